This is an optimization exercise on Yosys and OpenROAD, whose aim is small area, not a production implementation.
Function was checked by simulation only, so behaviour that the tests miss may differ from the original.
Order is by start time. A run may have started before the one above it ended, and the first run may already hold edits.
Some runs may be left out. An edit can pass the tests and still lose a function that they never use.
No activity file was given, so power comes from the tool's default toggle rates.

**flow/config.mk**
```make
export PLATFORM = sky130hd
export DESIGN_NAME = dcache
export DESIGN_NICKNAME = dcache
export VERILOG_FILES = /design/flow/design.v
export SDC_FILE = /design/flow/constraint.sdc
export NUM_CORES = 4
export LEC_CHECK = 0
export CAP_MARGIN = 20
export CORE_MARGIN = 2
export CORE_UTILIZATION = 40
export PLACE_DENSITY = 0.6
export SETUP_SLACK_MARGIN = 0.3
export SLEW_MARGIN = 20
```
**flow/constraint.sdc**
```tcl
create_clock -name core_clock -period 12.0 [get_ports {CLK}]
set_input_delay 2.4000 -clock core_clock [delete_from_list [all_inputs] [get_ports {CLK}]]
set_output_delay 2.4000 -clock core_clock [all_outputs]
set_load 0.01 [all_outputs]
```
**flow/design.v**
```verilog
package dcache_pkg;
  typedef logic [32-1:0] word_t;
  typedef struct packed {
    logic                     valid;
    logic                     dirty;
    logic [(32 - 3 - 3)-1:0] tag;
    word_t [2-1:0] data;
  } dcache_frame_t;
  typedef enum logic [3:0] {
    IDLE,
    INV_REQ,
    EVICT_WB1,
    EVICT_WB2,
    FILL1,
    FILL2,
    FILL_DONE,
    SNOOP_WB1,
    SNOOP_WB2,
    SNOOP_TRANS
  } dcache_state_t;
endpackage
`timescale 1ns/1ps
module dcache_frame_array (
  input  logic                       CLK,
  input  logic                       nRST,
  input  logic [3-1:0]   idx,
  input  logic [3-1:0]   snoop_idx,
  input  logic [(32 - 3 - 3)-1:0]   tag,
  input  logic [(32 - 3 - 3)-1:0]   snoop_tag,
  input  logic                       wen,
  input  logic                       wword,
  input  dcache_pkg::word_t          wdat,
  input  logic                       set_valid,
  input  logic                       clear_valid,
  input  logic                       set_dirty,
  input  logic                       clear_dirty,
  input  logic                       write_tag,
  output logic                       hit,
  output logic                       snoop_hit,
  output dcache_pkg::dcache_frame_t  frame,
  output dcache_pkg::dcache_frame_t  snoop_frame
);
  localparam int N_SETS = 2**3;
  logic [N_SETS-1:0]         valid;
  logic [N_SETS-1:0]         dirty;
  logic [(32 - 3 - 3)-1:0]  tags [N_SETS];
  logic [2-1:0][32-1:0] data_mem [N_SETS];
  always_ff @(posedge CLK, negedge nRST)
  begin
    if (!nRST)
    begin
      valid <= '0;
      dirty <= '0;
    end
    else
    begin
      if (set_valid)
        valid[idx] <= 1'b1;
      else if (clear_valid)
        valid[idx] <= 1'b0;
      if (set_dirty)
        dirty[idx] <= 1'b1;
      else if (clear_dirty)
        dirty[idx] <= 1'b0;
    end
  end
  always_ff @(posedge CLK)
  begin
    if (write_tag)
      tags[idx] <= tag;
    if (wen)
      data_mem[idx][wword] <= wdat;
  end
  always_comb
  begin
    frame.valid = valid[idx];
    frame.dirty = dirty[idx];
    frame.tag   = tags[idx];
    frame.data  = data_mem[idx];
  end
  always_comb
  begin
    snoop_frame.valid = valid[snoop_idx];
    snoop_frame.dirty = dirty[snoop_idx];
    snoop_frame.tag   = tags[snoop_idx];
    snoop_frame.data  = data_mem[snoop_idx];
  end
  assign hit       = frame.valid && (frame.tag == tag);
  assign snoop_hit = snoop_frame.valid && (snoop_frame.tag == snoop_tag);
endmodule
`timescale 1ns/1ps
module dcache_ctrl (
  input  logic                       CLK,
  input  logic                       nRST,
  input  logic                       dmem_ren, dmem_wen,
  input  dcache_pkg::word_t          dmem_addr, dmem_store,
  output logic                       dhit,
  output dcache_pkg::word_t          dmem_load,
  input  logic                       dwait,
  input  dcache_pkg::word_t          dload,
  output logic                       dren, dwen,
  output dcache_pkg::word_t          daddr, dstore,
  input  logic                       cc_grant,
  output logic                       cc_inv_req,
  output dcache_pkg::word_t          cc_addr,
  input  logic                       snoop_req, snoop_excl,
  input  dcache_pkg::word_t          snoop_addr,
  output logic                       snoop_ack,
  output logic [3-1:0]   idx, snoop_idx,
  output logic [(32 - 3 - 3)-1:0]   tag, snoop_tag,
  output logic                       wword,
  output dcache_pkg::word_t          wdat,
  output logic                       way0_wen, way1_wen,
  output logic                       way0_set_valid, way1_set_valid,
  output logic                       way0_clear_valid, way1_clear_valid,
  output logic                       way0_set_dirty, way1_set_dirty,
  output logic                       way0_clear_dirty, way1_clear_dirty,
  output logic                       way0_write_tag, way1_write_tag,
  input  logic                       way0_hit, way1_hit,
  input  logic                       way0_snoop_hit, way1_snoop_hit,
  input  dcache_pkg::dcache_frame_t  way0_frame, way1_frame,
  input  dcache_pkg::dcache_frame_t  way0_snoop_frame, way1_snoop_frame
);
  localparam int N_SETS = 2**3;
  dcache_pkg::dcache_state_t state;
  dcache_pkg::dcache_state_t nxt_state;
  logic [N_SETS-1:0] lru;
  logic lru_upd;
  logic victim_q, pick;
  logic hit_way, dem_any;
  logic snoop_way, snoop_any;
  logic [3-1:0] dm_idx;
  logic dm_word;
  dcache_pkg::dcache_frame_t hit_fr;
  dcache_pkg::dcache_frame_t pick_fr;
  dcache_pkg::dcache_frame_t vic_fr;
  dcache_pkg::dcache_frame_t snoop_fr;
  dcache_pkg::dcache_state_t miss_state;
  logic [1:0] wen_v, set_valid_v, clear_valid_v;
  logic [1:0] set_dirty_v, clear_dirty_v, write_tag_v;
  assign dm_idx    = dmem_addr[3+2:3];
  assign dm_word   = dmem_addr[2];
  assign tag       = dmem_addr[32-1:3+3];
  assign snoop_idx = snoop_addr[3+2:3];
  assign snoop_tag = snoop_addr[32-1:3+3];
  assign idx = (state == dcache_pkg::SNOOP_WB1 || state == dcache_pkg::SNOOP_WB2 ||
               state == dcache_pkg::SNOOP_TRANS) ? snoop_idx : dm_idx;
  assign dem_any   = way0_hit | way1_hit;
  assign hit_way   = way1_hit;
  assign hit_fr    = hit_way ? way1_frame : way0_frame;
  assign snoop_any = way0_snoop_hit | way1_snoop_hit;
  assign snoop_way = way1_snoop_hit;
  assign snoop_fr  = snoop_way ? way1_snoop_frame : way0_snoop_frame;
  always_comb
  begin
    if (!way0_frame.valid)
      pick = 1'b0;
    else if (!way1_frame.valid)
      pick = 1'b1;
    else
      pick = lru[dm_idx];
  end
  assign pick_fr    = pick ? way1_frame : way0_frame;
  assign vic_fr     = victim_q ? way1_frame : way0_frame;
  assign miss_state = pick_fr.dirty ? dcache_pkg::EVICT_WB1 : dcache_pkg::FILL1;
  assign dmem_load = hit_fr.data[dm_word];
  assign cc_addr   = {dmem_addr[32-1:3], 3'b000};
  assign way0_wen         = wen_v[0];
  assign way1_wen         = wen_v[1];
  assign way0_set_valid   = set_valid_v[0];
  assign way1_set_valid   = set_valid_v[1];
  assign way0_clear_valid = clear_valid_v[0];
  assign way1_clear_valid = clear_valid_v[1];
  assign way0_set_dirty   = set_dirty_v[0];
  assign way1_set_dirty   = set_dirty_v[1];
  assign way0_clear_dirty = clear_dirty_v[0];
  assign way1_clear_dirty = clear_dirty_v[1];
  assign way0_write_tag   = write_tag_v[0];
  assign way1_write_tag   = write_tag_v[1];
  always_ff @(posedge CLK, negedge nRST)
  begin
    if (!nRST)
    begin
      state    <= dcache_pkg::IDLE;
      lru      <= '0;
      victim_q <= 1'b0;
    end
    else
    begin
      state <= nxt_state;
      if (lru_upd)
        lru[dm_idx] <= ~hit_way;
      if (state == dcache_pkg::IDLE || state == dcache_pkg::INV_REQ)
        victim_q <= pick;
    end
  end
  always_comb
  begin
    nxt_state     = state;
    dhit          = 1'b0;
    dren          = 1'b0;
    dwen          = 1'b0;
    daddr         = '0;
    dstore        = '0;
    cc_inv_req    = 1'b0;
    snoop_ack     = 1'b0;
    lru_upd       = 1'b0;
    wword         = 1'b0;
    wdat          = '0;
    wen_v         = '0;
    set_valid_v   = '0;
    clear_valid_v = '0;
    set_dirty_v   = '0;
    clear_dirty_v = '0;
    write_tag_v   = '0;
    case (state)
      dcache_pkg::IDLE:
      begin
        if (snoop_req)
        begin
          if (snoop_any && snoop_fr.dirty)
            nxt_state = dcache_pkg::SNOOP_WB1;
          else
            nxt_state = dcache_pkg::SNOOP_TRANS;
        end
        else if (dmem_ren)
        begin
          if (dem_any)
          begin
            dhit    = 1'b1;
            lru_upd = 1'b1;
          end
          else
            nxt_state = miss_state;
        end
        else if (dmem_wen)
        begin
          if (dem_any && hit_fr.dirty)
          begin
            dhit           = 1'b1;
            lru_upd        = 1'b1;
            wen_v[hit_way] = 1'b1;
            wword          = dm_word;
            wdat           = dmem_store;
          end
          else
            nxt_state = dcache_pkg::INV_REQ;
        end
      end
      dcache_pkg::INV_REQ:
      begin
        cc_inv_req = 1'b1;
        if (cc_grant)
          nxt_state = dem_any ? dcache_pkg::FILL_DONE : miss_state;
      end
      dcache_pkg::EVICT_WB1, dcache_pkg::EVICT_WB2:
      begin
        dwen   = 1'b1;
        daddr  = {vic_fr.tag, dm_idx, (state == dcache_pkg::EVICT_WB2), 2'b00};
        dstore = vic_fr.data[state == dcache_pkg::EVICT_WB2];
        if (!dwait)
          nxt_state = (state == dcache_pkg::EVICT_WB1) ? dcache_pkg::EVICT_WB2 : dcache_pkg::FILL1;
      end
      dcache_pkg::FILL1:
      begin
        dren  = 1'b1;
        daddr = {tag, dm_idx, 1'b0, 2'b00};
        if (!dwait)
        begin
          wen_v[victim_q]         = 1'b1;
          wdat                    = dload;
          write_tag_v[victim_q]   = 1'b1;
          clear_valid_v[victim_q] = 1'b1;
          clear_dirty_v[victim_q] = 1'b1;
          nxt_state               = dcache_pkg::FILL2;
        end
      end
      dcache_pkg::FILL2:
      begin
        dren  = 1'b1;
        daddr = {tag, dm_idx, 1'b1, 2'b00};
        if (!dwait)
        begin
          wen_v[victim_q]       = 1'b1;
          wword                 = 1'b1;
          wdat                  = dload;
          set_valid_v[victim_q] = 1'b1;
          nxt_state             = dcache_pkg::FILL_DONE;
        end
      end
      dcache_pkg::FILL_DONE:
      begin
        dhit    = 1'b1;
        lru_upd = 1'b1;
        if (dmem_wen)
        begin
          wen_v[hit_way]       = 1'b1;
          wword                = dm_word;
          wdat                 = dmem_store;
          set_dirty_v[hit_way] = 1'b1;
        end
        nxt_state = dcache_pkg::IDLE;
      end
      dcache_pkg::SNOOP_WB1, dcache_pkg::SNOOP_WB2:
      begin
        dwen   = 1'b1;
        daddr  = {snoop_addr[32-1:3], (state == dcache_pkg::SNOOP_WB2), 2'b00};
        dstore = snoop_fr.data[state == dcache_pkg::SNOOP_WB2];
        if (!dwait)
          nxt_state = (state == dcache_pkg::SNOOP_WB1) ? dcache_pkg::SNOOP_WB2 : dcache_pkg::SNOOP_TRANS;
      end
      dcache_pkg::SNOOP_TRANS:
      begin
        snoop_ack = 1'b1;
        if (snoop_any)
        begin
          clear_dirty_v[snoop_way] = 1'b1;
          if (snoop_excl)
            clear_valid_v[snoop_way] = 1'b1;
        end
        nxt_state = dcache_pkg::IDLE;
      end
      default:
        nxt_state = dcache_pkg::IDLE;
    endcase
  end
endmodule
`timescale 1ns/1ps
module dcache (
  input  logic               CLK,
  input  logic               nRST,
  input  logic               dmem_ren,
  input  logic               dmem_wen,
  input  dcache_pkg::word_t  dmem_addr,
  input  dcache_pkg::word_t  dmem_store,
  output logic               dhit,
  output dcache_pkg::word_t  dmem_load,
  input  logic               dwait,
  input  dcache_pkg::word_t  dload,
  output logic               dren,
  output logic               dwen,
  output dcache_pkg::word_t  daddr,
  output dcache_pkg::word_t  dstore,
  input  logic               cc_grant,
  output logic               cc_inv_req,
  output dcache_pkg::word_t  cc_addr,
  input  logic               snoop_req,
  input  logic               snoop_excl,
  input  dcache_pkg::word_t  snoop_addr,
  output logic               snoop_ack
);
  logic [3-1:0] idx, snoop_idx;
  logic [(32 - 3 - 3)-1:0] tag, snoop_tag;
  logic wword;
  dcache_pkg::word_t wdat;
  logic way0_wen, way1_wen;
  logic way0_set_valid, way1_set_valid;
  logic way0_clear_valid, way1_clear_valid;
  logic way0_set_dirty, way1_set_dirty;
  logic way0_clear_dirty, way1_clear_dirty;
  logic way0_write_tag, way1_write_tag;
  logic way0_hit, way1_hit;
  logic way0_snoop_hit, way1_snoop_hit;
  dcache_pkg::dcache_frame_t way0_frame, way1_frame;
  dcache_pkg::dcache_frame_t way0_snoop_frame, way1_snoop_frame;
  dcache_ctrl u_ctrl (.*);
  dcache_frame_array u_way0 (
    .CLK         (CLK),
    .nRST        (nRST),
    .idx         (idx),
    .snoop_idx   (snoop_idx),
    .tag         (tag),
    .snoop_tag   (snoop_tag),
    .wen         (way0_wen),
    .wword       (wword),
    .wdat        (wdat),
    .set_valid   (way0_set_valid),
    .clear_valid (way0_clear_valid),
    .set_dirty   (way0_set_dirty),
    .clear_dirty (way0_clear_dirty),
    .write_tag   (way0_write_tag),
    .hit         (way0_hit),
    .snoop_hit   (way0_snoop_hit),
    .frame       (way0_frame),
    .snoop_frame (way0_snoop_frame)
  );
  dcache_frame_array u_way1 (
    .CLK         (CLK),
    .nRST        (nRST),
    .idx         (idx),
    .snoop_idx   (snoop_idx),
    .tag         (tag),
    .snoop_tag   (snoop_tag),
    .wen         (way1_wen),
    .wword       (wword),
    .wdat        (wdat),
    .set_valid   (way1_set_valid),
    .clear_valid (way1_clear_valid),
    .set_dirty   (way1_set_dirty),
    .clear_dirty (way1_clear_dirty),
    .write_tag   (way1_write_tag),
    .hit         (way1_hit),
    .snoop_hit   (way1_snoop_hit),
    .frame       (way1_frame),
    .snoop_frame (way1_snoop_frame)
  );
endmodule
```
**flow/run.sh**
```bash
#!/bin/bash
# synth_recipe.tcl (not shown) runs the flow's synth.tcl, then flattens the netlist and writes it again
# the make line also repeats each setting of config.mk as NAME=value (left out here)
make -C /OpenROAD-flow-scripts/flow DESIGN_CONFIG=/design/flow/config.mk WORK_HOME=/design/flow/orfs CLKGATE_MAP_FILE= SYNTH_SCRIPT=/design/flow/synth_recipe.tcl finish
```
==> run summary, run 1 <==
Core ar.=176000 um2; root buffer cell=clkbuf_16; initial antenna violation count=7; # IOs=269; part of the Yosys area used for sequential elements=62.9%; Sink Count=1485; max layer used=met5; Cell Area, Synth=around 71000 um2; clock network fraction of total power=about 28%; met3 WL post-DR=around 32 mm; status=timing/DRC/antenna clean; crit path kind=in2out; final instance area=81700 um2; cts repair resizes=0; antenna viol nets, final=0; non-filler cells, final=7290; worst-skew pair later-pin latency=810 ps; P_leak=0.0246 uW; CP max-delay cell=a222oi_1; share of layout cells above drive strength 1=19.9%; relative slew slack=between 10% and 20%; Max Cap Viol=0; Routed wire per std cell=35.4 um; main area contributors after synthesis=edfxtp_1 (61%), mux4_2 (14%), o22ai_1 (4.8%); Min Hold Slack=485 ps; Req. time, crit path=approximately 9600 ps; Worst-path clk slew=~50 ps; worst-margin pin slew=between 1000 and 1500 ps; CTS Buf Count=161; Post-Route Setup TNS=0 ps; height of the die=424 um; final hold violation count=0; Synth Warn #=2; Core Rows=approximately 150; total track usage=28.0%; Final min period=11340 ps; DRC Markers=0; fin. max-slew vios=0; CTS tree=built; post-synthesis register bit count=~1.5k; nets=4956; RD Place Congestion=around 0.94; first-pass GRT wire length=359 mm; switching share of power=about 37%; met2 WL=~120 mm; startpoint type of the worst setup path=input pin; post-synthesis async set-or-reset flop share=3.03%; CP delay by family, top=compound AO/OA/AOI/OAI gates; final wirelength=between 200 and 300 mm; htree depth=4; Crit. End Element=output pin; Iter 0 DRT Violations=7768; number of global-route vias before repair=47.8k; largest net degree at the start of global routing=around 130; period utilization=94.5%; post-synth cell types=94; HP Class=reg2reg; Most used DFF post-synth=edfxtp_1; Congestion Overflow GR=0; Max Buffers Root-to-Sink=3; crit path cell chain=clkdlybuf4s50_1 -> nor3_1 -> a311oi_2 -> and2_4 -> inv_2 -> buf_12 -> nand2_1 -> o221ai_1 -> a222oi_1 -> xor2_1 -> nor2_1 -> nand4_1 -> o41ai_4 -> nand2_1 -> o21ai_1 -> clkdlybuf4s50_1; clock skew=55.5 ps; crit-path max cell delay=just under 700 ps; synthesized netlist cell count=around 4.6k; CP Max Fanout=27; fmax=88.2 MHz; largest area contributor in the netlist=edfxtp_1; Seq pwr share=35.2%; port bufs=258; WL met1=94.7 mm; Die ar.=180000 um2; Via density=6.88; Placed Cells incl. Taps=6988; most frequent cell after synthesis=edfxtp_1; dpl hpwl=154 mm; Pint=10800 uW; CP arrival=~9000 ps; Vias=50.2k; buffers plus inverters on the worst setup path=4; drt pass-1 iters=6; Max VDD drop=0.163 mV; RSZ-0062 raised after global routing=no; Post-synth EDFFs=1440; Synth top area share=between 60% and 70%; placed instance area=76500 um2; Synth top cells by count=edfxtp_1 (1440), o22ai_1 (543), mux4_2 (433); Die Span X=between 400 and 500 um; Avg Cell Area, Syn=15.3 um2; Initial Utilization=40.2%; final setup fails=0; Combinational Power Share=a little over a third; Layout area overhead=15.8%; Sw Pwr=6510 uW; PD cells=about 210 nW/um2
==> kinds of logic (layout without fill, tap and decap cells) <==
kind of cell	count (synthesis)	count (layout)	synth area share, %
adders and majority gates	8	8	0.142
other	1	11	0.00531
muxes	563	563	15.7
DFF	1485	1485	62.9
and+or+nand+nor	877	877	6.36
AOI/OAI and AO/OA	1150	1150	10.9
buffers and inverters	440	762	2.87
xor gates and xnor gates	94	94	1.17
==> metrics by stage <==
stage | setup slack, ps | utilization (%) | total power [uW]
4_1_cts | 504 | 46.5 | 17200
2_1_floorplan | 3080 | - | 9580
6_report | 659 | 46.5 | 17400
3_3_place_gp | 521 | 43.5 | 12300
5_1_grt | 612 | 46.5 | 17800
3_5_place_dp | 533 | 43.5 | 12300
==> final timing paths <==
check	slack (ps)	startpoint	cells past startpoint	end
max	660	dmem_addr[4]	16	dhit
min	480	u_ctrl.lru[7]	1	u_ctrl.lru[7]
max reg2reg	3310	u_ctrl.state[2]	17	u_way1.data_mem[3][35]
min reg2reg	480	u_ctrl.lru[7]	1	u_ctrl.lru[7]
max in group asynchronous	9900	nRST	1	u_ctrl.victim_q
min in group asynchronous	1610	nRST	1	async pin
==> metal layers <==
metal	GRT usage [%]	vias up
met5	0	-
met4	13.9	4
met3	7.24	649
met2	42.9	4019
met1	37.0	25724
li1	-	19784
==> layout by cell type, fill, tap and decap left out, types with 88 or more instances in the layout <==
cell / Yosys / routed
a21oi_1: 122 / 122
nor4_1: 88 / 88
nor2_1: 252 / 226
mux2i_1: 113 / 113
nand2_1: 176 / 167
o22ai_1: 543 / 543
o21ai_0: 111 / 109
edfxtp_1: 1440 / 1440
buf_4: 58 / 159
clkbuf_16: 0 / 163
mux4_2: 433 / 433
clkdlybuf4s50_1: 0 / 253
==> final cells by class <==
cell class	instances	area [um2]
inverter	17	65.1
clock buffer	200	4250
timing repair buffer	450	4480
tap	2340	2930
sequential	1485	44400
fill	15109	94000
clock inverter	95	977
antenna	6	15.0
multi-input combinational	2697	24700
==> what timing repair did <==
item,CTS,global route
endpoints found under the setup margin,0,12
hold buffers,0,0
setup buffers,0,1
==> sequential cells by signal, indices dropped and copies added (netlist names), named ones only <==
register         flops
u_way0.data_mem    512
u_ctrl.lru           8
u_ctrl.victim_q      1
u_way0.tags        208
u_way1.tags        208
u_way1.data_mem    512
u_ctrl.state         4
==> worst reg2reg max path: cells and delay by family (launching register included) <==
family / cells / cell delay, ps
buf+inv: 3 / 1010
simple gates: 8 / 3540
flops: 1 / 900
xor+xnor: 1 / 190
compound gates: 5 / 2690
==> power groups by stage <==
stage	combinational (uW)	sequential [uW]	clock (uW)
after floorplan	3450	6130	0
after global placement	6070	6210	0
after detailed placement	6090	6210	0
after CTS	6120	6110	4990
after global routing	6490	6130	5190
final	6290	6120	4950
==> inputs of run 2 (changes only) <==
==> flow/design.v (replaced) <==
package dcache_pkg;
  typedef logic [32-1:0] word_t;
endpackage
`timescale 1ns/1ps
module dcache (
  input  logic               CLK,
  input  logic               nRST,
  input  logic               dmem_ren,
  input  logic               dmem_wen,
  input  dcache_pkg::word_t  dmem_addr,
  input  dcache_pkg::word_t  dmem_store,
  output logic               dhit,
  output dcache_pkg::word_t  dmem_load,
  input  logic               dwait,
  input  dcache_pkg::word_t  dload,
  output logic               dren,
  output logic               dwen,
  output dcache_pkg::word_t  daddr,
  output dcache_pkg::word_t  dstore,
  input  logic               cc_grant,
  output logic               cc_inv_req,
  output dcache_pkg::word_t  cc_addr,
  input  logic               snoop_req,
  input  logic               snoop_excl,
  input  dcache_pkg::word_t  snoop_addr,
  output logic               snoop_ack
);
  localparam int IW = 3;
  localparam int TW = (32 - 3 - 3);
  localparam int WW = 32;
  localparam int NS = 2**IW;
  localparam logic [3:0] IDLE        = 4'd0;
  localparam logic [3:0] INV_REQ     = 4'd1;
  localparam logic [3:0] EVICT_WB1   = 4'd2;
  localparam logic [3:0] EVICT_WB2   = 4'd3;
  localparam logic [3:0] FILL1       = 4'd4;
  localparam logic [3:0] FILL2       = 4'd5;
  localparam logic [3:0] FILL_DONE   = 4'd6;
  localparam logic [3:0] SNOOP_WB1   = 4'd7;
  localparam logic [3:0] SNOOP_WB2   = 4'd8;
  localparam logic [3:0] SNOOP_TRANS = 4'd9;
  logic [3:0] state, nxt_state;
  logic [NS-1:0] valid0, valid1, dirty0, dirty1;
  logic [NS-1:0] lru;
  logic          victim_q;
  logic [TW-1:0] tag0 [NS];
  logic [TW-1:0] tag1 [NS];
  logic [WW-1:0] dat0 [NS][2];
  logic [WW-1:0] dat1 [NS][2];
  logic s_idle, s_inv, s_ewb1, s_ewb2, s_f1, s_f2, s_fd, s_swb1, s_swb2, s_st;
  assign s_idle = (state == IDLE);
  assign s_inv  = (state == INV_REQ);
  assign s_ewb1 = (state == EVICT_WB1);
  assign s_ewb2 = (state == EVICT_WB2);
  assign s_f1   = (state == FILL1);
  assign s_f2   = (state == FILL2);
  assign s_fd   = (state == FILL_DONE);
  assign s_swb1 = (state == SNOOP_WB1);
  assign s_swb2 = (state == SNOOP_WB2);
  assign s_st   = (state == SNOOP_TRANS);
  logic evict, snoop_wb, word2;
  assign evict    = s_ewb1 | s_ewb2;
  assign snoop_wb = s_swb1 | s_swb2;
  assign word2    = s_ewb2 | s_swb2 | s_f2;
  logic          snoop_mode;
  logic [IW-1:0] dm_idx, ridx;
  logic [TW-1:0] ctag;
  assign snoop_mode = (s_idle & snoop_req) | snoop_wb | s_st;
  assign dm_idx     = dmem_addr[IW+2:3];
  assign ridx       = snoop_mode ? snoop_addr[IW+2:3] : dm_idx;
  assign ctag       = snoop_mode ? snoop_addr[WW-1:IW+3] : dmem_addr[WW-1:IW+3];
  logic          rv0, rv1, rd0, rd1;
  logic [TW-1:0] rt0, rt1;
  logic          hit0, hit1, any, hdirty;
  assign rv0    = valid0[ridx];
  assign rv1    = valid1[ridx];
  assign rd0    = dirty0[ridx];
  assign rd1    = dirty1[ridx];
  assign rt0    = tag0[ridx];
  assign rt1    = tag1[ridx];
  assign hit0   = rv0 && (rt0 == ctag);
  assign hit1   = rv1 && (rt1 == ctag);
  assign any    = hit0 | hit1;
  assign hdirty = hit1 ? rd1 : rd0;
  logic pick, pick_dirty;
  assign pick       = !rv0 ? 1'b0 : (!rv1 ? 1'b1 : lru[ridx]);
  assign pick_dirty = pick ? rd1 : rd0;
  logic          rword, rway;
  logic [WW-1:0] r0, r1, rdata;
  assign rword = (evict | snoop_wb) ? word2 : dmem_addr[2];
  assign rway  = evict ? victim_q : hit1;
  assign r0    = dat0[ridx][rword];
  assign r1    = dat1[ridx][rword];
  assign rdata = rway ? r1 : r0;
  assign dmem_load = rdata;
  assign dstore    = rdata;
  assign cc_addr   = {dmem_addr[WW-1:3], 3'b000};
  assign daddr     = {(evict ? (victim_q ? rt1 : rt0) : ctag), ridx, word2, 2'b00};
  logic wr_hit, lru_upd;
  assign wr_hit = s_idle & !snoop_req & !dmem_ren & dmem_wen & any & hdirty;
  always_comb
  begin
    nxt_state  = state;
    dhit       = 1'b0;
    dren       = 1'b0;
    dwen       = 1'b0;
    cc_inv_req = 1'b0;
    snoop_ack  = 1'b0;
    case (state)
      IDLE:
      begin
        if (snoop_req)
          nxt_state = (any && hdirty) ? SNOOP_WB1 : SNOOP_TRANS;
        else if (dmem_ren)
        begin
          if (any)
            dhit = 1'b1;
          else
            nxt_state = pick_dirty ? EVICT_WB1 : FILL1;
        end
        else if (dmem_wen)
        begin
          if (any && hdirty)
            dhit = 1'b1;
          else
            nxt_state = INV_REQ;
        end
      end
      INV_REQ:
      begin
        cc_inv_req = 1'b1;
        if (cc_grant)
          nxt_state = any ? FILL_DONE : (pick_dirty ? EVICT_WB1 : FILL1);
      end
      EVICT_WB1:
      begin
        dwen = 1'b1;
        if (!dwait) nxt_state = EVICT_WB2;
      end
      EVICT_WB2:
      begin
        dwen = 1'b1;
        if (!dwait) nxt_state = FILL1;
      end
      FILL1:
      begin
        dren = 1'b1;
        if (!dwait) nxt_state = FILL2;
      end
      FILL2:
      begin
        dren = 1'b1;
        if (!dwait) nxt_state = FILL_DONE;
      end
      FILL_DONE:
      begin
        dhit      = 1'b1;
        nxt_state = IDLE;
      end
      SNOOP_WB1:
      begin
        dwen = 1'b1;
        if (!dwait) nxt_state = SNOOP_WB2;
      end
      SNOOP_WB2:
      begin
        dwen = 1'b1;
        if (!dwait) nxt_state = SNOOP_TRANS;
      end
      SNOOP_TRANS:
      begin
        snoop_ack = 1'b1;
        nxt_state = IDLE;
      end
      default:
        nxt_state = IDLE;
    endcase
  end
  assign lru_upd = (s_idle & !snoop_req & any & (dmem_ren | (!dmem_ren & dmem_wen & hdirty))) | s_fd;
  logic          fill_we, wen, wway, wword;
  logic [WW-1:0] wdat;
  assign fill_we = (s_f1 | s_f2) & !dwait;
  assign wen     = fill_we | wr_hit | (s_fd & dmem_wen);
  assign wway    = (s_f1 | s_f2) ? victim_q : hit1;
  assign wword   = (s_f1 | s_f2) ? s_f2 : dmem_addr[2];
  assign wdat    = (s_f1 | s_f2) ? dload : dmem_store;
  always_ff @(posedge CLK)
  begin
    for (int s = 0; s < NS; s++)
    begin
      if (s_f1 && !dwait && !victim_q && dm_idx == s)
        tag0[s] <= dmem_addr[WW-1:IW+3];
      if (s_f1 && !dwait && victim_q && dm_idx == s)
        tag1[s] <= dmem_addr[WW-1:IW+3];
      for (int k = 0; k < 2; k++)
      begin
        if (wen && !wway && dm_idx == s && wword == k)
          dat0[s][k] <= wdat;
        if (wen && wway && dm_idx == s && wword == k)
          dat1[s][k] <= wdat;
      end
    end
  end
  always_ff @(posedge CLK, negedge nRST)
  begin
    if (!nRST)
    begin
      state    <= IDLE;
      valid0   <= '0;
      valid1   <= '0;
      dirty0   <= '0;
      dirty1   <= '0;
      lru      <= '0;
      victim_q <= 1'b0;
    end
    else
    begin
      state <= nxt_state;
      if (s_idle || s_inv)
        victim_q <= pick;
      if (lru_upd)
        lru[dm_idx] <= ~hit1;
      if (s_f1 && !dwait)
      begin
        if (victim_q) begin valid1[dm_idx] <= 1'b0; dirty1[dm_idx] <= 1'b0; end
        else          begin valid0[dm_idx] <= 1'b0; dirty0[dm_idx] <= 1'b0; end
      end
      if (s_f2 && !dwait)
      begin
        if (victim_q) valid1[dm_idx] <= 1'b1;
        else          valid0[dm_idx] <= 1'b1;
      end
      if (s_fd && dmem_wen)
      begin
        if (hit1) dirty1[dm_idx] <= 1'b1;
        else      dirty0[dm_idx] <= 1'b1;
      end
      if (s_st && any)
      begin
        if (hit1) begin dirty1[ridx] <= 1'b0; if (snoop_excl) valid1[ridx] <= 1'b0; end
        else      begin dirty0[ridx] <= 1'b0; if (snoop_excl) valid0[ridx] <= 1'b0; end
      end
    end
  end
endmodule
==> run summary, run 2 <==
commonest non-fill, non-tap cell in the layout=edfxtp_1; initial antenna violation count=3; Congestion Overflow GR=0; Post-synth EDFFs=1440; Seq pwr share=37.4%; Avg Cell Area, Syn=15.7 um2; clock network fraction of total power=26.2%; main area contributors after synthesis=edfxtp_1 (73%), a22oi_1 (5.0%), dfrtp_1 (1.9%); final hold violation count=0; first-pass GRT wire length=273 mm; Layout area overhead=17.3%; Core Rows=141; dpl hpwl=107 mm; CP arrival=9080 ps; port bufs=258; busiest layer in global routing=met2; part of the Yosys area used for sequential elements=74.7%; post-synthesis async set-or-reset flop share=3.03%; # IOs=269; met2 Use GR=between 30% and 40%; Synth top area share=between 70 and 80%; synthesized netlist cell count=3789; most frequent cells in the layout=edfxtp_1 (1440), a22oi_1 (393), clkdlybuf4s50_1 (256), a21oi_1 (173), nand2_1 (170); non-filler cells, final=6110; Die ar.=152000 um2; root buffer cell=clkbuf_16; HP Class=reg2reg; PD cells=244 nW/um2; relative slew slack=18.7%; filler cell count=12.7k; nets=4219; Worst-path clk slew=~60 ps; CTS tree=built; Initial Utilization=around two fifths; post-synth cell types=95; Sink Count=1485; Routed wire per std cell=31.8 um; status=timing/DRC/antenna clean; Iter 0 DRT Violations=~5.6k; largest net degree at the start of global routing=65; routing usage on met1=between 30% and 40%; switching share of power=35.7%; Max VDD drop=0.200 mV; GR Layer Usage met3=4.54%; Core ar.=~150000 um2; Sw Pwr=6070 uW; Crit Reg-Reg Startpoint=state[3]; RSZ-0062 raised after global routing=no; largest area contributor in the netlist=edfxtp_1; antenna viol nets, final=0; fmax=87.1 MHz; Synth top cells by count=edfxtp_1 (1440), a22oi_1 (393), a21oi_1 (173); Most used DFF post-synth=edfxtp_1; final wirelength=around 190 mm; height of the die=389 um; startpoint type of the worst setup path=input pin; number of global-route vias before repair=around 37k; final setup fails=0; total track usage=~25%; Cell Area, Synth=~59000 um2; Final min period=11480 ps; clock skew=63.8 ps; worst hold start=dirty1[0]; Synth Warn #=5; Post-Route Setup TNS=0 ps; Pint=10900 uW; period utilization=95.7%; htree depth=4; CP Max Fanout=between 40 and 50; drt pass-1 iters=8; worst-margin pin slew=approximately 1200 ps; Largest regs=dat0 x512, dat1 x512; Placed Cells incl. Taps=approximately 5.8k; DRC Markers=0; Die Span X=389 um; worst-skew pair later-pin latency=800 ps; share of layout cells above drive strength 1=12.7%; CTS Buf Count=approximately 150; most frequent cell after synthesis=edfxtp_1; Min Hold Slack=507 ps; P_leak=0.0223 uW; fin. max-slew vios=0; post-synthesis register bit count=1485; crit path kind=in2out; RD Place Congestion=0.960; Crit. End Element=output pin; Max Cap Viol=0; Max Buffers Root-to-Sink=3; Combinational Power Share=36.3%; Req. time, crit path=9600 ps; Worst Setup SP=snoop_req; Via density=6.32; Vias=38.6k
## run 2: cell types whose count changed after synthesis, moves of 74 or more
cell      before  now
o22ai_1      543   18
mux4_2       433    4
nor2_1       252  154
a221oi_1      11  104
a22oi_1       76  393
clkbuf_1     250  158
a22o_1         7   81
## run 2: routing by layer
metal | part of all wire, % | vias to the layer above | wire, um
met5 | 0.0046 | - | 9
met1 | 40 | 19856 | 77800
met2 | 47 | 2380 | 90500
met4 | 3.0 | 2 | 5890
met3 | 10 | 318 | 20100
li1 | - | 16038 | -
## run 2: worst paths after layout
check | end | slack [ps] | depth (start not counted)
hold / removal | dirty1[0] | 510 | 2
max in group asynchronous | lru[7] | 9980 | 1
hold reg to reg | dirty1[0] | 510 | 2
setup reg to reg | dat0[13][20] | 3880 | 22
setup / recovery | dmem_load[1] | 520 | 23
min in group asynchronous | state[0] | 1620 | 1
## run 2: final cells by class
| type | count | area (um2) | share of cell area [%] |
|---|---|---|---|
| tap | 1930 | 2410 | 3.47 |
| timing repair buffer | 434 | 4200 | 6.04 |
| sequential | 1485 | 44400 | 63.7 |
| inverter | 25 | 93.8 | 0.135 |
| clock buffer | 192 | 4040 | 5.80 |
| clock inverter | 70 | 602 | 0.864 |
| antenna | 1 | 2.50 | 0.00359 |
| multi-input combinational | 1973 | 13900 | 20.0 |
## run 2: timing repair
| item | in CTS | in global routing |
|---|---|---|
| setup buffers | 0 | 2 |
| hold buffers | 0 | 0 |
| resized for setup | 0 | 4 |
| endpoints found under the setup margin | 0 | 25 |
## run 2: kinds of logic (layout without fill, tap and decap cells)
kind of cell               count (synthesis)  in the layout  synth area share, %
muxes                                    124            124                 2.28
AOI/OAI and AO/OA                       1078           1078                 13.5
DFF                                     1485           1485                 74.7
xor gates and xnor gates                  24             24                0.354
adders and majority gates                 12             12                0.249
buffers and inverters                    335            721                 2.75
other                                      1              6              0.00631
and+or+nand+nor                          730            730                 6.15
## run 2: worst max-delay path, cell delays in order
cell and delay, ps:
clkdlybuf4s50_1 510, nor2b_1 200, buf_4 220, o211ai_1 290, o211ai_4 190, inv_1 120
buf_4 270, ha_4 440, buf_12 280, nand2_1 90, nand3_1 110, a21oi_1 70
or3_1 510, a221o_1 400, o31ai_1 340, o2111ai_2 290, nor4_4 350, buf_4 190
mux2i_4 100, buf_12 210, mux2i_1 150, a221oi_1 640, clkdlybuf4s50_1 670
## run 2: per-stage QoR
stage	instance area, um2	power, uW	utilization, %	worst slack (ps)
final	69600	17000	47.2	522
after global routing	69600	17600	47.2	369
after CTS	69600	16900	47.2	478
after detailed placement	64900	12500	44.0	500
after global placement	64900	12500	44.0	577
after floorplan	59400	9800	-	926
## run 2: power by group through the flow
stage	logic, uW	clock network [uW]	registers [uW]
3_5_place_dp	6050	0	6460
6_report	6170	4460	6360
4_1_cts	6080	4500	6350
3_3_place_gp	6010	0	6450
5_1_grt	6490	4700	6370
2_1_floorplan	3380	0	6410
==> inputs of run 3 (changes only) <==
==> flow/flow/run.sh (new file) <==
#!/bin/bash
# Own layout flow: the standard flow with an area-oriented ABC script,
# a denser floorplan, small port buffers and a clock tree of small buffers
# without dummy loads.
set -euo pipefail
W=$(pwd)
export FLOW_WORK=$W
export AREA_ABC_SCRIPT=$W/flow/area.abc
export BUFFER_PORTS_ARGS="-buffer_cell sky130_fd_sc_hd__buf_1"
export CTS_ARGS="-sink_clustering_enable -repair_clock_nets -dont_use_dummy_load -buf_list {sky130_fd_sc_hd__clkbuf_4 sky130_fd_sc_hd__clkbuf_8}"
bash standard.sh SYNTH_SCRIPT=$W/flow/synth_abc.tcl finish > $W/flow_make.log 2>&1
==> flow/flow/area.abc (new file) <==
strash
ifraig
dc2
strash
&get -n
&dch -f
&nf -R 1000
&put
==> flow/flow/synth_abc.tcl (new file) <==
# The standard flow's synthesis, with ABC run on an area-oriented script. Registers are
# mapped before ABC runs, so they are the standard synthesis's.
proc abc {args} {
  set i [lsearch -exact $args -script]
  if {$i >= 0} {
    lset args [expr {$i+1}] $::env(AREA_ABC_SCRIPT)
  }
  yosys abc {*}$args
}
source $::env(FLOW_WORK)/synth_recipe.tcl
==> flow/standard.sh (new file) <==
#!/bin/bash
# synth_recipe.tcl (not shown) runs the flow's synth.tcl, then flattens the netlist and writes it again
# the make line also repeats each setting of config.mk as NAME=value (left out here)
make -C /OpenROAD-flow-scripts/flow DESIGN_CONFIG=/design/flow/config.mk WORK_HOME=/design/flow/orfs CLKGATE_MAP_FILE= SYNTH_SCRIPT=/design/flow/synth_recipe.tcl "${@:-finish}"
--- a/flow/config.mk
+++ b/flow/config.mk
@@ -7,7 +7,7 @@
 export LEC_CHECK = 0
 export CAP_MARGIN = 20
 export CORE_MARGIN = 2
-export CORE_UTILIZATION = 40
-export PLACE_DENSITY = 0.6
+export CORE_UTILIZATION = 65
+export PLACE_DENSITY = 0.75
 export SETUP_SLACK_MARGIN = 0.3
 export SLEW_MARGIN = 20
removed: flow/run.sh
==> run summary, run 3 <==
status=timing/DRC/antenna clean; Top cell by count, worst path=buf_4; final setup fails=0; Final min period=roughly 11000 ps; PD cells=roughly 230 nW/um2; worst-margin pin slew=1180 ps; final setup margin=932 ps; DRC Markers=0; CP delay by family, top=buffers and inverters; post-synthesis async set-or-reset flop share=around 3%; share of layout cells above drive strength 1=11.2%; Post-synth EDFFs=1440; worst-skew pair later-pin latency=940 ps; final hold violation count=0; dpl ws=around 1100 ps; main area contributors after synthesis=edfxtp_1 (78%), a222oi_1 (4.7%), dfrtp_1 (2.0%); part of the Yosys area used for sequential elements=79.8%; relative slew slack=21.5%; Largest regs=dat0 x512, dat1 x512; most frequent cell after synthesis=edfxtp_1; # IOs=269; fin. max-slew vios=0; Core ar.=85000 um2; CP arrival=8670 ps; Max Cap Viol=0; number of global-route vias before repair=35.2k; antenna viol nets, final=0; Most used DFF post-synth=edfxtp_1; Layout area overhead=12.0%; post-synth cell types=54; dpl hpwl=86.4 mm; CP Max Fanout=38; htree depth=4; RD Place Congestion=0.894; Synth top area share=between 70% and 80%; largest net degree at the start of global routing=65; crit-path max cell delay=810 ps; Iter 0 DRT Violations=6702; HP Class=reg2reg; nets=between 3k and 4k; crit path cell chain=buf_1 -> clkinv_1 -> o21ai_4 -> buf_4 -> ha_1 -> and2_2 -> buf_4 -> a222oi_1 -> a31oi_1 -> a21oi_1 -> xnor2_1 -> nand3_1 -> nor4_1 -> and3_1 -> o21ai_4 -> buf_4 -> o21ai_0 -> buf_1; Congestion Overflow GR=0; FF-to-FF path depth=27; Avg Cell Area, Syn=between 15 and 20 um2; final wirelength=roughly 160 mm; period utilization=between 90% and 100%; Post-Route Setup TNS=0 ps; Synth top cells by count=edfxtp_1 (1440), nand2_1 (291), a222oi_1 (263); Max Buffers Root-to-Sink=3; Req. time, crit path=9600 ps; synthesized netlist cell count=around 3.2k; port bufs=258; height of the die=just under 300 um; initial antenna violation count=3; cts repair resizes=0; CTS Buf Count=219; root buffer cell=clkbuf_8; first-pass GRT wire length=231 mm; Via density=7.34; post-CTS repair timing setup buffer count=0; Routed wire per std cell=33.5 um; Die ar.=just under 90000 um2; drt pass-1 iters=10; CP Depth=18; crit path kind=in2out; Core Rows=between 100 and 150; most frequent cells in the layout=edfxtp_1 (1440), nand2_1 (290), a222oi_1 (263), buf_1 (257), clkbuf_8 (219); startpoint type of the worst setup path=input pin; P_leak=slightly below 0.02 uW; CP max-delay cell=o21ai_0; Cell Area, Synth=roughly 56000 um2; clock skew=~130 ps; Die Span X=296 um; Vias=35.8k; Worst-path clk slew=60 ps; fmax=90.4 MHz; hold_buf cts=0; hold path depth=2; Crit. End Element=output pin; Initial Utilization=65.4%; Sink Count=roughly 1.5k; buffers plus inverters on the worst setup path=6; post-synthesis register bit count=1485; total power=14400 uW; largest area contributor in the netlist=edfxtp_1; total track usage=37.2%; Synth Warn #=5; commonest non-fill, non-tap cell in the layout=edfxtp_1; CTS tree=built; Max VDD drop=0.156 mV; RSZ-0062 raised after global routing=no
run 3: kinds of logic (layout without fill, tap and decap cells):
family                     count (synthesis)  after routing  share of synthesized area, %
buffers and inverters                     92            623                          1.07
xor gates and xnor gates                  26             26                         0.410
AOI/OAI and AO/OA                        817            817                          11.8
other                                      1              6                       0.00675
adders and majority gates                 11             11                         0.248
DFF                                     1485           1485                          79.8
muxes                                     29             29                         0.551
and+or+nand+nor                          734            734                          6.11
run 3: per-layer routing:
metal  routed length (um)  share of wire [%]  GRT usage [%]
met1                55300                 34           49.1
met3                22100                 14           7.61
met5                    7             0.0043              0
met4                 7710                4.7           17.7
met2                78100                 48           60.0
run 3: worst register-to-register path, stage by stage (launching register included):
cell,delay [ps]
dfrtp_1,640
nor3_1,220
a31oi_1,360
nand3_2,280
o21ai_4,400
buf_4,320
ha_1,330
and2_2,790
buf_4,350
a222oi_1,110
a31oi_1,270
a21oi_1,120
xnor2_1,430
nand2_1,100
nor4_1,320
nand3_1,180
nor3_4,290
buf_4,430
nor2b_1,150
a21oi_1,330
or4b_1,190
nor2_1,50
nor3_1,450
or2_1,950
clkinv_1,230
nand2_1,240
nor2_4,40
buf_4,350
run 3: final timing paths:
path | from | endpoint | slack [ps]
worst max-delay path | dmem_addr[3] | dmem_load[17] | 930
worst min-delay path | lru[1] | lru[1] | 480
worst max register to register | state[0] | dat1[1][8] | 2670
worst min register to register | lru[1] | lru[1] | 480
max in group asynchronous | nRST | valid0[5] | 9900
min in group asynchronous | nRST | dirty0[1] | 1600
run 3: per-stage QoR:
stage / utilization, % / instance area, um2 / hold slack [ps] / instances
2_1_floorplan: - / 55700 / 438 / 3199
3_3_place_gp: 69.5 / 59000 / 459 / 4648
3_5_place_dp: 69.6 / 59200 / 461 / 4652
4_1_cts: 73.1 / 62200 / 477 / 4871
5_1_grt: 73.3 / 62300 / 524 / 4875
6_report: 73.3 / 62300 / 483 / 4875
run 3: final cells by class:
cell class                 count  area (um2)
tap                         1144        1430
fill                        4999       22700
multi-input combinational   1622       11300
antenna                        1        2.50
timing repair buffer         379        2110
clock buffer                 219        3010
inverter                      25        93.8
sequential                  1485       44400
run 3: report_power, final:
part           internal [uW]  switching [uW]
clock network           1590            1670
logic                   1440            3460
registers               6230            52.4
total                   9270            5180
==> inputs of run 4 (changes only) <==
--- a/flow/design.v
+++ b/flow/design.v
@@ -42,7 +42,6 @@
   logic [3:0] state, nxt_state;
   logic [NS-1:0] valid0, valid1, dirty0, dirty1;
   logic [NS-1:0] lru;
-  logic          victim_q;
   logic [TW-1:0] tag0 [NS];
   logic [TW-1:0] tag1 [NS];
   logic [WW-1:0] dat0 [NS][2];
@@ -58,26 +57,39 @@
   assign s_swb1 = (state == SNOOP_WB1);
   assign s_swb2 = (state == SNOOP_WB2);
   assign s_st   = (state == SNOOP_TRANS);
-  logic evict, snoop_wb, word2;
+  logic evict, fill, snoop_wb, word2;
   assign evict    = s_ewb1 | s_ewb2;
+  assign fill     = s_f1 | s_f2;
   assign snoop_wb = s_swb1 | s_swb2;
   assign word2    = s_ewb2 | s_swb2 | s_f2;
   logic          snoop_mode;
   logic [IW-1:0] dm_idx, ridx;
-  logic [TW-1:0] ctag;
+  logic [TW-1:0] dm_tag, ctag;
   assign snoop_mode = (s_idle & snoop_req) | snoop_wb | s_st;
   assign dm_idx     = dmem_addr[IW+2:3];
+  assign dm_tag     = dmem_addr[WW-1:IW+3];
   assign ridx       = snoop_mode ? snoop_addr[IW+2:3] : dm_idx;
-  assign ctag       = snoop_mode ? snoop_addr[WW-1:IW+3] : dmem_addr[WW-1:IW+3];
+  assign ctag       = snoop_mode ? snoop_addr[WW-1:IW+3] : dm_tag;
+  logic [NS-1:0] rsel;
   logic          rv0, rv1, rd0, rd1;
   logic [TW-1:0] rt0, rt1;
-  logic          hit0, hit1, any, hdirty;
-  assign rv0    = valid0[ridx];
-  assign rv1    = valid1[ridx];
-  assign rd0    = dirty0[ridx];
-  assign rd1    = dirty1[ridx];
-  assign rt0    = tag0[ridx];
-  assign rt1    = tag1[ridx];
+  always_comb
+  begin
+    for (int s = 0; s < NS; s++)
+      rsel[s] = (ridx == s);
+    rt0 = '0;
+    rt1 = '0;
+    for (int s = 0; s < NS; s++)
+    begin
+      rt0 = rt0 | (tag0[s] & {TW{rsel[s]}});
+      rt1 = rt1 | (tag1[s] & {TW{rsel[s]}});
+    end
+  end
+  assign rv0 = valid0[ridx];
+  assign rv1 = valid1[ridx];
+  assign rd0 = dirty0[ridx];
+  assign rd1 = dirty1[ridx];
+  logic hit0, hit1, any, hdirty;
   assign hit0   = rv0 && (rt0 == ctag);
   assign hit1   = rv1 && (rt1 == ctag);
   assign any    = hit0 | hit1;
@@ -86,18 +98,28 @@
   assign pick       = !rv0 ? 1'b0 : (!rv1 ? 1'b1 : lru[ridx]);
   assign pick_dirty = pick ? rd1 : rd0;
   logic          rword, rway;
-  logic [WW-1:0] r0, r1, rdata;
+  logic [WW-1:0] rdata;
   assign rword = (evict | snoop_wb) ? word2 : dmem_addr[2];
-  assign rway  = evict ? victim_q : hit1;
-  assign r0    = dat0[ridx][rword];
-  assign r1    = dat1[ridx][rword];
-  assign rdata = rway ? r1 : r0;
+  assign rway  = (evict | fill) ? pick : hit1;
+  always_comb
+  begin
+    rdata = '0;
+    for (int s = 0; s < NS; s++)
+      for (int k = 0; k < 2; k++)
+      begin
+        rdata = rdata | (dat0[s][k] & {WW{rsel[s] && rword == k && !rway}});
+        rdata = rdata | (dat1[s][k] & {WW{rsel[s] && rword == k &&  rway}});
+      end
+  end
   assign dmem_load = rdata;
   assign dstore    = rdata;
   assign cc_addr   = {dmem_addr[WW-1:3], 3'b000};
-  assign daddr     = {(evict ? (victim_q ? rt1 : rt0) : ctag), ridx, word2, 2'b00};
-  logic wr_hit, lru_upd;
-  assign wr_hit = s_idle & !snoop_req & !dmem_ren & dmem_wen & any & hdirty;
+  assign daddr     = {(rway ? rt1 : rt0), ridx, word2, 2'b00};
+  logic miss_fill, fill_start;
+  assign miss_fill  = !any && !pick_dirty;
+  assign fill_start = (s_idle && !snoop_req && dmem_ren && miss_fill) ||
+                      (s_inv && cc_grant && miss_fill) ||
+                      (s_ewb2 && !dwait);
   always_comb
   begin
     nxt_state  = state;
@@ -176,22 +198,23 @@
         nxt_state = IDLE;
     endcase
   end
-  assign lru_upd = (s_idle & !snoop_req & any & (dmem_ren | (!dmem_ren & dmem_wen & hdirty))) | s_fd;
-  logic          fill_we, wen, wway, wword;
+  logic wr_hit, lru_upd;
+  assign wr_hit  = s_idle && !snoop_req && !dmem_ren && dmem_wen && any && hdirty;
+  assign lru_upd = (s_idle && !snoop_req && dmem_ren && any) || wr_hit || s_fd;
+  logic          wen, wway, wword;
   logic [WW-1:0] wdat;
-  assign fill_we = (s_f1 | s_f2) & !dwait;
-  assign wen     = fill_we | wr_hit | (s_fd & dmem_wen);
-  assign wway    = (s_f1 | s_f2) ? victim_q : hit1;
-  assign wword   = (s_f1 | s_f2) ? s_f2 : dmem_addr[2];
-  assign wdat    = (s_f1 | s_f2) ? dload : dmem_store;
+  assign wen   = (fill && !dwait) || wr_hit || (s_fd && dmem_wen);
+  assign wway  = fill ? pick : hit1;
+  assign wword = fill ? s_f2 : dmem_addr[2];
+  assign wdat  = fill ? dload : dmem_store;
   always_ff @(posedge CLK)
   begin
     for (int s = 0; s < NS; s++)
     begin
-      if (s_f1 && !dwait && !victim_q && dm_idx == s)
-        tag0[s] <= dmem_addr[WW-1:IW+3];
-      if (s_f1 && !dwait && victim_q && dm_idx == s)
-        tag1[s] <= dmem_addr[WW-1:IW+3];
+      if (fill_start && !pick && dm_idx == s)
+        tag0[s] <= dm_tag;
+      if (fill_start && pick && dm_idx == s)
+        tag1[s] <= dm_tag;
       for (int k = 0; k < 2; k++)
       begin
         if (wen && !wway && dm_idx == s && wword == k)
@@ -205,30 +228,27 @@
   begin
     if (!nRST)
     begin
-      state    <= IDLE;
-      valid0   <= '0;
-      valid1   <= '0;
-      dirty0   <= '0;
-      dirty1   <= '0;
-      lru      <= '0;
-      victim_q <= 1'b0;
+      state  <= IDLE;
+      valid0 <= '0;
+      valid1 <= '0;
+      dirty0 <= '0;
+      dirty1 <= '0;
+      lru    <= '0;
     end
     else
     begin
       state <= nxt_state;
-      if (s_idle || s_inv)
-        victim_q <= pick;
       if (lru_upd)
         lru[dm_idx] <= ~hit1;
-      if (s_f1 && !dwait)
-      begin
-        if (victim_q) begin valid1[dm_idx] <= 1'b0; dirty1[dm_idx] <= 1'b0; end
-        else          begin valid0[dm_idx] <= 1'b0; dirty0[dm_idx] <= 1'b0; end
+      if (fill_start)
+      begin
+        if (pick) begin valid1[dm_idx] <= 1'b0; dirty1[dm_idx] <= 1'b0; end
+        else      begin valid0[dm_idx] <= 1'b0; dirty0[dm_idx] <= 1'b0; end
       end
       if (s_f2 && !dwait)
       begin
-        if (victim_q) valid1[dm_idx] <= 1'b1;
-        else          valid0[dm_idx] <= 1'b1;
+        if (pick) valid1[dm_idx] <= 1'b1;
+        else      valid0[dm_idx] <= 1'b1;
       end
       if (s_fd && dmem_wen)
       begin
==> flow/flow/run.sh (replaced) <==
#!/bin/bash
# Own layout flow: the standard flow with an area-oriented ABC script,
# a denser floorplan, small port buffers and a clock tree of small buffers
# without dummy loads.
set -euo pipefail
W=$(pwd)
export FLOW_WORK=$W
export AREA_ABC_SCRIPT=$W/flow/area.abc
export BUFFER_PORTS_ARGS="-buffer_cell sky130_fd_sc_hd__buf_1"
export CTS_ARGS="-sink_clustering_enable -repair_clock_nets -dont_use_dummy_load -buf_list {sky130_fd_sc_hd__clkbuf_8} -sink_clustering_size 18 -sink_clustering_max_diameter 60"
bash standard.sh SYNTH_SCRIPT=$W/flow/synth_abc.tcl finish > $W/flow_make.log 2>&1
--- a/flow/config.mk
+++ b/flow/config.mk
@@ -7,7 +7,7 @@
 export LEC_CHECK = 0
 export CAP_MARGIN = 20
 export CORE_MARGIN = 2
-export CORE_UTILIZATION = 65
-export PLACE_DENSITY = 0.75
+export CORE_UTILIZATION = 60
+export PLACE_DENSITY = 0.7
 export SETUP_SLACK_MARGIN = 0.3
 export SLEW_MARGIN = 20
==> run summary, run 4 <==
total track usage=34.1%; adder-cell share of the synthesized area=less than 1%; Cell Area, Synth=55000 um2; Max Cap Viol=0; Reg2Reg Setup Slack=2930 ps; Congestion Overflow GR=0; startpoint type of the worst setup path=input pin; Worst-path clk slew=80 ps; hold_buf cts=0; fmax=86.6 MHz; final setup fails=0; CP arrival=between 9000 and 10000 ps; fin. max-slew vios=0; first-pass GRT wire length=around 230 mm; final instance area=60600 um2; post-synthesis register bit count=1484; Via density=7.25; Worst Setup SP=snoop_req; filler cell count=roughly 6.1k; Synth top cells by count=edfxtp_1 (1440), a222oi_1 (290), nand2_1 (210); post-synth cell types=46; Initial Utilization=60.2%; most frequent cells in the layout=edfxtp_1 (1440), a222oi_1 (290), buf_1 (257), nand2_1 (204), a22oi_1 (203); Seq pwr share=50.9%; Crit Reg-Reg Startpoint=state[2]; switching share of power=34.6%; Post-synth EDFFs=1440; clock skew=115 ps; Pint=just over 8000 uW; drt pass-1 iters=9; mux cell area share after synthesis=0.806%; Post-Route Utilization=between 60 and 70%; placed instance area=58800 um2; Most used DFF post-synth=edfxtp_1; worst-margin pin slew=1220 ps; Req. time, crit path=9600 ps; Vias=33.9k; part of the Yosys area used for sequential elements=80.7%; height of the die=roughly 310 um; Synth top area share=78.7%; Crit. End Element=output pin; CP delay by family, top=simple AND/OR/NAND/NOR gates; Max Buffers Root-to-Sink=3; Die Span X=307 um; port bufs=258; Critical R2R Capture=dat0[0][18]; Synth Warn #=5; htree depth=3; commonest non-fill, non-tap cell in the layout=edfxtp_1; clock network fraction of total power=between 10% and 20%; Worst Hold Path EP=lru[3]; Max VDD drop=~0.29 mV; crit-path max cell delay=between 500 and 600 ps; main area contributors after synthesis=edfxtp_1 (79%), a222oi_1 (5.3%), a22oi_1 (2.8%); relative slew slack=18.7%; CTS Buf Count=approximately 100; Routed wire per std cell=34.8 um; Final min period=around 12000 ps; sequential cell area=44300 um2; DRC Markers=0; FF-to-FF path depth=27; final hold violation count=0; Iter 0 DRT Violations=~6.5k; Largest regs=dat0 x512, dat1 x512; Compound-Gate Fraction of Synth Area=11.3%; CP Max Fanout=19; Combinational Power Share=31.6%; XOR/XNOR Fraction of Synth Area=0.255%; post-synthesis async set-or-reset flop share=2.96%; worst hold start=lru[3]; buffers plus inverters on the worst setup path=7; HP Class=reg2reg; # IOs=approximately 270; status=timing/DRC/antenna clean; Avg Cell Area, Syn=between 15 and 20 um2; Multi-input gate area=10700 um2; Sw Pwr=4350 uW; P_leak=0.0189 uW; antenna viol nets, final=0; Core ar.=91200 um2; Die ar.=roughly 94000 um2; hold path depth=2; root buffer cell=clkbuf_8; largest family of logic cells by synthesized area=compound AO/OA/AOI/OAI gates; synthesized netlist cell count=3035; dpl hpwl=94.4 mm; final wirelength=162 mm; most frequent cell after synthesis=edfxtp_1; largest area contributor in the netlist=edfxtp_1; period utilization=96.2%; RSZ-0062 raised after global routing=no; initial antenna violation count=1; crit path kind=in2out; Sink Count=1484; PD cells=between 200 and 250 nW/um2; Layout area overhead=10.3%; simple-gate area share of the yosys netlist=5.63%; CP max-delay cell=mux2i_4; total power=12600 uW; number of global-route vias before repair=32.7k; Post-Route Setup TNS=0 ps; CTS tree=built; nets=around 3.6k; share of layout cells above drive strength 1=10.8%; RD Place Congestion=approximately 0.9; worst-skew pair later-pin latency=800 ps; largest net degree at the start of global routing=52; Core Rows=111
run 4: cell count changes in the layout (fill, tap and decap cells not counted), moves of 44 or more:
cell,before,now
a21oi_1,89,45
o21ai_0,101,32
clkbuf_8,219,103
a22oi_1,121,203
a221oi_1,115,55
nand2_1,290,204
run 4: power groups by stage:
| stage | clock [uW] | combinational (uW) | sequential (uW) |
|---|---|---|---|
| floorplan | 0 | 2330 | 6480 |
| global placement | 0 | 3770 | 6500 |
| detailed placement | 0 | 3850 | 6510 |
| CTS | 2230 | 3860 | 6390 |
| global route | 2380 | 4200 | 6410 |
| finish | 2210 | 3970 | 6400 |
run 4: area by class of cell:
cell class | instances | area share, %
Clock buffer | 103 | 2.34
Sequential cell | 1484 | 73.1
Tap cell | 1186 | 2.45
Timing Repair Buffer | 409 | 4.19
Multi-Input combinational cell | 1461 | 17.7
Inverter | 28 | 0.182
Antenna cell | 2 | 0.00825
run 4: through the flow:
step	setup slack [ps]	hold slack [ps]	std cells
finish	454	540	4673
detailed placement	243	507	4556
floorplan	31.2	467	3039
CTS	445	524	4659
global route	312	575	4673
global placement	343	496	4554
run 4: worst max-delay path by stage:
| stage | cells past startpoint | endpoint | slack (ps) |
|---|---|---|---|
| after global routing | 27 | dmem_load[23] | 310 |
| after detailed placement | 25 | dstore[2] | 240 |
| after global placement | 22 | dstore[2] | 340 |
| final | 26 | dmem_load[14] | 450 |
| after CTS | 25 | dstore[2] | 450 |
| after floorplan | 21 | dstore[16] | 30 |
run 4: logic make-up (layout without fill, tap and decap cells):
logic type / count (synthesis) / in the layout
flip-flops: 1484 / 1484
multiplexers: 43 / 43
buffers and inverters: 95 / 540
other: 1 / 7
XOR/XNOR: 16 / 16
adder cells (fa/ha/maj): 9 / 9
AO/OA/AOI/OAI: 740 / 740
AND/OR/NAND/NOR: 647 / 648
run 4: layer usage:
metal | share of wire [%] | global-route usage [%] | vias up
met5 | 0 | 0 | -
met4 | 2.7 | 8.53 | 0
met3 | 14 | 6.95 | 269
met2 | 46 | 52.2 | 2544
met1 | 38 | 51.0 | 17159
li1 | - | - | 13898
run 4: tightest hold or removal path, stage by stage, from the launching register on:
cell and delay [ps]:
dfrtp_1 360, o21ai_0 90, o41ai_1 60
run 4: what timing repair did:
| item | 4_1_cts | 5_1_grt |
|---|---|---|
| setup buffers | 0 | 1 |
| gates resized for setup | 2 | 12 |
| setup endpoints to repair | 6 | 42 |
| pin swaps | 0 | 1 |
| cloned | 0 | 1 |
==> inputs of run 5 (changes only) <==
--- a/flow/design.v
+++ b/flow/design.v
@@ -96,7 +96,7 @@
   assign hdirty = hit1 ? rd1 : rd0;
   logic pick, pick_dirty;
   assign pick       = !rv0 ? 1'b0 : (!rv1 ? 1'b1 : lru[ridx]);
-  assign pick_dirty = pick ? rd1 : rd0;
+  assign pick_dirty = pick ? (rv1 & rd1) : (rv0 & rd0);
   logic          rword, rway;
   logic [WW-1:0] rdata;
   assign rword = (evict | snoop_wb) ? word2 : dmem_addr[2];
@@ -231,35 +231,45 @@
       state  <= IDLE;
       valid0 <= '0;
       valid1 <= '0;
-      dirty0 <= '0;
-      dirty1 <= '0;
-      lru    <= '0;
     end
     else
     begin
       state <= nxt_state;
-      if (lru_upd)
-        lru[dm_idx] <= ~hit1;
       if (fill_start)
       begin
-        if (pick) begin valid1[dm_idx] <= 1'b0; dirty1[dm_idx] <= 1'b0; end
-        else      begin valid0[dm_idx] <= 1'b0; dirty0[dm_idx] <= 1'b0; end
+        if (pick) valid1[dm_idx] <= 1'b0;
+        else      valid0[dm_idx] <= 1'b0;
       end
       if (s_f2 && !dwait)
       begin
         if (pick) valid1[dm_idx] <= 1'b1;
         else      valid0[dm_idx] <= 1'b1;
       end
-      if (s_fd && dmem_wen)
-      begin
-        if (hit1) dirty1[dm_idx] <= 1'b1;
-        else      dirty0[dm_idx] <= 1'b1;
-      end
-      if (s_st && any)
-      begin
-        if (hit1) begin dirty1[ridx] <= 1'b0; if (snoop_excl) valid1[ridx] <= 1'b0; end
-        else      begin dirty0[ridx] <= 1'b0; if (snoop_excl) valid0[ridx] <= 1'b0; end
-      end
+      if (s_st && any && snoop_excl)
+      begin
+        if (hit1) valid1[ridx] <= 1'b0;
+        else      valid0[ridx] <= 1'b0;
+      end
+    end
+  end
+  always_ff @(posedge CLK)
+  begin
+    if (lru_upd)
+      lru[dm_idx] <= ~hit1;
+    if (fill_start)
+    begin
+      if (pick) dirty1[dm_idx] <= 1'b0;
+      else      dirty0[dm_idx] <= 1'b0;
+    end
+    if (s_fd && dmem_wen)
+    begin
+      if (hit1) dirty1[dm_idx] <= 1'b1;
+      else      dirty0[dm_idx] <= 1'b1;
+    end
+    if (s_st && any)
+    begin
+      if (hit1) dirty1[ridx] <= 1'b0;
+      else      dirty0[ridx] <= 1'b0;
     end
   end
 endmodule
==> flow/flow/run.sh (replaced) <==
#!/bin/bash
# Own layout flow: the standard flow with an area-oriented ABC script,
# a denser floorplan, small port buffers and a clock tree of small buffers
# without dummy loads.
set -euo pipefail
W=$(pwd)
export FLOW_WORK=$W
export AREA_ABC_SCRIPT=$W/flow/area.abc
export BUFFER_PORTS_ARGS="-buffer_cell sky130_fd_sc_hd__buf_1"
export CTS_ARGS="-sink_clustering_enable -repair_clock_nets -dont_use_dummy_load -buf_list {sky130_fd_sc_hd__clkbuf_8} -sink_clustering_size 16 -sink_clustering_max_diameter 50"
bash standard.sh SYNTH_SCRIPT=$W/flow/synth_abc.tcl finish > $W/flow_make.log 2>&1
==> flow/flow/area.abc (replaced) <==
strash
dc2
dc2
strash
&get -n
&synch2
&nf -R 1000
&put
--- a/flow/config.mk
+++ b/flow/config.mk
@@ -9,5 +9,5 @@
 export CORE_MARGIN = 2
 export CORE_UTILIZATION = 60
 export PLACE_DENSITY = 0.7
-export SETUP_SLACK_MARGIN = 0.3
+export SETUP_SLACK_MARGIN = 0.1
 export SLEW_MARGIN = 20
==> run summary, run 5 <==
status=timing/DRC/antenna clean; Congestion Overflow GR=0; synthesized netlist cell count=just over 3k; Most used DFF post-synth=edfxtp_1; Via density=roughly 7.3; final wirelength=between 150 and 200 mm; final hold violation count=0; PD cells=222 nW/um2; largest area contributor in the netlist=edfxtp_1; antenna viol nets, final=0; CP arrival=9220 ps; Core ar.=approximately 90000 um2; CP Depth=24; CP Max Fanout=20; drt pass-1 iters=7; Cell Area, Synth=54800 um2; filler cell count=5893; placed instance area=slightly below 60000 um2; CTS tree=built; worst-margin pin slew=between 1000 and 1500 ps; Avg Cell Area, Syn=about 18 um2; crit-path max cell delay=720 ps; worst-skew pair later-pin latency=850 ps; buffers plus inverters on the worst setup path=5; Crit. End Element=output pin; Max Buffers Root-to-Sink=3; post-synthesis async set-or-reset flop share=between 1 and 1.5%; final setup fails=0; port bufs=258; Synth Warn #=5; post-synth cell types=50; Synth top cells by count=edfxtp_1 (1448), nand2_1 (266), a222oi_1 (246); root buffer cell=clkbuf_8; nets=3689; most frequent cells in the layout=edfxtp_1 (1448), nand2_1 (263), buf_1 (257), a222oi_1 (246), a22oi_1 (185); Worst-path clk slew=70 ps; Max Cap Viol=0; share of layout cells above drive strength 1=11.3%; HP Class=reg2reg; Post-Route Utilization=67.6%; Iter 0 DRT Violations=6991; Die Span X=306 um; Initial Utilization=between 60% and 70%; Largest regs=dat0 x512, dat1 x512; Vias=34.6k; startpoint type of the worst setup path=input pin; # IOs=269; most frequent cell after synthesis=edfxtp_1; total track usage=36.2%; part of the Yosys area used for sequential elements=a little over 80%; Sink Count=1484; final instance area=61000 um2; relative slew slack=about a fifth; DRC Markers=0; Routed wire per std cell=36.3 um; hold path depth=2; largest net degree at the start of global routing=34; total power=13600 uW; CP delay by family, top=simple AND/OR/NAND/NOR gates; htree depth=4; Placed Cells incl. Taps=4573; CP max-delay cell=or4_4; number of global-route vias before repair=approximately 34k; Synth top area share=79.3%; post-synthesis register bit count=1484; RSZ-0062 raised after global routing=no; Final min period=11620 ps; crit path cell chain=buf_1 -> nand3_1 -> nand3_4 -> nor2_1 -> a21oi_4 -> buf_4 -> ha_2 -> a222oi_1 -> and3_1 -> xnor2_1 -> nand4_1 -> nor4_1 -> o2111ai_1 -> or4_4 -> o21ai_4 -> nand2b_1 -> buf_4 -> nor2_4 -> buf_4 -> a222oi_1 -> nand3_1 -> a2111oi_1 -> nand3_1 -> buf_1; clock skew=86.9 ps; commonest non-fill, non-tap cell in the layout=edfxtp_1; first-pass GRT wire length=between 200 and 250 mm; hold_buf cts=0; fin. max-slew vios=0; crit path kind=in2out; Max VDD drop=0.188 mV; initial antenna violation count=3; height of the die=306 um; FF-to-FF path depth=22; fmax=roughly 86 MHz; Layout area overhead=11.3%; CTS Buf Count=134; Req. time, crit path=9600 ps; main area contributors after synthesis=edfxtp_1 (79%), a222oi_1 (4.5%), a22oi_1 (2.5%); dpl hpwl=99.4 mm; period utilization=96.8%; Die ar.=93800 um2; non-filler cells, final=4723; P_leak=0.0189 uW; Core Rows=110; Post-synth EDFFs=1448; RD Place Congestion=0.920
==> run 5: area by class of cell <==
class | instances | area, um2 | share of cell area, %
Antenna cell | 5 | 12.5 | 0.0205
Tap cell | 1176 | 1470 | 2.41
Inverter | 22 | 86.3 | 0.141
Timing Repair Buffer | 423 | 2650 | 4.34
Multi-Input combinational cell | 1479 | 10700 | 17.5
Sequential cell | 1484 | 44300 | 72.6
Clock buffer | 134 | 1840 | 3.02
==> run 5: worst register-to-register path, cell delays in order, from the launching register on <==
cell and delay, ps:
dfrtp_1 640, nor3_1 130, a31oi_1 370, nand3_4 190, a21oi_2 330, clkinv_1 300
nand2_2 250, buf_4 260, o22ai_1 100, o21ai_0 800, o21ai_0 310, a2111oi_0 480
nand3_1 160, nor4_1 300, nor4b_1 340, buf_4 240, nand2b_1 70, mux2i_1 420
nand3_1 190, o21ai_0 550, nand3_1 710, nor2_4 1160, buf_4 490
==> run 5: path summary, 6_finish.rpt <==
kind                            from           end  slack, ps
setup / recovery           snoop_req  dmem_load[6]        380
setup reg to reg            state[0]   dat0[2][27]       2930
min in group asynchronous       nRST     valid0[1]       1580
hold / removal             dirty0[1]     dirty0[1]        520
hold reg to reg            dirty0[1]     dirty0[1]        520
max in group asynchronous       nRST     valid1[1]      10170
==> run 5: timing repair <==
action                     4_1_cts  5_1_grt
setup buffers                    3        4
pin swaps                        1        2
setup endpoints to repair       16       48
hold endpoints to repair         0        0
gates resized for setup          2        9
==> run 5: report_power, final <==
group	internal (uW)	switching [uW]	leakage [uW]	total, uW
Clock	997	1530	0.000963	2520
Combinational	1370	3320	0.00453	4690
Sequential	6290	57.2	0.0134	6350
==> run 5: cell families (layout without fill, tap and decap cells) <==
logic type | after synthesis | after routing | share of synthesized area, %
flops | 1484 | 1484 | 80.8
compound gates | 726 | 726 | 11.0
simple gates | 662 | 662 | 5.53
buf+inv | 89 | 579 | 1.07
mux | 48 | 48 | 0.911
xor+xnor | 29 | 29 | 0.463
fa+ha+maj | 9 | 9 | 0.205
other cells | 1 | 10 | 0.00684
==> run 5: stage by stage <==
step	setup slack (ps)	setup TNS, ps	hold slack (ps)
finish	380	0	519
global route	131	0	552
CTS	112	0	515
detailed placement	-168	-755	506
global placement	46.5	0	500
floorplan	165	0	482
==> run 5: per-layer routing <==
metal / track usage [%] / vias up / wire length, um
met5: 0 / - / 13
met4: 17.2 / 2 / 8620
met3: 8.00 / 507 / 24300
met2: 57.9 / 3045 / 80900
met1: 47.7 / 17208 / 57500
li1: - / 13863 / -
==> inputs of run 6 (changes only) <==
==> flow/flow/run.sh (replaced) <==
#!/bin/bash
# Own layout flow: the standard flow with an area-oriented ABC script,
# a denser floorplan, small port buffers and a clock tree of small buffers
# without dummy loads.
set -euo pipefail
W=$(pwd)
export FLOW_WORK=$W
export AREA_ABC_SCRIPT=$W/flow/area.abc
export BUFFER_PORTS_ARGS="-buffer_cell sky130_fd_sc_hd__buf_1"
export CTS_ARGS="-sink_clustering_enable -repair_clock_nets -dont_use_dummy_load -buf_list {sky130_fd_sc_hd__clkbuf_8} -sink_clustering_size 18 -sink_clustering_max_diameter 60"
bash standard.sh SYNTH_SCRIPT=$W/flow/synth_abc.tcl finish > $W/flow_make.log 2>&1
==> run summary, run 6 <==
status=timing/DRC/antenna clean; number of global-route vias before repair=33.1k; DRC Markers=0; total track usage=35.9%; placed instance area=59000 um2; Congestion Overflow GR=0; dpl hpwl=99.4 mm; Placed Cells incl. Taps=4573; CP arrival=9210 ps; part of the Yosys area used for sequential elements=80.8%; Die Span X=306 um; Most used DFF post-synth=edfxtp_1; P_leak=0.0187 uW; initial antenna violation count=4; share of layout cells above drive strength 1=approximately a tenth; RD Place Congestion=0.920; Max Cap Viol=0; Cell Area, Synth=54800 um2; Critical R2R Capture=dat0[2][25]; clock skew=93.7 ps; Synth top cells by count=edfxtp_1 (1448), nand2_1 (266), a222oi_1 (246); Crit Reg-Reg Startpoint=state[0]; Req. time, crit path=9600 ps; CP endpoint=dmem_load[0]; CP Max Fanout=20; final wirelength=170 mm; Worst-path clk slew=70 ps; Routed wire per std cell=36.3 um; final setup fails=0; Max Buffers Root-to-Sink=3; post-synth cell types=50; Worst Setup SP=snoop_req; startpoint type of the worst setup path=input pin; antenna viol nets, final=0; synthesized netlist cell count=about 3k; Synth top area share=79.3%; Core Rows=110; drt pass-1 iters=11; Avg Cell Area, Syn=~18 um2; Reg2Reg Setup Slack=2950 ps; main area contributors after synthesis=edfxtp_1 (79%), a222oi_1 (4.5%), a22oi_1 (2.5%); filler cell count=5936; # IOs=269; port bufs=258; Post-Route Setup TNS=0 ps; FF-to-FF path depth=22; root buffer cell=clkbuf_8; period utilization=between 90% and 100%; CTS tree=built; Core ar.=about 90000 um2; hold_buf cts=0; commonest non-fill, non-tap cell in the layout=edfxtp_1; first-pass GRT wire length=237 mm; Die ar.=roughly 94000 um2; post-synthesis register bit count=approximately 1.5k; Crit. End Element=output pin; most frequent cells in the layout=edfxtp_1 (1448), nand2_1 (263), buf_1 (257), a222oi_1 (246), a22oi_1 (185); Max VDD drop=approximately 0.19 mV; Sink Count=1484; Vias=34.5k; Post-synth EDFFs=approximately 1.4k; Initial Utilization=around 61%; total power=13200 uW; Synth Warn #=5; largest area contributor in the netlist=edfxtp_1; Via density=7.36; HP Class=reg2reg; height of the die=306 um; largest net degree at the start of global routing=34; final instance area=60600 um2; Min Hold Slack=roughly 520 ps; crit path kind=in2out; Layout area overhead=10.4%; fin. max-slew vios=0; fmax=86.1 MHz; worst-margin pin slew=1160 ps; most frequent cell after synthesis=edfxtp_1; hold path depth=2; RSZ-0062 raised after global routing=no; worst-skew pair later-pin latency=roughly 800 ps; PD cells=219 nW/um2; nets=3655; final hold violation count=0; Largest regs=dat0 x512, dat1 x512; CTS Buf Count=101; post-synthesis async set-or-reset flop share=1.35%; htree depth=3; Iter 0 DRT Violations=6971; relative slew slack=22.6%; Final min period=between 10000 and 15000 ps; non-filler cells, final=between 4k and 5k
## run 6: cell counts after synthesis
No cell type changed its count.
## run 6: routing by layer
metal / vias to the layer above / wire length [um] / GRT usage, % / share of wire [%]
met2: 2965 / 80500 / 57.9 / 47
met3: 498 / 23100 / 7.40 / 14
met1: 17231 / 57700 / 47.8 / 34
met5: - / 13 / 0 / 0.0076
li1: 13799 / - / - / -
met4: 2 / 8920 / 16.1 / 5.2
## run 6: power breakdown
group | internal (uW) | switching [uW] | total (uW)
registers | 6290 | 57.2 | 6350
logic | 1370 | 3310 | 4670
clock network | 753 | 1470 | 2220
total | 8410 | 4830 | 13200
## run 6: how the worst min path moves through the flow
stage / start / endpoint / slack [ps]
final: dirty0[1] / dirty0[1] / 520
after global routing: dirty0[3] / dirty0[3] / 550
after CTS: dirty0[1] / dirty0[1] / 520
after detailed placement: dirty0[1] / dirty0[1] / 510
after global placement: dirty0[1] / dirty0[1] / 500
after floorplan: dirty1[3] / dirty1[3] / 480
## run 6: worst max-delay path, stage by stage
cell	delay, ps
buf_1	180
nand3_1	180
nand3_4	190
nor2_1	70
a21oi_2	260
clkinv_1	310
nand2_2	260
nor2_4	80
buf_4	190
a22o_1	230
a221oi_1	200
and3_1	260
xnor2_1	130
nand4_1	200
nor4_1	280
o2111ai_1	310
or4_4	720
o21ai_4	340
nand2b_1	160
buf_4	260
nor2_4	240
buf_4	270
a222oi_1	290
nand2_1	120
a221oi_2	300
nand4_1	160
or3_1	430
buf_1	150
## run 6: final cells by class
class | instances | area, um2 | area share (%)
sequential | 1484 | 44300 | 73.2
multi-input combinational | 1479 | 10700 | 17.6
timing repair buffer | 422 | 2640 | 4.36
tap | 1176 | 1470 | 2.43
clock buffer | 101 | 1390 | 2.30
inverter | 22 | 86.3 | 0.143
antenna | 2 | 5.00 | 0.00827
## run 6: cells by family (layout without fill, tap and decap cells)
group	after synthesis	count (layout)	share of synthesized area, %
AO/OA/AOI/OAI	726	726	11.0
XOR/XNOR	29	29	0.463
adder cells (fa/ha/maj)	9	9	0.205
buffers and inverters	89	545	1.07
flip-flops	1484	1484	80.8
multiplexers	48	48	0.911
other	1	7	0.00684
AND/OR/NAND/NOR	662	662	5.53
## run 6: metrics by stage
step	util, %	setup slack (ps)
after floorplan	-	165
final	67.1	392
after detailed placement	65.3	-168
after CTS	66.9	112
after global placement	65.0	46.5
after global routing	67.1	108
## run 6: repair_timing
| action | CTS | global route |
|---|---|---|
| gates resized for setup | 2 | 8 |
| pin swaps | 1 | 2 |
| hold endpoints to repair | 0 | 0 |
| endpoints found under the setup margin | 16 | 44 |
| setup buffers | 2 | 4 |

[separate check: timing with driven ports]
In the flow no input, the clock included, has a driving cell. The finished layouts below were timed again as built, in two steps. Step 1, drivers: a clkbuf_16 drives CLK and a buf_2 each remaining input, both assumed. Step 2 times the ports against the registers' clock, not the clock port: input delays grow and output delays shrink by t, the midpoint of the rising clock arrivals with the driver on. Slacks: ideal ports / drivers / drivers and shift; pairs: ideal ports / drivers.
| run | shift t [ns] | slack for setup (ns) | hold slack, ns | worst setup path after step 2 | worst slew at a driven data input, ns |
|---|---|---|---|---|---|
| run 1 | 0.879 | 0.659 / 0.519 / 0.519 | 0.485 / 0.485 / 0.485 | input to output | 0.20 |
| run 2 | 0.842 | 0.522 / 0.501 / 0.501 | 0.507 / 0.507 / 0.507 | input to output | 0.10 |
| run 3 | 0.948 | 0.932 / 0.909 / 0.909 | 0.483 / 0.483 / 0.483 | input to output | 0.04 |
| run 4 | 0.803 | 0.454 / 0.429 / 0.429 | 0.540 / 0.540 / 0.540 | input to output | 0.04 |
| run 5 | 0.877 | 0.380 / 0.350 / 0.350 | 0.519 / 0.519 / 0.519 | input to output | 0.06 |
| run 6 | 0.822 | 0.392 / 0.363 / 0.363 | 0.523 / 0.523 / 0.523 | input to output | 0.06 |
After both steps every run listed still meets setup and hold. The setup slack of run 1, which loses most, moves by -0.140 ns with the drivers and by -0.140 ns with both steps.
